Context: an optimization exercise on an open-source flow, tuned for small area and a short achievable clock period. The choices shown serve that exercise and are no tape-out recipe. RTL that was checked went through simulation tests only; none was proved equivalent to the original. Runs are listed by start time; runs that overlapped did not see each other's results, and the first one shown may already differ from the original design. Not every run is shown, and edits may drop behaviour that the tests do not exercise. No functional check of the RTL was part of runs 2 and 3.

**flow/config.mk**
```make
export PLATFORM = sky130hd
export DESIGN_NAME = framebuffer_reader
export DESIGN_NICKNAME = framebuffer_reader
export VERILOG_FILES = /design/flow/design.v
export SDC_FILE = /design/flow/constraint.sdc
export NUM_CORES = 4
export LEC_CHECK = 0
export CAP_MARGIN = 20
export CORE_MARGIN = 2
export CORE_UTILIZATION = 40
export SLEW_MARGIN = 20
```
**flow/constraint.sdc**
```tcl
create_clock -name core_clock -period 6.0 [get_ports {clk}]
set_input_delay 1.2000 -clock core_clock [delete_from_list [all_inputs] [get_ports {clk}]]
set_output_delay 1.2000 -clock core_clock [all_outputs]
set_load 0.01 [all_outputs]
```
**flow/design.v**
```verilog
module framebuffer_reader #(
   parameter int unsigned ADDR_W      = 32,
   parameter int unsigned CNT_W       = 20,
   parameter int unsigned FIFO_DEPTH  = 64,
   parameter int unsigned MAX_PENDING = 16
) (
   input  logic              clk,
   input  logic              rst_n,
   input  logic              start,
   input  logic [ADDR_W-1:0] base_addr,
   input  logic [CNT_W-1:0]  word_count,
   output logic              busy,
   output logic              done,
   output logic [ADDR_W-1:0] master_address,
   output logic              master_read,
   input  logic              master_wait_request,
   input  logic [31:0]       master_read_data,
   input  logic              master_read_data_valid,
   output logic [31:0]       out_data,
   output logic              out_valid,
   input  logic              out_ready
   ,
   output logic [15:0]       underflow_count
);
   localparam int unsigned PTR_W  = $clog2(FIFO_DEPTH);
   localparam int unsigned FCNT_W = PTR_W + 1;
   localparam int unsigned PEND_W = $clog2(MAX_PENDING + 1);
   typedef enum logic [1:0] {
      IDLE  = 2'd0,
      ISSUE = 2'd1,
      DRAIN = 2'd2
   } state_t;
   state_t             state;
   logic [ADDR_W-1:0]  addr_q;
   logic [CNT_W-1:0]   issue_left;
   logic [CNT_W-1:0]   recv_left;
   logic [PEND_W-1:0]  pending;
   logic [31:0]        mem [FIFO_DEPTH];
   logic [PTR_W-1:0]   wr_ptr;
   logic [PTR_W-1:0]   rd_ptr;
   logic [FCNT_W-1:0]  fifo_count;
   logic [31:0]        inflight;
   logic               credit_ok;
   logic               accept;
   logic               rd_ok;
   logic               push;
   logic               pop;
   logic               last_pop;
   logic               unused_addr_lsbs;
   assign unused_addr_lsbs = &{1'b0, base_addr[1:0]};
   always_comb begin
      inflight  = 32'(fifo_count) + 32'(pending);
      credit_ok = (inflight < FIFO_DEPTH) && (32'(pending) < MAX_PENDING);
   end
   assign master_read    = (state == ISSUE) && (issue_left != '0) && credit_ok;
   assign master_address = addr_q;
   assign accept         = master_read && !master_wait_request;
   assign rd_ok = master_read_data_valid && (state != IDLE) && (pending != '0);
   assign push  = rd_ok;
   assign out_valid = (fifo_count != '0);
   assign out_data  = out_valid ? mem[rd_ptr] : '0;
   assign pop       = out_valid && out_ready;
   assign last_pop = (state == DRAIN) && (recv_left == '0) && pop &&
                     (fifo_count == FCNT_W'(1)) && !push;
   always_ff @(posedge clk or negedge rst_n) begin
      if (!rst_n) begin
         state      <= IDLE;
         addr_q     <= '0;
         issue_left <= '0;
         recv_left  <= '0;
         pending    <= '0;
         busy       <= 1'b0;
         done       <= 1'b0;
      end else begin
         done <= 1'b0;
         case ({accept, rd_ok})
            2'b10:   pending <= pending + PEND_W'(1);
            2'b01:   pending <= pending - PEND_W'(1);
            default: pending <= pending;
         endcase
         if (rd_ok) begin
            recv_left <= recv_left - CNT_W'(1);
         end
         case (state)
            IDLE: begin
               if (start) begin
                  if (word_count != '0) begin
                     addr_q     <= {base_addr[ADDR_W-1:2], 2'b00};
                     issue_left <= word_count;
                     recv_left  <= word_count;
                     busy       <= 1'b1;
                     state      <= ISSUE;
                  end else begin
                     done <= 1'b1;
                  end
               end
            end
            ISSUE: begin
               if (accept) begin
                  addr_q     <= addr_q + ADDR_W'(4);
                  issue_left <= issue_left - CNT_W'(1);
                  if (issue_left == CNT_W'(1)) begin
                     state <= DRAIN;
                  end
               end
            end
            DRAIN: begin
               if (last_pop) begin
                  done  <= 1'b1;
                  busy  <= 1'b0;
                  state <= IDLE;
               end
            end
            default: begin
               state <= IDLE;
               busy  <= 1'b0;
            end
         endcase
      end
   end
   always_ff @(posedge clk) begin
      if (push) begin
         mem[wr_ptr] <= master_read_data;
      end
   end
   always_ff @(posedge clk or negedge rst_n) begin
      if (!rst_n) begin
         wr_ptr     <= '0;
         rd_ptr     <= '0;
         fifo_count <= '0;
      end else begin
         if (push) begin
            wr_ptr <= wr_ptr + PTR_W'(1);
         end
         if (pop) begin
            rd_ptr <= rd_ptr + PTR_W'(1);
         end
         case ({push, pop})
            2'b10:   fifo_count <= fifo_count + FCNT_W'(1);
            2'b01:   fifo_count <= fifo_count - FCNT_W'(1);
            default: fifo_count <= fifo_count;
         endcase
      end
   end
   always_ff @(posedge clk or negedge rst_n) begin
      if (!rst_n) begin
         underflow_count <= '0;
      end else if ((state == IDLE) && start) begin
         underflow_count <= '0;
      end else if (busy && out_ready && !out_valid && (underflow_count != '1)) begin
         underflow_count <= underflow_count + 16'd1;
      end
   end
endmodule
```
**flow/run.sh**
```bash
#!/bin/bash
# synth_recipe.tcl (not shown) runs the flow's synth.tcl, then flattens the netlist and writes it again
# the make line also repeats each setting of config.mk as NAME=value (left out here)
make -C /OpenROAD-flow-scripts/flow DESIGN_CONFIG=/design/flow/config.mk WORK_HOME=/design/flow/orfs CLKGATE_MAP_FILE= SYNTH_SCRIPT=/design/flow/synth_recipe.tcl finish
```
==> results of run 1 <==
-- layer usage --
| layer | routed length [um] | track usage, % | vias up |
|---|---|---|---|
| met4 | 6690 | 6.110 | 6 |
| met2 | 110700 | 33.96 | 1764 |
| met1 | 96050 | 29.63 | 23729 |
| met5 | 41 | 0 | - |
| met3 | 16830 | 3.760 | 353 |
| li1 | - | - | 18126 |
-- area by class of cell --
class | count | share of cell area [%]
inverter | 21 | 0.08042
tap | 2805 | 3.581
clock inverter | 115 | 1.098
clock buffer | 275 | 5.673
sequential | 2162 | 65.67
antenna | 1 | 0.002553
multi-input combinational | 1740 | 20.08
timing repair buffer | 391 | 3.813
-- registers in the layout (all words and copies together) (netlist names) --
| signal | flops |
|---|---|
| busy | 1 |
| pending | 5 |
| recv_left | 20 |
| fifo_count | 7 |
| addr_q | 30 |
| mem | 2048 |
| underflow_count | 16 |
| issue_left | 20 |
| done | 1 |
| wr_ptr | 6 |
| rd_ptr | 6 |
| state | 2 |
-- cells in the mapped netlist (all sizes together) (4+ instances only) --
master | n | area [um^2]
a31oi | 8 | 50.05
o31ai | 4 | 35.03
or4 | 8 | 67.56
edfxtp | 2048 | 61500
xor2 | 21 | 183.9
inv | 21 | 78.83
ha | 19 | 237.7
a2111oi | 16 | 152.7
o221ai | 42 | 367.9
dfrtp | 114 | 2853
nand2b | 13 | 81.33
a211oi | 45 | 342.8
a22o | 21 | 183.9
o21ai | 96 | 488.0
nand3 | 40 | 212.7
a311oi | 11 | 96.34
clkbuf | 96 | 360.4
nand4 | 25 | 162.6
nor2b | 14 | 87.58
and3 | 12 | 75.07
nor4 | 27 | 187.7
nor3 | 30 | 161.4
a22oi | 12 | 90.09
mux4 | 467 | 10520
nor2 | 148 | 555.5
o22ai | 62 | 387.9
a21o | 8 | 60.06
a221oi | 28 | 257.8
o211ai | 10 | 75.07
a21oi | 89 | 445.4
nand2 | 138 | 518.0
nand3b | 6 | 45.04
o311ai | 7 | 61.31
and2 | 9 | 56.31
or3 | 14 | 87.58
or2 | 5 | 31.28
xnor2 | 32 | 280.3
buf | 139 | 724.4
mux2i | 207 | 2072
-- path summary, 6_finish.rpt --
check                            endpoint  slack [ns]  depth (start not counted)
setup / recovery             out_data[17]        0.12                          8
hold / removal              recv_left[14]        0.43                          1
setup reg to reg               pending[4]        1.76                         16
hold reg to reg            issue_left[11]        0.55                          1
max in group asynchronous       rd_ptr[0]        4.41                          2
min in group core_clock    issue_left[11]        0.55                          1
-- cells by family (layout without fill, tap and decap cells) --
group / Yosys count / after routing
multiplexers: 676 / 676
other: 1 / 3
adder cells (fa/ha/maj): 20 / 20
buffers and inverters: 256 / 802
AND/OR/NAND/NOR: 505 / 505
XOR/XNOR: 53 / 53
AO/OA/AOI/OAI: 484 / 484
flip-flops: 2162 / 2162
-- layout by cell type (no fill, tap or decap), types with 24 or more instances in the layout --
cell type,count
o21ai_0,89
clkdlybuf4s50_1,136
o22ai_1,62
nor2_1,82
clkinv_1,46
buf_12,39
nor2_4,66
clkbuf_16,211
clkbuf_1,60
nor3_1,29
buf_4,203
a221oi_1,26
xnor2_1,32
o221ai_1,42
a21oi_1,89
mux2i_1,207
nor4_1,24
nand4_1,24
nand3_1,39
clkinv_2,33
dfrtp_1,109
a211oi_1,44
nand2_1,137
edfxtp_1,2048
mux4_2,467
-- what timing repair did --
item | in CTS | in global routing
setup buffers | 0 | 8
endpoints found under the setup margin | 0 | 8
hold buffers | 0 | 0
-- stage by stage --
step / cell area [um^2] / utilization [%] / std cells
floorplan: 84650 / - / 4158
global placement: 91230 / 43.44 / 7110
detailed placement: 91240 / 43.45 / 7110
CTS: 97870 / 46.61 / 7500
global route: 98010 / 46.67 / 7509
finish: 98020 / 46.68 / 7510
==> impl_results.md, run 1 <==
* Initial DRC Count at around 5.4k
* Worst-path maximum fanout at 18
* RePlAce Congestion at roughly 0.81
* Min Clock Period, post-route at about 5.9 ns
* Compound-gate portion of the synthesized area at a little under 4%
* Reg-to-Reg Start: issue_left[1]
* # setup viols final at 0
* Fmax at approximately 0.17 GHz
* Via count at between 40k and 50k
* Final net count at roughly 4.6k
* Port Buffers at ~170
* Final Hold Vio Count at 0
* CTS Sinks at 2162
* Post-Place Worst Slack at between 0.9 and 1 ns
* Main combinational cell family by area after synthesis: multiplexers
* Max stage delay on crit path at approximately 1.1 ns
* Initial antenna violation count at 9
* Slowest-stage cell, CP: a2111oi_2
* Die area at approximately 220000 um^2
* DR vias/cell at slightly below 6
* GR Overflow Total at 0
* Drt wl/cell at 30.66 um
* CTS resizes at 0
* RSZ-0062 raised after global routing: false
* Area of the multi-input gates at ~20000 um^2
* Xor/xnor share of the synthesized area at less than 1%
* Critical Path RT at ~4.8 ns
* Largest net degree at the start of global routing at 75
* H-tree levels at 4
* Run status: finished clean
* Area Overhead vs Synth at 15.79%
* Final worst slack at 0.1215 ns
* Mux cell area share after synthesis at roughly 15%
* Fin. max-slew vios at 0
* TNS Setup at 0 ns
* Final hold slack at 0.4310 ns
* CTS clk-pin slew, worst paths at 0.06 ns
* Post-synth EDFFs at roughly 2.0k
* Initial Util at roughly two fifths
* # IOs at 174
* Asr flop ratio synth at under 10%
* Post-synth cell types at between 80 and 90
* CORE AREA at around 210000 um^2
* CTS tree: built
* HP Class: in2async
* Syn Area/Cell at ~20 um^2
* Max Cap Violations at 0
* Area share of fa/ha/maj cells after synthesis at less than 1%
* Crit path cell chain: and2_1 > nand2b_1 > o22ai_1 > a2111oi_2 > a2111oi_1 > buf_4 > a21o_1 > clkdlybuf4s50_1
* Fillers at approximately 17k
* Worst Max-Slew Pin Slew at around 1.3 ns
* Vias in the first global route at between 40k and 50k
* Synth Register Bits at 2162
* Cell Area, Synth at 84650 um^2
* DRC at 0
* Ratio of final minimum period to clock period at slightly below 100%
* Bufs and invs on worst path at 2
* Ys Warns at 1
* Critical path type: reg2out
* WL final at 230300 um
* Worst Skew at around 0.085 ns
* Drt first pass iters at 7
* Cells after Synth at 4157
* Die Y at roughly 460 um
* First-pass GRT wire length at about 330000 um
* Slew margin rel. at between 10% and 20%
* Die Wd at ~460 um
* Critical path arrival at about 4.7 ns
* Startpoint Class: flop
* Register area at about 64000 um^2
* Num CTS Buffers at roughly 210
* Simple-gate share of the synthesized area at around 3%
* CTS Buffer Depth at 3
* Fraction of layout cells with a size suffix above 1 at about a quarter
* Gr usage total at about a fifth
* Num rows at 168
* Worst Setup End Kind: output pin
* Synth Flop Type: edfxtp_1
* CP top delay family: compound AO/OA/AOI/OAI gates
* Register area share after synthesis at around three quarters
* Root Driver: clkbuf_16
* Post-DP HPWL at approximately 130000 um
* Setup crit start: rd_ptr[2]
* Clock Latency Late Sink at slightly below 0.9 ns
* Number of nets with antenna violations after routing at 0
Power of run 1 is not shown: the default activity estimate is doubtful for this run.
==> inputs of run 2 (changes only) <==
==> flow/design.v (replaced) <==
module framebuffer_reader #(
   parameter int unsigned ADDR_W      = 32,
   parameter int unsigned CNT_W       = 20,
   parameter int unsigned FIFO_DEPTH  = 64,
   parameter int unsigned MAX_PENDING = 16
) (
   input  logic              clk,
   input  logic              rst_n,
   input  logic              start,
   input  logic [ADDR_W-1:0] base_addr,
   input  logic [CNT_W-1:0]  word_count,
   output logic              busy,
   output logic              done,
   output logic [ADDR_W-1:0] master_address,
   output logic              master_read,
   input  logic              master_wait_request,
   input  logic [31:0]       master_read_data,
   input  logic              master_read_data_valid,
   output logic [31:0]       out_data,
   output logic              out_valid,
   input  logic              out_ready
   ,
   output logic [15:0]       underflow_count
);
   localparam int unsigned MEM_N  = FIFO_DEPTH - 1;        
   localparam int unsigned PTR_W  = $clog2(MEM_N);
   localparam int unsigned FCNT_W = $clog2(FIFO_DEPTH + 1);
   localparam int unsigned PEND_W = $clog2(MAX_PENDING + 1);
   logic               issuing;       
   logic [ADDR_W-1:2]  addr_q;
   logic [CNT_W-1:0]   issue_left;
   logic [PEND_W-1:0]  pending;       
   logic [FCNT_W-1:0]  inflight;      
   logic [31:0]        head;
   logic               head_v;
   logic [31:0]        mem [MEM_N];
   logic [PTR_W-1:0]   wr_ptr;
   logic [PTR_W-1:0]   rd_ptr;
   logic [PTR_W-1:0]   mcount;        
   logic               idle_start;
   logic               accept;
   logic               push;
   logic               pop;
   logic               load_head;
   logic               ring_ne;
   logic               ring_rd;
   logic               ring_wr;
   logic               last_pop;
   logic               unused_addr_lsbs;
   assign unused_addr_lsbs = &{1'b0, base_addr[1:0]};
   assign master_read    = issuing && !inflight[FCNT_W-1] && !pending[PEND_W-1];
   assign master_address = {addr_q, 2'b00};
   assign accept         = master_read && !master_wait_request;
   assign idle_start = !busy && start;
   assign push = master_read_data_valid && busy && (pending != '0);
   assign out_valid = head_v;
   assign out_data  = head;
   assign pop       = head_v && out_ready;
   assign ring_ne   = (mcount != '0);
   assign load_head = !head_v || out_ready;
   assign ring_rd   = load_head && ring_ne;
   assign ring_wr   = push && (ring_ne || (head_v && !out_ready));
   assign last_pop = busy && !issuing && (pending == '0) && pop && !ring_ne;
   always_ff @(posedge clk or negedge rst_n) begin
      if (!rst_n) begin
         issuing    <= 1'b0;
         pending    <= '0;
         inflight   <= '0;
         busy       <= 1'b0;
         done       <= 1'b0;
      end else begin
         done <= (idle_start && (word_count == '0)) || last_pop;
         case ({accept, push})
            2'b10:   pending <= pending + PEND_W'(1);
            2'b01:   pending <= pending - PEND_W'(1);
            default: pending <= pending;
         endcase
         case ({accept, pop})
            2'b10:   inflight <= inflight + FCNT_W'(1);
            2'b01:   inflight <= inflight - FCNT_W'(1);
            default: inflight <= inflight;
         endcase
         if (idle_start) begin
            if (word_count != '0) begin
               busy    <= 1'b1;
               issuing <= 1'b1;
            end
         end else begin
            if (accept && (issue_left == CNT_W'(1))) begin
               issuing <= 1'b0;
            end
            if (last_pop) begin
               busy <= 1'b0;
            end
         end
      end
   end
   always_ff @(posedge clk) begin
      if (idle_start) begin
         addr_q     <= base_addr[ADDR_W-1:2];
         issue_left <= word_count;
      end else if (accept) begin
         addr_q     <= addr_q + 1'b1;
         issue_left <= issue_left - CNT_W'(1);
      end
   end
   always_ff @(posedge clk) begin
      if (load_head) begin
         head <= ring_ne ? mem[rd_ptr] : master_read_data;
      end
   end
   always_ff @(posedge clk or negedge rst_n) begin
      if (!rst_n) begin
         head_v <= 1'b0;
      end else if (load_head) begin
         head_v <= ring_ne || push;
      end
   end
   always_ff @(posedge clk) begin
      if (push) begin
         mem[wr_ptr] <= master_read_data;
      end
   end
   always_ff @(posedge clk or negedge rst_n) begin
      if (!rst_n) begin
         wr_ptr <= '0;
         rd_ptr <= '0;
         mcount <= '0;
      end else begin
         if (ring_wr) begin
            wr_ptr <= (wr_ptr == PTR_W'(MEM_N - 1)) ? '0 : wr_ptr + PTR_W'(1);
         end
         if (ring_rd) begin
            rd_ptr <= (rd_ptr == PTR_W'(MEM_N - 1)) ? '0 : rd_ptr + PTR_W'(1);
         end
         case ({ring_wr, ring_rd})
            2'b10:   mcount <= mcount + PTR_W'(1);
            2'b01:   mcount <= mcount - PTR_W'(1);
            default: mcount <= mcount;
         endcase
      end
   end
   always_ff @(posedge clk or negedge rst_n) begin
      if (!rst_n) begin
         underflow_count <= '0;
      end else if (idle_start) begin
         underflow_count <= '0;
      end else if (busy && out_ready && !head_v && (underflow_count != '1)) begin
         underflow_count <= underflow_count + 16'd1;
      end
   end
endmodule
==> run 2 against run 1 <==
Against the previous run:
- still clean
- critical path depth fell by 1
- non-clock buffer count down 43
- area after synthesis is 0.20% lower
- worst hold slack better by 0.042 ns
- via count fell by 3.1%
- global-route usage down 1.6 points
- clock skew fell by 0.058 ns
- critical endpoint is now head[11]
==> impl_results.md, run 2 <==
* Fraction of layout cells with a size suffix above 1 at 20.97% (-2.8 points)
* # setup viols final at 0 (unchanged)
* DRC at 0 (unchanged)
* RSZ-0062 raised after global routing: false
* Most common cell after layout, fill and taps aside: edfxtp_1
* Ratio of final minimum period to clock period at 68.12% (-30 points)
* Syn Area/Cell at 19.92 um^2 (-2.2%)
* CTS clk-pin slew, worst paths at 0.06 ns (about the same)
* Synth top cells by count: 2098 x edfxtp_1, 391 x mux4_2, 266 x mux2i_1, 167 x nand2_1, 153 x nor2_1
* CORE AREA at 209800 um^2 (-0.10%)
* Largest net degree at the start of global routing at 117 (+56%)
* Initial antenna violation count at 13 (+4)
* Num CTS Buffers at 213 (+0.95%)
* Post-synth EDFFs at 2098 (+2.4%)
* Design area at 96890 um^2 (-1.2%)
* Drt wl/cell at 28.21 um (-8.0%)
* Synth Register Bits at 2148 (-0.65%)
* Fmax at 0.2447 GHz (+44%)
* Post-DP HPWL at 129900 um (-3.4%)
* Worst Setup End Kind: flop
* Critical Path RT at 6.49 ns (+1.69 ns)
* GRT met2 Usage at 31.35% (-2.6 points)
* First-pass GRT wire length at 307400 um (-5.8%)
* Drt first pass iters at 7 (unchanged)
* Startpoint Class: flop
* Yosys top cell by area: edfxtp_1
* Post-layout util at 46.19% (-0.49 points)
* Met3 GRT Util at 3.352% (-0.41 points)
* Final Hold Vio Count at 0 (unchanged)
* Post-DP Area at 90180 um^2 (-1.2%)
* Port Buffers at 169 (unchanged)
* Worst Skew at 0.02761 ns (-0.05783 ns)
* Gr usage total at 19.58% (-1.6 points)
* Initial DRC Count at 4705 (-13%)
* Synth top area cells: edfxtp_1 75%, mux4_2 10%, mux2i_1 3.2%, dfrtp_1 1.5%, a22oi_1 0.75%
* Largest Register: mem
* Ys Warns at 1 (unchanged)
* Cell repeated most along the worst path: buf_12
* GR Overflow Total at 0 (unchanged)
* Clock Latency Late Sink at 0.84 ns (-0.05 ns)
* Max Cap Violations at 0 (unchanged)
* # IOs at 174 (unchanged)
* Post-synth cell types at 70 (-20%)
* Die area at 214900 um^2 (-0.20%)
* TNS Setup at 0 ns (unchanged)
* Vias in the first global route at 42.43k (-2.5%)
* Area Overhead vs Synth at 14.68%
* Min Clock Period, post-route at 4.087 ns (-1.791 ns)
* Final hold slack at 0.4727 ns (+0.04175 ns)
* DR vias/cell at 5.650 (-3.5%)
* Via count at 42.62k (-3.1%)
* CTS tree: built
* Synth top area share at 74.57% (+1.9 points)
* Number of nets with antenna violations after routing at 0 (unchanged)
* Count leader, synth: edfxtp_1
* Die Y at 463.6 um (about the same)
* Slack of the worst reg-to-reg path at 1.91 ns (+0.15 ns)
* Max stage delay on crit path at 0.90 ns (-0.22 ns)
* Synth Flop Type: edfxtp_1
* Asr flop ratio synth at 2.328% (-2.9 points)
* Cells after Synth at 4242 (+2.0%)
* Num rows at 168 (unchanged)
* Met1 Use GR at 28.10% (-1.5 points)
* CTS Buffer Depth at 3 (unchanged)
* Critical path type: reg2reg
* Worst-path maximum fanout at 49 (+31)
* Register area share after synthesis at 76.05% (about the same)
* Final net count at 4682 (+0.97%)
* Largest regs: mem (2016), head (32), addr_q (30)
* Die Wd at 463.6 um (about the same)
* Slew margin rel. at 27.30% (+12 points)
* Bufs and invs on worst path at 2 (unchanged)
* Initial Util at 40.27% (about the same)
* Post-CTS Setup Inserts at 0 (unchanged)
* Max reg flops at 2016 (-1.6%)
* Cell Area, Synth at 84480 um^2 (-0.20%)
* H-tree levels at 4 (unchanged)
* CTS resizes at 0 (unchanged)
* Slowest-stage cell, CP: dfrtp_4
* Crit path cell chain: buf_12 > buf_12 > mux4_2 > mux2i_1 > o21ai_0 > o21bai_1 > a21oi_1
* HP Class: reg2reg
* Fin. max-slew vios at 0 (unchanged)
* Fillers at 17.66k (+1.9%)
* WL final at 212800 um (-7.6%)
* Hold buffers post-CTS at 0 (unchanged)
* Worst Max-Slew Pin Slew at 1.090 ns (-0.1837 ns)
* Run status: finished clean
* Critical path arrival at 4.58 ns (-0.10 ns)
* Most frequent cells in the layout: 2098 x edfxtp_1, 391 x mux4_2, 266 x mux2i_1
* CP top delay family: compound AO/OA/AOI/OAI gates
* Gr busiest metal: met2
* Root Driver: clkbuf_16
* RePlAce Congestion at 0.8155 (+1.3%)
* CTS Sinks at 2148 (-0.65%)
-- run 2: cells by family (layout without fill, tap and decap cells) --
kind of cell	after synthesis	count (layout)	share of synthesized area, %
XOR/XNOR	72	72	0.7464
adder cells (fa/ha/maj)	26	26	0.4117
AND/OR/NAND/NOR	506	506	2.744
other	1	5	0.004439
AO/OA/AOI/OAI	552	552	4.431
multiplexers	666	666	13.70
buffers and inverters	271	764	1.913
flip-flops	2148	2148	76.05
-- run 2: routing by layer --
layer / up-vias / share of wire [%] / wire (um)
li1: 18147 / - / -
met3: 270 / 7.1 / 15060
met4: 0 / 2.0 / 4198
met5: - / 0 / 0
met1: 22673 / 43 / 91010
met2: 1532 / 48 / 102500
-- run 2: cell type report --
type / count / area (um^2) / share of cell area [%]
sequential: 2148 / 64270 / 66.33
tap: 2805 / 3510 / 3.622
antenna: 3 / 7.507 / 0.007748
clock inverter: 109 / 1066 / 1.100
clock buffer: 276 / 5630 / 5.811
timing repair buffer: 348 / 3123 / 3.223
multi-input combinational: 1824 / 19160 / 19.78
inverter: 31 / 118.9 / 0.1227
-- run 2: path summary, 6_finish.rpt --
kind | from | cells past startpoint | endpoint
max | rd_ptr[0] | 7 | head[11]
min | mcount[5] | 1 | mcount[5]
max reg2reg | rd_ptr[0] | 7 | head[11]
min reg2reg | mcount[5] | 1 | mcount[5]
max in group asynchronous | rst_n | 2 | rd_ptr[1]
min in group asynchronous | rst_n | 2 | underflow_count[13]
-- run 2: through the flow --
stage,std cells,worst slack [ns]
2_1_floorplan,4243,2.059
3_3_place_gp,7156,1.332
3_5_place_dp,7156,1.308
4_1_cts,7541,1.933
5_1_grt,7544,1.702
6_report,7544,1.913
Power of run 2 is not shown: the default activity estimate is doubtful for this run.
==> inputs of run 3 (changes only) <==
--- a/flow/design.v
+++ b/flow/design.v
@@ -35,7 +35,8 @@
    logic               head_v;
    logic [31:0]        mem [MEM_N];
    logic [PTR_W-1:0]   wr_ptr;
-   logic [PTR_W-1:0]   rd_ptr;
+   logic [MEM_N-1:0]   rd_sel;        
+   logic [31:0]        ring_q;
    logic [PTR_W-1:0]   mcount;        
    logic               idle_start;
    logic               accept;
@@ -104,9 +105,15 @@
          issue_left <= issue_left - CNT_W'(1);
       end
    end
+   always_comb begin
+      ring_q = '0;
+      for (int i = 0; i < MEM_N; i++) begin
+         ring_q = ring_q | (mem[i] & {32{rd_sel[i]}});
+      end
+   end
    always_ff @(posedge clk) begin
       if (load_head) begin
-         head <= ring_ne ? mem[rd_ptr] : master_read_data;
+         head <= ring_ne ? ring_q : master_read_data;
       end
    end
    always_ff @(posedge clk or negedge rst_n) begin
@@ -124,14 +131,14 @@
    always_ff @(posedge clk or negedge rst_n) begin
       if (!rst_n) begin
          wr_ptr <= '0;
-         rd_ptr <= '0;
+         rd_sel <= MEM_N'(1);
          mcount <= '0;
       end else begin
          if (ring_wr) begin
             wr_ptr <= (wr_ptr == PTR_W'(MEM_N - 1)) ? '0 : wr_ptr + PTR_W'(1);
          end
          if (ring_rd) begin
-            rd_ptr <= (rd_ptr == PTR_W'(MEM_N - 1)) ? '0 : rd_ptr + PTR_W'(1);
+            rd_sel <= {rd_sel[MEM_N-2:0], rd_sel[MEM_N-1]};
          end
          case ({ring_wr, ring_rd})
             2'b10:   mcount <= mcount + PTR_W'(1);
--- a/flow/config.mk
+++ b/flow/config.mk
@@ -8,4 +8,5 @@
 export CAP_MARGIN = 20
 export CORE_MARGIN = 2
 export CORE_UTILIZATION = 40
+export SETUP_SLACK_MARGIN = 3.3
 export SLEW_MARGIN = 20
==> run 3 against run 2 <==
Against the previous run:
- worst hold slack improved by 0.0056 ns
- critical endpoint is now master_read
- flip-flop and latch count rose by 57
- still clean
- cell count increased by 3.5%
- cell area decreased by 0.93%
==> impl_results.md, run 3 <==
* Drt wl/cell at 43.11 um (+53%)
* Port Buffers at 169 (unchanged)
* Post-synth cell types at 65 (-7.1%)
* WL final at 336500 um (+58%)
* Drt first pass iters at 8 (+1)
* Worst-path maximum fanout at 2 (-96%)
* Post-DP HPWL at 181500 um (+40%)
* Die Y at 453.6 um (-2.1%)
* First-pass GRT wire length at 443400 um (+44%)
* Initial DRC Count at 10.22k (+120%)
* Cells after Synth at 4473 (+5.4%)
* Ratio of final minimum period to clock period at 48.22% (-20 points)
* Count leader, synth: edfxtp_1
* Cell depth of the worst setup path at 2 (-5)
* Fin. max-slew vios at 0 (unchanged)
* CTS tree: built
* Most frequent cells in the layout: 2098 x edfxtp_1, 591 x a22oi_1, 303 x buf_4
* Slew margin rel. at 23.76% (-3.5 points)
* Final net count at 5058 (+8.0%)
* Reg-to-Reg Start: rd_sel[25]
* DR vias/cell at 6.830 (+21%)
* Slowest-stage cell, CP: dfrtp_1
* Max Cap Violations at 0 (unchanged)
* Largest Register: mem
* Post-synth EDFFs at 2098 (unchanged)
* Area of the multi-input gates at 15050 um^2 (-21%)
* Synth Flop Type: edfxtp_1
* Worst Setup End Kind: output pin
* Vias in the first global route at 49.38k (+16%)
* # IOs at 174 (unchanged)
* Clock Latency Late Sink at 0.91 ns (+0.07 ns)
* Worst r2r dst: head[19]
* H-tree levels at 4 (unchanged)
* Startpoint Class: flop
* Num rows at 165 (-1.8%)
* Max stage delay on crit path at 0.40 ns (-0.50 ns)
* CORE AREA at 201500 um^2 (-4.0%)
* Run status: finished clean
* Asr flop ratio synth at 4.853% (+2.5 points)
* Gr usage total at 32.20% (+13 points)
* Fillers at 16.89k (-4.4%)
* Critical path arrival at 1.69 ns (-2.89 ns)
* CTS Buffer Depth at 3 (unchanged)
* Setup crit start: inflight[6]
* Synth top area share at 77.90% (+3.3 points)
* Bufs and invs on worst path at 1 (-1)
* Min Clock Period, post-route at 2.893 ns (-1.194 ns)
* TNS Setup at 0 ns (unchanged)
* Num CTS Buffers at 216 (+1.4%)
* Register area share after synthesis at 81.22% (+5.2 points)
* Yosys top cell by area: edfxtp_1
* Slack of the worst reg-to-reg path at 3.17 ns (+1.26 ns)
* Most common cell after layout, fill and taps aside: edfxtp_1
* Syn Area/Cell at 18.08 um^2 (-9.2%)
* Synth top area cells: edfxtp_1 78%, a22oi_1 5.5%, dfrtp_1 3.3%, a221oi_1 2.0%, a22o_1 2.0%
* Max reg flops at 2016 (unchanged)
* Number of nets with antenna violations after routing at 0 (unchanged)
* Ys Warns at 1 (unchanged)
* Cell Area, Synth at 80870 um^2 (-4.3%)
* Via count at 53.32k (+25%)
* Fmax at 0.3456 GHz (+41%)
* Largest regs: mem (2016), rd_sel (63), head (32)
* Root Driver: clkbuf_16
* RePlAce Congestion at 0.8581 (+5.2%)
* Reg2reg path depth at 5 (-2)
* CTS Sinks at 2205 (+2.7%)
* CTS clk-pin slew, worst paths at 0.06 ns (about the same)
* Critical Path RT at 4.80 ns (-1.69 ns)
* Synth Register Bits at 2205 (+2.7%)
* DRC at 0 (unchanged)
* Final Hold Vio Count at 0 (unchanged)
* Critical path type: reg2out
* Worst Skew at 0.09652 ns (+0.06891 ns)
* Hold buffers post-CTS at 0 (unchanged)
* Crit path cell chain: nor3b_4 > buf_2
* Fraction of layout cells with a size suffix above 1 at 21.01% (+0.048 points)
* Die Wd at 453.6 um (-2.1%)
* Die area at 205800 um^2 (-4.2%)
* Area Overhead vs Synth at 18.69%
* Register area at 65820 um^2 (+2.4%)
* # setup viols final at 0 (unchanged)
* Critical path destination: master_read
* Largest net degree at the start of global routing at 65 (-44%)
* HP Class: in2async
* RSZ-0062 raised after global routing: true
* Synth top cells by count: 2098 x edfxtp_1, 592 x a22oi_1, 262 x clkbuf_1, 184 x a221oi_1, 184 x a22o_1
* Initial Util at 40.13% (-0.14 points)
* GR Overflow Total at 0 (unchanged)
* Initial antenna violation count at 20 (+7)
* CP top delay family: flip-flops
* Worst Max-Slew Pin Slew at 1.144 ns (+0.05318 ns)
[run 3: how the worst min path moves through the flow]
stage | startpoint | endpoint | slack (ns)
3_5_place_dp | inflight[6] | inflight[6] | 0.47
4_1_cts | rst_n | inflight[6] | 0.44
3_3_place_gp | mcount[5] | mcount[5] | 0.46
6_report | rst_n | inflight[6] | 0.48
2_1_floorplan | mcount[5] | mcount[5] | 0.44
5_1_grt | rst_n | inflight[0] | 0.50
[run 3: cell type report]
type / count / area share (%)
timing repair buffer: 547 / 5.013
inverter: 26 / 0.1173
clock inverter: 107 / 1.031
multi-input combinational: 1948 / 15.68
tap: 2672 / 3.483
sequential: 2205 / 68.57
clock buffer: 292 / 6.080
antenna: 10 / 0.02607
[run 3: cell families after synthesis]
kind of cell,after synthesis,share of synthesized area (%)
adder cells (fa/ha/maj),24,0.3992
multiplexers,67,0.9268
AND/OR/NAND/NOR,655,4.323
AO/OA/AOI/OAI,1138,10.93
buffers and inverters,322,1.538
XOR/XNOR,61,0.6607
other,1,0.004637
flip-flops,2205,81.22
[run 3: stage by stage]
step / utilization [%] / instance area, um^2 / setup WS [ns] / hold WS (ns) / cells
2_1_floorplan: - / 81620 / 3.003 / 0.4423 / 4474
3_3_place_gp: 43.37 / 87390 / 1.676 / 0.4648 / 7233
3_5_place_dp: 43.42 / 87480 / 1.718 / 0.4679 / 7237
4_1_cts: 47.44 / 95590 / 2.820 / 0.4393 / 7779
5_1_grt: 47.63 / 95960 / 3.044 / 0.5036 / 7798
6_report: 47.64 / 95990 / 3.107 / 0.4783 / 7807
[run 3: timing repair]
item,4_1_cts,5_1_grt
pin swaps,42,10
gates resized for setup,435,47
gates cloned,1,0
setup buffers,142,16
endpoints found under the setup margin,1872,165
[run 3: per-layer routing]
layer / GRT usage (%) / wire (um) / vias to the layer above
li1: - / - / 19642
met1: 41.57 / 113300 / 27229
met2: 47.55 / 144400 / 5227
met3: 10.32 / 53160 / 1196
met4: 19.30 / 25510 / 24
met5: 0.04664 / 151 / -
Power of run 3 is not shown: the default activity estimate is doubtful for this run.
==> inputs of run 4 (changes only) <==
--- a/flow/design.v
+++ b/flow/design.v
@@ -22,11 +22,12 @@
    ,
    output logic [15:0]       underflow_count
 );
-   localparam int unsigned MEM_N  = FIFO_DEPTH - 1;        
+   localparam int unsigned MEM_N  = FIFO_DEPTH;            
    localparam int unsigned PTR_W  = $clog2(MEM_N);
    localparam int unsigned FCNT_W = $clog2(FIFO_DEPTH + 1);
    localparam int unsigned PEND_W = $clog2(MAX_PENDING + 1);
    logic               issuing;       
+   logic               mr_q;          
    logic [ADDR_W-1:2]  addr_q;
    logic [CNT_W-1:0]   issue_left;
    logic [PEND_W-1:0]  pending;       
@@ -36,60 +37,81 @@
    logic [31:0]        mem [MEM_N];
    logic [PTR_W-1:0]   wr_ptr;
    logic [MEM_N-1:0]   rd_sel;        
+   logic [PTR_W-1:0]   rd_ptr;        
+   logic               ring_ne;       
+   logic               ring_one;      
    logic [31:0]        ring_q;
-   logic [PTR_W-1:0]   mcount;        
    logic               idle_start;
    logic               accept;
    logic               push;
    logic               pop;
    logic               load_head;
-   logic               ring_ne;
    logic               ring_rd;
    logic               ring_wr;
    logic               last_pop;
+   logic               issuing_nx;
+   logic               inf_ok_nx;
+   logic               pend_ok_nx;
    logic               unused_addr_lsbs;
+   logic [PEND_W-1:0]  pending_inc, pending_dec;
+   logic [FCNT_W-1:0]  inflight_inc, inflight_dec;
+   assign pending_inc  = pending + PEND_W'(1);
+   assign pending_dec  = ~(~pending + PEND_W'(1));
+   assign inflight_inc = inflight + FCNT_W'(1);
+   assign inflight_dec = ~(~inflight + FCNT_W'(1));
    assign unused_addr_lsbs = &{1'b0, base_addr[1:0]};
-   assign master_read    = issuing && !inflight[FCNT_W-1] && !pending[PEND_W-1];
+   assign master_read    = mr_q;
    assign master_address = {addr_q, 2'b00};
-   assign accept         = master_read && !master_wait_request;
+   assign accept         = mr_q && !master_wait_request;
    assign idle_start = !busy && start;
    assign push = master_read_data_valid && busy && (pending != '0);
    assign out_valid = head_v;
    assign out_data  = head;
    assign pop       = head_v && out_ready;
-   assign ring_ne   = (mcount != '0);
    assign load_head = !head_v || out_ready;
    assign ring_rd   = load_head && ring_ne;
    assign ring_wr   = push && (ring_ne || (head_v && !out_ready));
    assign last_pop = busy && !issuing && (pending == '0) && pop && !ring_ne;
+   always_comb begin
+      issuing_nx = issuing && !(accept && (issue_left == CNT_W'(1)));
+      case ({accept, pop})
+         2'b10:   inf_ok_nx = (inflight < FCNT_W'(FIFO_DEPTH - 1));
+         2'b01:   inf_ok_nx = 1'b1;
+         default: inf_ok_nx = (inflight < FCNT_W'(FIFO_DEPTH));
+      endcase
+      case ({accept, push})
+         2'b10:   pend_ok_nx = (pending < PEND_W'(MAX_PENDING - 1));
+         2'b01:   pend_ok_nx = 1'b1;
+         default: pend_ok_nx = (pending < PEND_W'(MAX_PENDING));
+      endcase
+   end
    always_ff @(posedge clk or negedge rst_n) begin
       if (!rst_n) begin
-         issuing    <= 1'b0;
-         pending    <= '0;
-         inflight   <= '0;
-         busy       <= 1'b0;
-         done       <= 1'b0;
+         issuing  <= 1'b0;
+         mr_q     <= 1'b0;
+         pending  <= '0;
+         inflight <= '0;
+         busy     <= 1'b0;
+         done     <= 1'b0;
       end else begin
          done <= (idle_start && (word_count == '0)) || last_pop;
          case ({accept, push})
-            2'b10:   pending <= pending + PEND_W'(1);
-            2'b01:   pending <= pending - PEND_W'(1);
+            2'b10:   pending <= pending_inc;
+            2'b01:   pending <= pending_dec;
             default: pending <= pending;
          endcase
          case ({accept, pop})
-            2'b10:   inflight <= inflight + FCNT_W'(1);
-            2'b01:   inflight <= inflight - FCNT_W'(1);
+            2'b10:   inflight <= inflight_inc;
+            2'b01:   inflight <= inflight_dec;
             default: inflight <= inflight;
          endcase
          if (idle_start) begin
-            if (word_count != '0) begin
-               busy    <= 1'b1;
-               issuing <= 1'b1;
-            end
+            busy    <= (word_count != '0);
+            issuing <= (word_count != '0);
+            mr_q    <= (word_count != '0);
          end else begin
-            if (accept && (issue_left == CNT_W'(1))) begin
-               issuing <= 1'b0;
-            end
+            issuing <= issuing_nx;
+            mr_q    <= issuing_nx && inf_ok_nx && pend_ok_nx;
             if (last_pop) begin
                busy <= 1'b0;
             end
@@ -123,28 +145,29 @@
          head_v <= ring_ne || push;
       end
    end
+   assign ring_one = (wr_ptr == rd_ptr + PTR_W'(1));
    always_ff @(posedge clk) begin
-      if (push) begin
-         mem[wr_ptr] <= master_read_data;
-      end
+      mem[wr_ptr] <= master_read_data;
    end
    always_ff @(posedge clk or negedge rst_n) begin
       if (!rst_n) begin
-         wr_ptr <= '0;
-         rd_sel <= MEM_N'(1);
-         mcount <= '0;
+         wr_ptr  <= '0;
+         rd_ptr  <= '0;
+         rd_sel  <= MEM_N'(1);
+         ring_ne <= 1'b0;
       end else begin
          if (ring_wr) begin
-            wr_ptr <= (wr_ptr == PTR_W'(MEM_N - 1)) ? '0 : wr_ptr + PTR_W'(1);
+            wr_ptr <= wr_ptr + PTR_W'(1);
          end
          if (ring_rd) begin
+            rd_ptr <= rd_ptr + PTR_W'(1);
             rd_sel <= {rd_sel[MEM_N-2:0], rd_sel[MEM_N-1]};
          end
-         case ({ring_wr, ring_rd})
-            2'b10:   mcount <= mcount + PTR_W'(1);
-            2'b01:   mcount <= mcount - PTR_W'(1);
-            default: mcount <= mcount;
-         endcase
+         if (ring_wr) begin
+            ring_ne <= 1'b1;
+         end else if (ring_rd && ring_one) begin
+            ring_ne <= 1'b0;
+         end
       end
    end
    always_ff @(posedge clk or negedge rst_n) begin
--- a/flow/config.mk
+++ b/flow/config.mk
@@ -8,5 +8,5 @@
 export CAP_MARGIN = 20
 export CORE_MARGIN = 2
 export CORE_UTILIZATION = 40
-export SETUP_SLACK_MARGIN = 3.3
+export SETUP_SLACK_MARGIN = 3.4
 export SLEW_MARGIN = 20
==> run 4 against run 3 <==
Against the previous run:
- still clean
- sequential share of layout area is 0.053 points higher
- die area rose by 1.3%
- worst hold slack got worse by 0.029 ns
- setup slack better by 0.085 ns
- non-clock buffer count grew 42
- flip-flop and latch count is 35 higher
- wire length grew 1.1%
- clock skew up 0.019 ns
- area after synthesis is 1.3% higher
- critical path type unchanged
- largest cell class unchanged
- highest routed layer unchanged
==> impl_results.md, run 4 <==
* Run status: finished clean
* Clock Latency Late Sink at 0.92 ns (about the same)
* Reg2reg path depth at 6 (+1)
* Asr flop ratio synth at 4.911% (+0.058 points)
* # setup viols final at 0 (unchanged)
* Min Clock Period, post-route at 2.808 ns (-0.08536 ns)
* Syn Area/Cell at 18.16 um^2 (+0.46%)
* Critical Path RT at 4.80 ns (about the same)
* Port Buffers at 169 (unchanged)
* Synth top area cells: edfxtp_1 78%, a22oi_1 4.4%, dfrtp_1 3.3%, a221oi_1 2.6%, a22o_1 2.6%
* Slew margin rel. at 25.02% (+1.3 points)
* Largest net degree at the start of global routing at 96 (+48%)
* Most common cell after layout, fill and taps aside: edfxtp_1
* Most frequent cells in the layout: 2130 x edfxtp_1, 480 x a22oi_1, 344 x buf_4
* RSZ-0062 raised after global routing: true
* GR Overflow Total at 0 (unchanged)
* Synth top cells by count: 2130 x edfxtp_1, 480 x a22oi_1, 268 x clkbuf_1, 240 x a221oi_1, 240 x a22o_1
* Final net count at 5122 (+1.3%)
* Synth top area share at 78.10% (+0.20 points)
* Final worst slack at 3.192 ns (+0.08536 ns)
* Slowest-stage cell, CP: edfxtp_1
* Worst r2r dst: head[6]
* Worst Setup End Kind: output pin
* Synth Register Bits at 2240 (+1.6%)
* Post-layout util at 47.81% (+0.17 points)
* CTS Buffer Depth at 3 (unchanged)
* Fmax at 0.3561 GHz (+3.0%)
* Drt wl/cell at 43.00 um (-0.25%)
* Die area at 208400 um^2 (+1.3%)
* Max Cap Violations at 0 (unchanged)
* Max reg flops at 2048 (+1.6%)
* Register area share after synthesis at 81.47% (+0.25 points)
* Largest Register: mem
* Vias in the first global route at 49.29k (-0.20%)
* TNS Setup at 0 ns (unchanged)
* Area Overhead vs Synth at 19.06%
* Worst Max-Slew Pin Slew at 1.125 ns (-0.01894 ns)
* Largest regs: mem (2048), rd_sel (64), head (32)
* Ys Warns at 1 (unchanged)
* Critical path type: reg2out
* Via count at 54.61k (+2.4%)
* Reg-to-Reg Start: rd_sel[57]
* CORE AREA at 204000 um^2 (+1.2%)
* Fraction of layout cells with a size suffix above 1 at 21.03% (about the same)
* Root Driver: clkbuf_16
* CTS clk-pin slew, worst paths at 0.06 ns (about the same)
* HP Class: in2async
* Initial DRC Count at 11.10k (+8.6%)
* Drt first pass iters at 7 (-1)
* Initial Util at 40.15% (about the same)
* Num rows at 166 (+0.61%)
* Worst-path maximum fanout at 1 (-1)
* DR vias/cell at 6.904 (+1.1%)
* Synth Flop Type: edfxtp_1
* Post-DP HPWL at 180800 um (-0.38%)
* Initial antenna violation count at 31 (+55%)
* Bufs and invs on worst path at 1 (unchanged)
* Cells after Synth at 4509 (+0.80%)
* H-tree levels at 4 (unchanged)
* Final Hold Vio Count at 0 (unchanged)
* Num CTS Buffers at 218 (+0.93%)
* Die Wd at 456.5 um (+0.63%)
* Ratio of final minimum period to clock period at 46.80% (-1.4 points)
* WL final at 340200 um (+1.1%)
* Startpoint Class: flop
* Post-synth EDFFs at 2130 (+1.5%)
* Die Y at 456.5 um (+0.63%)
* DRC at 0 (unchanged)
* Yosys top cell by area: edfxtp_1
* CTS tree: built
* First-pass GRT wire length at 444500 um (+0.24%)
* Final hold slack at 0.4495 ns (-0.02876 ns)
* Cell Area, Synth at 81890 um^2 (+1.3%)
* RePlAce Congestion at 0.8719 (+1.6%)
* CP top delay family: flip-flops
* Gr usage total at 31.69% (-0.51 points)
* CTS Sinks at 2240 (+1.6%)
* Post-Place Worst Slack at 1.870 ns (+0.1519 ns)
* Fin. max-slew vios at 0 (unchanged)
* Max stage delay on crit path at 0.54 ns (+0.14 ns)
* Count leader, synth: edfxtp_1
* Slack of the worst reg-to-reg path at 3.30 ns (+0.13 ns)
* Hold buffers post-CTS at 0 (unchanged)
* Number of nets with antenna violations after routing at 0 (unchanged)
* # IOs at 174 (unchanged)
* Crit path cell chain: buf_2
* Post-synth cell types at 55 (-15%)
* Worst Skew at 0.1151 ns (+0.01857 ns)
* Critical path arrival at 1.61 ns (-0.08 ns)
[run 4: routing by layer]
metal	vias to the layer above	wire, um	share of wire (%)	global-route usage (%)
met4	16	25110	7.4	17.62
met5	-	289	0.085	0.02296
met2	5699	143400	42	45.92
li1	19849	-	-	-
met3	1303	57790	17	10.91
met1	27747	113600	33	41.76
[run 4: final cells by class]
type	instances	area [um^2]
clock buffers	275	5741
well taps	2688	3363
multi-input cells	1953	14900
flip-flops and latches	2240	66910
repair buffers	589	5152
clock inverters	134	1331
inverters	15	56.30
fillers	16999	106500
diodes	17	42.54
[run 4: repair_timing]
| action | 4_1_cts | 5_1_grt |
|---|---|---|
| endpoints found under the setup margin | 1739 | 397 |
| cloned | 0 | 1 |
| pin swaps | 53 | 6 |
| setup buffers | 165 | 48 |
| resized for setup | 485 | 72 |
[run 4: metrics by stage]
step | cells | cell area (um^2)
final | 7911 | 97500
after global routing | 7898 | 97470
after CTS | 7844 | 96780
after detailed placement | 7270 | 88090
after global placement | 7261 | 87860
after floorplan | 4510 | 82060
[run 4: worst max path at each step]
stage / from / endpoint / slack (ns) / cells after the start
2_1_floorplan: wr_ptr[2] / mem[36][0] / 2.97 / 4
5_1_grt: head[15] / out_data[15] / 3.22 / 1
3_3_place_gp: out_ready / rd_sel[21] / 1.89 / 5
6_report: head[15] / out_data[15] / 3.19 / 1
3_5_place_dp: out_ready / rd_sel[21] / 1.87 / 5
4_1_cts: out_ready / rd_sel[5] / 3.03 / 5
[run 4: logic make-up after synthesis]
logic type	after synthesis	share of synthesized area [%]
muxes	70	0.9564
adders and majority gates	15	0.2292
and+or+nand+nor	683	4.379
AOI/OAI and AO/OA	1101	10.63
DFF	2240	81.47
other	1	0.004579
xor gates and xnor gates	81	0.8663
buffers and inverters	318	1.471
Power of run 4 is not shown: the default activity estimate is doubtful for this run.
==> inputs of run 5 (changes only) <==
--- a/flow/design.v
+++ b/flow/design.v
@@ -37,6 +37,9 @@
    logic [31:0]        mem [MEM_N];
    logic [PTR_W-1:0]   wr_ptr;
    logic [MEM_N-1:0]   rd_sel;        
+   logic [MEM_N-1:0]   wr_dec;        
+   logic [7:0]         wr_lo;         
+   logic [MEM_N/8-1:0] wr_hi;         
    logic [PTR_W-1:0]   rd_ptr;        
    logic               ring_ne;       
    logic               ring_one;      
@@ -128,14 +131,14 @@
       end
    end
    always_comb begin
-      ring_q = '0;
+      ring_q = master_read_data & {32{!ring_ne}};
       for (int i = 0; i < MEM_N; i++) begin
          ring_q = ring_q | (mem[i] & {32{rd_sel[i]}});
       end
    end
    always_ff @(posedge clk) begin
       if (load_head) begin
-         head <= ring_ne ? ring_q : master_read_data;
+         head <= ring_q;
       end
    end
    always_ff @(posedge clk or negedge rst_n) begin
@@ -146,22 +149,43 @@
       end
    end
    assign ring_one = (wr_ptr == rd_ptr + PTR_W'(1));
+   always_comb begin
+      for (int i = 0; i < MEM_N; i++) begin
+         wr_dec[i] = wr_hi[i / 8] && wr_lo[i % 8];
+      end
+   end
    always_ff @(posedge clk) begin
-      mem[wr_ptr] <= master_read_data;
+      for (int i = 0; i < MEM_N; i++) begin
+         if (wr_dec[i]) begin
+            mem[i] <= master_read_data;
+         end
+      end
    end
    always_ff @(posedge clk or negedge rst_n) begin
       if (!rst_n) begin
          wr_ptr  <= '0;
+         wr_lo   <= 8'd1;
+         wr_hi   <= (MEM_N/8)'(1);
          rd_ptr  <= '0;
-         rd_sel  <= MEM_N'(1);
+         rd_sel  <= '0;
          ring_ne <= 1'b0;
       end else begin
          if (ring_wr) begin
             wr_ptr <= wr_ptr + PTR_W'(1);
+            wr_lo  <= {wr_lo[6:0], wr_lo[7]};
+            if (wr_lo[7]) begin
+               wr_hi <= {wr_hi[MEM_N/8-2:0], wr_hi[MEM_N/8-1]};
+            end
          end
          if (ring_rd) begin
             rd_ptr <= rd_ptr + PTR_W'(1);
-            rd_sel <= {rd_sel[MEM_N-2:0], rd_sel[MEM_N-1]};
+            if (ring_one && !ring_wr) begin
+               rd_sel <= '0;
+            end else begin
+               rd_sel <= {rd_sel[MEM_N-2:0], rd_sel[MEM_N-1]};
+            end
+         end else if (!ring_ne && ring_wr) begin
+            rd_sel <= wr_dec;
          end
          if (ring_wr) begin
             ring_ne <= 1'b1;
==> flow/flow/run.sh (new file) <==
#!/bin/bash
set -euo pipefail
export BUFFER_PORTS_ARGS="-buffer_cell sky130_fd_sc_hd__buf_4"
bash standard.sh > standard.log 2>&1
==> flow/standard.sh (new file) <==
#!/bin/bash
# synth_recipe.tcl (not shown) runs the flow's synth.tcl, then flattens the netlist and writes it again
# the make line also repeats each setting of config.mk as NAME=value (left out here)
make -C /OpenROAD-flow-scripts/flow DESIGN_CONFIG=/design/flow/config.mk WORK_HOME=/design/flow/orfs CLKGATE_MAP_FILE= SYNTH_SCRIPT=/design/flow/synth_recipe.tcl "${@:-finish}"
--- a/flow/config.mk
+++ b/flow/config.mk
@@ -8,5 +8,7 @@
 export CAP_MARGIN = 20
 export CORE_MARGIN = 2
 export CORE_UTILIZATION = 40
+export CTS_CLUSTER_DIAMETER = 60
+export CTS_CLUSTER_SIZE = 30
 export SETUP_SLACK_MARGIN = 3.4
 export SLEW_MARGIN = 20
removed: flow/run.sh
==> run 5 against run 4 <==
Against the previous run:
- still clean
- cell count is 2.1% higher
- utilization is 0.23 points lower
- die area is 1.7% higher
- via count is 4.0% higher
- first-iteration DRC count is 15% higher
- worst hold slack worse by 0.026 ns
- clock-buffer cell count is 118 lower
- critical path depth stayed put
- synthesized cell count is 4.3% higher
- clock skew is 0.045 ns lower
==> impl_results.md, run 5 <==
* Run status: finished clean
* Synth Flop Type: edfxtp_1
* Max stage delay on crit path at 0.59 ns (+0.05 ns)
* Vias in the first global route at 50.61k (+2.7%)
* Register area share after synthesis at 80.56% (-0.91 points)
* CORE AREA at 207100 um^2 (+1.5%)
* Fillers at 17.04k (+0.26%)
* Ratio of final minimum period to clock period at 47.73% (+0.93 points)
* Max reg flops at 2048 (unchanged)
* DRC at 0 (unchanged)
* Critical path type: reg2out
* TNS Setup at 0 ns (unchanged)
* Ys Warns at 2 (+1)
* # IOs at 174 (unchanged)
* Post-synth EDFFs at 2130 (unchanged)
* Die area at 212000 um^2 (+1.7%)
* Initial antenna violation count at 28 (-9.7%)
* Cells after Synth at 4705 (+4.3%)
* Syn Area/Cell at 17.71 um^2 (-2.5%)
* Count leader, synth: edfxtp_1
* Num CTS Buffers at 138 (-37%)
* Post-layout util at 47.57% (-0.23 points)
* Cell Area, Synth at 83310 um^2 (+1.7%)
* Via count at 56.78k (+4.0%)
* Slowest-stage cell, CP: edfxtp_1
* Clock Latency Late Sink at 0.90 ns (-0.02 ns)
* Min Clock Period, post-route at 2.864 ns (+0.05585 ns)
* Synth top cells by count: 2130 x edfxtp_1, 445 x a22oi_1, 271 x a22o_1, 270 x a221oi_1, 244 x nand2_1
* Drt first pass iters at 9 (+2)
* Asr flop ratio synth at 5.585% (+0.67 points)
* DR vias/cell at 7.031 (+1.9%)
* GR Overflow Total at 0 (unchanged)
* Drt wl/cell at 44.20 um (+2.8%)
* Most common cell after layout, fill and taps aside: edfxtp_1
* HP Class: in2async
* H-tree levels at 4 (unchanged)
* Fin. max-slew vios at 0 (unchanged)
* Critical path arrival at 1.66 ns (+0.05 ns)
* Synth top area cells: edfxtp_1 77%, a22oi_1 4.0%, dfrtp_1 3.7%, a22o_1 2.8%, a221oi_1 2.8%
* Largest net degree at the start of global routing at 78 (-19%)
* Number of nets with antenna violations after routing at 0 (unchanged)
* Worst-path maximum fanout at 1 (unchanged)
* Slew margin rel. at 11.59% (-13 points)
* Die Wd at 460.4 um (+0.86%)
* Die Y at 460.4 um (+0.86%)
* Num rows at 167 (+0.60%)
* Largest regs: mem (2048), rd_sel (64), head (32)
* Root Driver: clkbuf_16
* CTS Buffer Depth at 3 (unchanged)
* Post-DP HPWL at 170000 um (-5.9%)
* Gr usage total at 32.69% (+1.0 points)
* RePlAce Congestion at 0.8456 (-3.0%)
* First-pass GRT wire length at 461100 um (+3.7%)
* Synth Register Bits at 2256 (+0.71%)
* Worst Max-Slew Pin Slew at 1.326 ns (+0.2015 ns)
* Crit path cell chain: buf_6
* CTS tree: built
* WL final at 356900 um (+4.9%)
* Worst Skew at 0.07023 ns (-0.04486 ns)
* RSZ-0062 raised after global routing: true
* Port Buffers at 169 (unchanged)
* Bufs and invs on worst path at 1 (unchanged)
* Fmax at 0.3492 GHz (-2.0%)
* Startpoint Class: flop
* Yosys top cell by area: edfxtp_1
* Post-synth cell types at 60 (+9.1%)
* Most frequent cells in the layout: 2130 x edfxtp_1, 434 x a22oi_1, 396 x buf_4
* Synth top area share at 76.77% (-1.3 points)
* Final std cells w/o fill at 8075 (+2.1%)
* Final Hold Vio Count at 0 (unchanged)
* Critical Path RT at 4.80 ns (about the same)
* Area Overhead vs Synth at 18.23%
* Fraction of layout cells with a size suffix above 1 at 22.24% (+1.2 points)
* CP top delay family: flip-flops
* Max Cap Violations at 0 (unchanged)
* CTS Sinks at 2256 (+0.71%)
* Largest Register: mem
* CTS clk-pin slew, worst paths at 0.09 ns (+0.03 ns)
* Worst Setup End Kind: output pin
* Initial DRC Count at 12.79k (+15%)
* Final net count at 5261 (+2.7%)
* Initial Util at 40.23% (+0.083 points)
* Placed Instances at 7490 (+3.0%)
* # setup viols final at 0 (unchanged)
[run 5: final timing paths]
| check | to | start | slack [ns] | depth (start not counted) |
|---|---|---|---|---|
| worst max-delay path | out_data[30] | head[30] | 3.14 | 1 |
| worst min-delay path | pending[1] | rst_n | 0.42 | 1 |
| worst max register to register | head[5] | rd_sel[30] | 3.31 | 6 |
| worst min register to register | inflight[6] | inflight[6] | 0.47 | 1 |
| max in group asynchronous | rd_sel[19] | rst_n | 4.16 | 2 |
| min in group core_clock | inflight[6] | inflight[6] | 0.47 | 1 |
[run 5: what timing repair did]
| action | CTS | global route |
|---|---|---|
| endpoints found under the setup margin | 177 | 169 |
| gates resized for setup | 374 | 138 |
| setup buffers | 249 | 40 |
| pin swaps | 28 | 43 |
| hold buffers | 0 | 0 |
| gates cloned | 13 | 10 |
[run 5: kinds of logic after synthesis]
family | after synthesis | share of synthesized area, %
AND/OR/NAND/NOR | 824 | 5.054
flip-flops | 2256 | 80.56
adder cells (fa/ha/maj) | 15 | 0.2253
AO/OA/AOI/OAI | 1181 | 11.48
multiplexers | 9 | 0.1201
other | 1 | 0.004501
XOR/XNOR | 79 | 0.8305
buffers and inverters | 340 | 1.726
[run 5: area by class of cell]
type	count	area, um^2	area share [%]
Clock buffer	157	3617	3.672
Multi-Input combinational cell	2112	15770	16.01
Clock inverter	96	1291	1.311
Inverter	19	80.08	0.08129
Sequential cell	2256	67330	68.35
Tap cell	2788	3488	3.541
Timing Repair Buffer	629	6880	6.985
Antenna cell	18	45.04	0.04573
[run 5: routing by layer]
layer | wire [um] | part of all wire [%] | up-vias | track usage (%)
met1 | 118500 | 33 | 28846 | 42.73
met4 | 29520 | 8.3 | 34 | 20.46
met2 | 146800 | 41 | 5948 | 46.51
met3 | 61770 | 17 | 1533 | 11.28
met5 | 286 | 0.080 | - | 0.6429
li1 | - | - | 20417 | -
[run 5: through the flow]
stage / setup WS, ns / area (um^2) / hold WS [ns]
global placement: 2.400 / 88120 / 0.4695
finish: 3.136 / 98510 / 0.4234
CTS: 3.164 / 97120 / 0.4390
floorplan: 3.226 / 83410 / 0.4472
detailed placement: 2.345 / 88150 / 0.4670
global route: 3.119 / 98470 / 0.4793
Power of run 5 is not shown: the default activity estimate is doubtful for this run.
==> inputs of run 6 (changes only) <==
--- a/flow/design.v
+++ b/flow/design.v
@@ -22,8 +22,7 @@
    ,
    output logic [15:0]       underflow_count
 );
-   localparam int unsigned MEM_N  = FIFO_DEPTH;            
-   localparam int unsigned PTR_W  = $clog2(MEM_N);
+   localparam int unsigned MEM_N  = FIFO_DEPTH - 1;        
    localparam int unsigned FCNT_W = $clog2(FIFO_DEPTH + 1);
    localparam int unsigned PEND_W = $clog2(MAX_PENDING + 1);
    logic               issuing;       
@@ -34,15 +33,9 @@
    logic [FCNT_W-1:0]  inflight;      
    logic [31:0]        head;
    logic               head_v;
-   logic [31:0]        mem [MEM_N];
-   logic [PTR_W-1:0]   wr_ptr;
+   logic [31:0]        mem [MEM_N];   
    logic [MEM_N-1:0]   rd_sel;        
-   logic [MEM_N-1:0]   wr_dec;        
-   logic [7:0]         wr_lo;         
-   logic [MEM_N/8-1:0] wr_hi;         
-   logic [PTR_W-1:0]   rd_ptr;        
    logic               ring_ne;       
-   logic               ring_one;      
    logic [31:0]        ring_q;
    logic               idle_start;
    logic               accept;
@@ -55,6 +48,8 @@
    logic               issuing_nx;
    logic               inf_ok_nx;
    logic               pend_ok_nx;
+   logic               pend_nz_nx;
+   logic               rx_ok;         
    logic               unused_addr_lsbs;
    logic [PEND_W-1:0]  pending_inc, pending_dec;
    logic [FCNT_W-1:0]  inflight_inc, inflight_dec;
@@ -67,14 +62,14 @@
    assign master_address = {addr_q, 2'b00};
    assign accept         = mr_q && !master_wait_request;
    assign idle_start = !busy && start;
-   assign push = master_read_data_valid && busy && (pending != '0);
+   assign push = master_read_data_valid && rx_ok;
    assign out_valid = head_v;
    assign out_data  = head;
    assign pop       = head_v && out_ready;
    assign load_head = !head_v || out_ready;
    assign ring_rd   = load_head && ring_ne;
    assign ring_wr   = push && (ring_ne || (head_v && !out_ready));
-   assign last_pop = busy && !issuing && (pending == '0) && pop && !ring_ne;
+   assign last_pop = busy && !issuing && !rx_ok && pop && !ring_ne;
    always_comb begin
       issuing_nx = issuing && !(accept && (issue_left == CNT_W'(1)));
       case ({accept, pop})
@@ -87,17 +82,24 @@
          2'b01:   pend_ok_nx = 1'b1;
          default: pend_ok_nx = (pending < PEND_W'(MAX_PENDING));
       endcase
+      case ({accept, push})
+         2'b10:   pend_nz_nx = 1'b1;
+         2'b01:   pend_nz_nx = (pending != PEND_W'(1));
+         default: pend_nz_nx = (pending != '0);
+      endcase
    end
    always_ff @(posedge clk or negedge rst_n) begin
       if (!rst_n) begin
          issuing  <= 1'b0;
          mr_q     <= 1'b0;
+         rx_ok    <= 1'b0;
          pending  <= '0;
          inflight <= '0;
          busy     <= 1'b0;
          done     <= 1'b0;
       end else begin
          done <= (idle_start && (word_count == '0)) || last_pop;
+         rx_ok <= busy && pend_nz_nx;
          case ({accept, push})
             2'b10:   pending <= pending_inc;
             2'b01:   pending <= pending_dec;
@@ -148,48 +150,27 @@
          head_v <= ring_ne || push;
       end
    end
-   assign ring_one = (wr_ptr == rd_ptr + PTR_W'(1));
-   always_comb begin
-      for (int i = 0; i < MEM_N; i++) begin
-         wr_dec[i] = wr_hi[i / 8] && wr_lo[i % 8];
-      end
-   end
    always_ff @(posedge clk) begin
-      for (int i = 0; i < MEM_N; i++) begin
-         if (wr_dec[i]) begin
-            mem[i] <= master_read_data;
+      if (push) begin
+         mem[0] <= master_read_data;
+         for (int i = 1; i < MEM_N; i++) begin
+            mem[i] <= mem[i-1];
          end
       end
    end
    always_ff @(posedge clk or negedge rst_n) begin
       if (!rst_n) begin
-         wr_ptr  <= '0;
-         wr_lo   <= 8'd1;
-         wr_hi   <= (MEM_N/8)'(1);
-         rd_ptr  <= '0;
          rd_sel  <= '0;
          ring_ne <= 1'b0;
       end else begin
-         if (ring_wr) begin
-            wr_ptr <= wr_ptr + PTR_W'(1);
-            wr_lo  <= {wr_lo[6:0], wr_lo[7]};
-            if (wr_lo[7]) begin
-               wr_hi <= {wr_hi[MEM_N/8-2:0], wr_hi[MEM_N/8-1]};
-            end
-         end
-         if (ring_rd) begin
-            rd_ptr <= rd_ptr + PTR_W'(1);
-            if (ring_one && !ring_wr) begin
-               rd_sel <= '0;
-            end else begin
-               rd_sel <= {rd_sel[MEM_N-2:0], rd_sel[MEM_N-1]};
-            end
-         end else if (!ring_ne && ring_wr) begin
-            rd_sel <= wr_dec;
+         if (ring_wr && !ring_rd) begin
+            rd_sel <= {rd_sel[MEM_N-2:0], !ring_ne};
+         end else if (ring_rd && !ring_wr) begin
+            rd_sel <= {1'b0, rd_sel[MEM_N-1:1]};
          end
          if (ring_wr) begin
             ring_ne <= 1'b1;
-         end else if (ring_rd && ring_one) begin
+         end else if (ring_rd && rd_sel[0]) begin
             ring_ne <= 1'b0;
          end
       end
--- a/flow/config.mk
+++ b/flow/config.mk
@@ -8,7 +8,5 @@
 export CAP_MARGIN = 20
 export CORE_MARGIN = 2
 export CORE_UTILIZATION = 40
-export CTS_CLUSTER_DIAMETER = 60
-export CTS_CLUSTER_SIZE = 30
 export SETUP_SLACK_MARGIN = 3.4
 export SLEW_MARGIN = 20
==> run 6 against run 5 <==
Against the previous run:
- still clean on timing, DRC and antenna
- global-route usage down 5.5 points
- via count fell by 11%
- cell count is 6.9% lower
- first-iteration DRC count is 24% lower
- clock skew up 0.00076 ns
- utilization decreased by 0.27 points
- die area is 3.3% lower
- cell area decreased by 3.9%
- fmax up 2.0%
- clock-buffer cell count increased by 108
- non-clock buffer count decreased by 212
- flip-flop and latch count shrank 60
- critical endpoint is now out_data[23]
- largest cell class unchanged
==> impl_results.md, run 6 <==
* Run status: finished clean
* Hold buffers post-CTS at 0 (unchanged)
* # IOs at 174 (unchanged)
* Drt wl/cell at 38.28 um (-13%)
* Synth Register Bits at 2196 (-2.7%)
* Cell Area, Synth at 80570 um^2 (-3.3%)
* Synth Flop Type: edfxtp_1
* Cells after Synth at 4326 (-8.1%)
* CTS tree: built
* Port Buffers at 169 (unchanged)
* Die Wd at 452.8 um (-1.6%)
* First-pass GRT wire length at 385300 um (-16%)
* Fraction of layout cells with a size suffix above 1 at 16.66% (-5.6 points)
* Num rows at 164 (-1.8%)
* Bufs and invs on worst path at 1 (unchanged)
* Clock Latency Late Sink at 0.90 ns (about the same)
* Initial antenna violation count at 17 (-39%)
* Worst-path maximum fanout at 1 (unchanged)
* Slowest-stage cell, CP: edfxtp_1
* Critical path type: reg2out
* Initial Util at 40.27% (about the same)
* DR vias/cell at 6.758 (-3.9%)
* Synth top area cells: edfxtp_1 78%, a221oi_1 5.3%, a22o_1 5.3%, dfrtp_1 3.0%, clkbuf_1 1.3%
* Area of the multi-input gates at 13950 um^2 (-12%)
* CP top delay family: flip-flops
* Final net count at 4761 (-9.5%)
* Worst Setup End Kind: output pin
* Max Cap Violations at 0 (unchanged)
* Critical path arrival at 1.61 ns (-0.05 ns)
* TNS Setup at 0 ns (unchanged)
* Critical Path RT at 4.80 ns (about the same)
* Largest Register: mem
* Post-synth EDFFs at 2098 (-1.5%)
* Synth top area share at 78.19% (+1.4 points)
* Most common cell after layout, fill and taps aside: edfxtp_1
* Via count at 50.80k (-11%)
* Register area at 65700 um^2 (-2.4%)
* Crit path cell chain: buf_6
* Fmax at 0.3561 GHz (+2.0%)
* Gr usage total at 27.18% (-5.5 points)
* GR Overflow Total at 0 (unchanged)
* Num CTS Buffers at 212 (+54%)
* CTS Sinks at 2196 (-2.7%)
* Fillers at 16.57k (-2.8%)
* DRC at 0 (unchanged)
* Slew margin rel. at 20.36% (+8.8 points)
* Most frequent cells in the layout: 2098 x edfxtp_1, 491 x a22o_1, 488 x a221oi_1
* WL final at 287700 um (-19%)
* RSZ-0062 raised after global routing: true
* Worst Skew at 0.07099 ns (+0.0007598 ns)
* Min Clock Period, post-route at 2.808 ns (-0.05582 ns)
* Syn Area/Cell at 18.63 um^2 (+5.2%)
* Ratio of final minimum period to clock period at 46.80% (-0.93 points)
* Largest regs: mem (2016), rd_sel (63), head (32)
* Root Driver: clkbuf_16
* Largest net degree at the start of global routing at 187 (+140%)
* Final Hold Vio Count at 0 (unchanged)
* Area Overhead vs Synth at 17.45%
* Die area at 205000 um^2 (-3.3%)
* Initial DRC Count at 9671 (-24%)
* Worst Max-Slew Pin Slew at 1.195 ns (-0.1315 ns)
* Die Y at 452.8 um (-1.6%)
* Vias in the first global route at 46.85k (-7.4%)
* Ys Warns at 2 (unchanged)
* Count leader, synth: edfxtp_1
* Post-synth cell types at 55 (-8.3%)
* CTS clk-pin slew, worst paths at 0.06 ns (-0.03 ns)
* HP Class: in2async
* RePlAce Congestion at 0.8352 (-1.2%)
* Number of nets with antenna violations after routing at 0 (unchanged)
* Fin. max-slew vios at 0 (unchanged)
* CORE AREA at 200100 um^2 (-3.4%)
* Synth top cells by count: 2098 x edfxtp_1, 491 x a221oi_1, 491 x a22o_1, 269 x clkbuf_1, 148 x nand4_1
* # setup viols final at 0 (unchanged)
* Max stage delay on crit path at 0.54 ns (-0.05 ns)
* Startpoint Class: flop
* Post-DP HPWL at 135600 um (-20%)
* Register area share after synthesis at 81.23% (+0.68 points)
* H-tree levels at 4 (unchanged)
* Max reg flops at 2016 (-1.6%)
* Yosys top cell by area: edfxtp_1
* CTS Buffer Depth at 3 (unchanged)
* Drt first pass iters at 8 (-1)
* Asr flop ratio synth at 4.463% (-1.1 points)
## run 6: cells by family after synthesis
group / share of synthesized area, %
flops: 81.23
compound gates: 12.37
simple gates: 3.424
buf+inv: 1.545
mux: 0.8696
xor+xnor: 0.3152
fa+ha+maj: 0.2329
other cells: 0.004654
## run 6: final cells by class
type | count | area share, %
flip-flops and latches | 2196 | 69.42
multi-input cells | 1811 | 14.74
clock buffers | 265 | 5.881
repair buffers | 417 | 4.979
well taps | 2656 | 3.512
clock inverters | 132 | 1.321
inverters | 18 | 0.08594
diodes | 21 | 0.05553
## run 6: metal layers
metal	share of wire (%)	vias up	track usage (%)
li1	-	19209	-
met1	35	26179	36.59
met2	45	4560	40.93
met3	15	841	7.058
met4	5.3	6	13.55
met5	0.013	-	0
## run 6: path summary, 6_finish.rpt
kind | startpoint | endpoint | slack (ns) | cells past startpoint
worst max-delay path | head[23] | out_data[23] | 3.19 | 1
worst min-delay path | rst_n | underflow_count[3] | 0.32 | 1
worst max register to register | rd_sel[25] | head[13] | 3.33 | 4
worst min register to register | mem[33][13] | mem[34][13] | 0.41 | 0
max in group asynchronous | rst_n | rd_sel[49] | 4.54 | 2
min in group core_clock | mem[33][13] | mem[34][13] | 0.41 | 0
## run 6: metrics by stage
step / util (%) / hold WS, ns / instance area (um^2) / setup slack (ns) / std cells
6_report: 47.30 / 0.3212 / 94630 / 3.192 / 7516
5_1_grt: 47.28 / 0.3447 / 94590 / 3.184 / 7499
4_1_cts: 47.00 / 0.3142 / 94030 / 3.154 / 7454
3_5_place_dp: 42.51 / 0.4327 / 85050 / 1.715 / 6930
3_3_place_gp: 42.51 / 0.4270 / 85050 / 1.786 / 6929
2_1_floorplan: - / 0.4267 / 80580 / -26.36 / 4327
## run 6: what timing repair did
action                     CTS  global route
resized for setup          139            19
setup buffers              127            41
pin swaps                    1             1
setup endpoints to repair  283           159
Power of run 6 is not shown: the default activity estimate is doubtful for this run.
==> inputs of run 7 (changes only) <==
--- a/flow/design.v
+++ b/flow/design.v
@@ -124,24 +124,27 @@
       end
    end
    always_ff @(posedge clk) begin
+      addr_q <= ({(ADDR_W-2){idle_start}} & base_addr[ADDR_W-1:2])
+              | ({(ADDR_W-2){!idle_start && accept}} & (addr_q + 1'b1))
+              | ({(ADDR_W-2){!idle_start && !accept}} & addr_q);
+   end
+   always_ff @(posedge clk) begin
       if (idle_start) begin
-         addr_q     <= base_addr[ADDR_W-1:2];
          issue_left <= word_count;
       end else if (accept) begin
-         addr_q     <= addr_q + 1'b1;
          issue_left <= issue_left - CNT_W'(1);
       end
    end
    always_comb begin
-      ring_q = master_read_data & {32{!ring_ne}};
+      ring_q = '0;
       for (int i = 0; i < MEM_N; i++) begin
          ring_q = ring_q | (mem[i] & {32{rd_sel[i]}});
       end
    end
    always_ff @(posedge clk) begin
-      if (load_head) begin
-         head <= ring_q;
-      end
+      head <= ({32{load_head && ring_ne}} & ring_q)
+            | ({32{load_head && !ring_ne}} & master_read_data)
+            | ({32{!load_head}} & head);
    end
    always_ff @(posedge clk or negedge rst_n) begin
       if (!rst_n) begin
--- a/flow/config.mk
+++ b/flow/config.mk
@@ -8,5 +8,7 @@
 export CAP_MARGIN = 20
 export CORE_MARGIN = 2
 export CORE_UTILIZATION = 40
+export CTS_CLUSTER_DIAMETER = 50
+export CTS_CLUSTER_SIZE = 25
 export SETUP_SLACK_MARGIN = 3.4
 export SLEW_MARGIN = 20
==> run 7 against run 6 <==
Against the previous run:
- non-clock buffer count fell by 60
- cell count shrank 1.9%
- area after synthesis shrank 0.80%
- global-route usage down 0.95 points
==> impl_results.md, run 7 <==
* H-tree levels at 4 (unchanged)
* Fillers at 16.72k (+0.95%)
* Fraction of layout cells with a size suffix above 1 at 16.76% (+0.11 points)
* Gr usage total at 26.23% (-0.95 points)
* Critical path arrival at 3.31 ns (+1.70 ns)
* TNS Setup at 0 ns (unchanged)
* Post-DP HPWL at 141900 um (+4.7%)
* CTS clk-pin slew, worst paths at 0.10 ns (+0.04 ns)
* Via count at 49.17k (-3.2%)
* RSZ-0062 raised after global routing: true
* Final std cells w/o fill at 7374 (-1.9%)
* Synth Register Bits at 2196 (unchanged)
* CORE AREA at 199200 um^2 (-0.41%)
* Worst Skew at 0.04471 ns (-0.02628 ns)
* CTS Buffer Depth at 3 (unchanged)
* Die Wd at 451.0 um (-0.40%)
* # IOs at 174 (unchanged)
* Initial DRC Count at 9029 (-6.6%)
* Drt first pass iters at 7 (-1)
* Post-DP Area at 84370 um^2 (-0.81%)
* # setup viols final at 0 (unchanged)
* Port Buffers at 169 (unchanged)
* Area Overhead vs Synth at 15.27%
* Clock Latency Late Sink at 0.83 ns (-0.07 ns)
* HP Class: reg2reg
* Fmax at 0.3759 GHz (+5.6%)
* Count leader, synth: edfxtp_1
* Synth top area cells: edfxtp_1 76%, a221oi_1 5.3%, a22o_1 5.3%, dfrtp_1 3.1%, dfxtp_1 1.6%
* WL final at 275100 um (-4.4%)
* Design area at 92130 um^2 (-2.6%)
* Register area share after synthesis at 81.11% (-0.12 points)
* Placed Instances at 6958 (+0.40%)
* Post-synth cell types at 57 (+3.6%)
* Post-Place Worst Slack at 1.936 ns (+0.2209 ns)
* Highest metal used: met5
* Initial Util at 40.12% (-0.16 points)
* Num rows at 164 (unchanged)
* Yosys top cell by area: edfxtp_1
* Cell Area, Synth at 79930 um^2 (-0.80%)
* Area of the multi-input gates at 14210 um^2 (+1.9%)
* Final Hold Vio Count at 0 (unchanged)
* Met2 wire len at 122400 um (-5.0%)
* Cells after Synth at 4356 (+0.69%)
* RePlAce Congestion at 0.8452 (+1.2%)
* CTS tree: built
* Synth top cells by count: 2036 x edfxtp_1, 480 x a221oi_1, 480 x a22o_1, 285 x clkbuf_1, 150 x nand2_1
* CTS Sinks at 2196 (unchanged)
* Most frequent cells in the layout: 2036 x edfxtp_1, 480 x a22o_1, 477 x a221oi_1
* Critical Path RT at 6.65 ns (+1.85 ns)
* Ratio of final minimum period to clock period at 44.34% (-2.5 points)
* Worst Max-Slew Pin Slew at 1.249 ns (+0.05468 ns)
* Max stage delay on crit path at 0.76 ns (+0.22 ns)
* DR vias/cell at 6.667 (-1.3%)
* Synth top area share at 76.49% (-1.7 points)
* CP top delay family: flip-flops
* Fin. max-slew vios at 0 (unchanged)
* Num CTS Buffers at 158 (-25%)
* Final worst slack at 3.340 ns (+0.1479 ns)
* Vias in the first global route at 46.16k (-1.5%)
* Startpoint Class: flop
* Worst Setup End Kind: flop
* Final net count at 4676 (-1.8%)
* Synth Flop Type: edfxtp_1
* Die area at 203400 um^2 (-0.79%)
* Bufs and invs on worst path at 1 (unchanged)
* DR WL met3 at 39550 um (-5.8%)
* Min Clock Period, post-route at 2.660 ns (-0.1479 ns)
* Largest net degree at the start of global routing at 184 (-1.6%)
* Met1 Routed Length at 99480 um (-2.0%)
* Max Cap Violations at 0 (unchanged)
* Hold buffers post-CTS at 0 (unchanged)
* Worst-path maximum fanout at 15 (+14)
* Root Driver: clkbuf_16
* Die Y at 451.0 um (-0.40%)
* Asr flop ratio synth at 4.463% (unchanged)
* Number of nets with antenna violations after routing at 0 (unchanged)
* Post-synth EDFFs at 2036 (-3.0%)
* Largest Register: mem
* Critical path type: reg2reg
* Slowest-stage cell, CP: dfrtp_4
* Ys Warns at 2 (unchanged)
* Initial antenna violation count at 16 (-1)
* Largest regs: mem (2016), rd_sel (63), head (32)
* Register area at 65110 um^2 (-0.90%)
* Run status: finished clean
* GR Overflow Total at 0 (unchanged)
* Most common cell after layout, fill and taps aside: edfxtp_1
* Max reg flops at 2016 (unchanged)
* DRC at 0 (unchanged)
* Drt wl/cell at 37.31 um (-2.5%)
* Slew margin rel. at 16.71% (-3.6 points)
* Syn Area/Cell at 18.35 um^2 (-1.5%)
* First-pass GRT wire length at 373500 um (-3.1%)
* Crit path cell chain: buf_4 > a22o_1 > a221oi_1 > nand4_1 > nor4_2 > o22ai_1
-- run 7: layout make-up --
type                    instances  area share [%]
multi-input cells            1841           15.43
diodes                         11         0.02988
inverters                      16         0.06926
well taps                    2656           3.607
clock buffers                 166           4.416
repair buffers                357           3.936
flip-flops and latches       2196           70.66
repair inverters                1        0.005432
clock inverters               130           1.844
-- run 7: stage by stage --
stage	hold WS, ns	util (%)
finish	0.4236	46.24
detailed placement	0.4329	42.34
CTS	0.4218	45.99
global placement	0.4285	42.34
global route	0.4357	46.23
floorplan	0.4260	-
-- run 7: worst paths after layout --
path	from	to	slack [ns]	cells past startpoint
worst max-delay path	rd_sel[44]	head[22]	3.34	6
worst min-delay path	mem[12][0]	mem[13][0]	0.42	0
worst max register to register	rd_sel[44]	head[22]	3.34	6
worst min register to register	mem[12][0]	mem[13][0]	0.42	0
max in group asynchronous	rst_n	rd_sel[54]	4.27	2
min in group asynchronous	rst_n	underflow_count[9]	0.44	1
-- run 7: cells by family after synthesis --
kind of cell               count (synthesis)  synth area share, %
buffers and inverters                    322                1.523
other                                      1             0.004692
AOI/OAI and AO/OA                       1215                12.49
adders and majority gates                 15               0.2348
DFF                                     2196                81.11
muxes                                     65               0.8140
xor gates and xnor gates                  62               0.6794
and+or+nand+nor                          480                3.140
-- run 7: per-layer routing --
layer | global-route usage [%] | vias to the layer above
li1 | - | 18883
met1 | 36.14 | 25474
met2 | 39.54 | 4056
met3 | 6.812 | 737
met4 | 10.89 | 16
met5 | 0 | -
-- run 7: what timing repair did --
item | in CTS | in global routing
hold endpoints to repair | 0 | 0
pin swaps | 4 | 3
setup buffers | 63 | 35
setup endpoints to repair | 1752 | 603
gates resized for setup | 126 | 31
cloned | 8 | 3
Power of run 7 is not shown: the default activity estimate is doubtful for this run.
==> inputs of run 8 (changes only) <==
--- a/flow/config.mk
+++ b/flow/config.mk
@@ -8,7 +8,5 @@
 export CAP_MARGIN = 20
 export CORE_MARGIN = 2
 export CORE_UTILIZATION = 40
-export CTS_CLUSTER_DIAMETER = 50
-export CTS_CLUSTER_SIZE = 25
 export SETUP_SLACK_MARGIN = 3.4
 export SLEW_MARGIN = 20
==> run 8 against run 7 <==
Against the previous run:
- cell count grew 1.3%
- wire length grew 0.63%
- clock skew grew 0.028 ns
==> impl_results.md, run 8 <==
* Most common cell after layout, fill and taps aside: edfxtp_1
* Hold worst-path end: mem[20][27]
* Max Cap Violations at 0 (unchanged)
* CORE AREA at 199200 um^2 (unchanged)
* Fin. max-slew vios at 0 (unchanged)
* Min Clock Period, post-route at 2.642 ns (-0.01796 ns)
* CTS Sinks at 2196 (unchanged)
* Largest regs: mem (2016), rd_sel (63), head (32)
* Initial DRC Count at 9028 (-0.011%)
* Register area share after synthesis at 81.11% (unchanged)
* CTS Buffer Depth at 3 (unchanged)
* # IOs at 174 (unchanged)
* GRT met2 Usage at 39.45% (-0.089 points)
* Post-DP Area at 84370 um^2 (unchanged)
* Min-delay src: mem[19][27]
* Synth top area cells: edfxtp_1 76%, a221oi_1 5.3%, a22o_1 5.3%, dfrtp_1 3.1%, dfxtp_1 1.6%
* WL final at 276800 um (+0.63%)
* Worst r2r dst: head[29]
* Gr busiest metal: met2
* Reg-to-Reg Start: rd_sel[45]
* Count leader, synth: edfxtp_1
* Fraction of layout cells with a size suffix above 1 at 16.89% (+0.13 points)
* Worst-path maximum fanout at 20 (+5)
* CTS clk-pin slew, worst paths at 0.06 ns (-0.04 ns)
* GR Overflow Total at 0 (unchanged)
* Synth Register Bits at 2196 (unchanged)
* Final hold slack at 0.3945 ns (-0.02912 ns)
* Die Wd at 451.0 um (unchanged)
* Register area at 65130 um^2 (about the same)
* Met1 Use GR at 36.52% (+0.38 points)
* Syn Area/Cell at 18.35 um^2 (unchanged)
* DRC at 0 (unchanged)
* Final net count at 4724 (+1.0%)
* Clock Latency Late Sink at 0.87 ns (+0.04 ns)
* Yosys top cell by area: edfxtp_1
* Asr flop ratio synth at 4.463% (unchanged)
* Worst Max-Slew Pin Slew at 1.219 ns (-0.03022 ns)
* Fmax at 0.3785 GHz (+0.68%)
* Met3 GRT Util at 6.234% (-0.58 points)
* CTS tree: built
* Num CTS Buffers at 211 (+34%)
* H-tree levels at 4 (unchanged)
* Num rows at 164 (unchanged)
* Run status: finished clean
* Synth top area share at 76.49% (unchanged)
* RSZ-0062 raised after global routing: true
* Design area at 93370 um^2 (+1.3%)
* TNS Setup at 0 ns (unchanged)
* Die Y at 451.0 um (unchanged)
* Vias in the first global route at 46.60k (+0.96%)
* Drt wl/cell at 37.06 um (-0.67%)
* Post-synth cell types at 57 (unchanged)
* Slew margin rel. at 18.73% (+2.0 points)
* Ys Warns at 2 (unchanged)
* Largest net degree at the start of global routing at 154 (-16%)
* Hold Path Stages at 0 (unchanged)
* Gr usage total at 26.20% (-0.029 points)
* First-pass GRT wire length at 373900 um (about the same)
* Area Overhead vs Synth at 16.82%
* Post-synth EDFFs at 2036 (unchanged)
* Worst Setup End Kind: flop
* Reg2reg path depth at 6 (unchanged)
* Critical path type: reg2reg
* Slack of the worst reg-to-reg path at 3.36 ns (+0.02 ns)
* Initial antenna violation count at 17 (+1)
* Worst Skew at 0.07247 ns (+0.02776 ns)
* Die area at 203400 um^2 (unchanged)
* Area of the multi-input gates at 14220 um^2 (about the same)
* Synth Flop Type: edfxtp_1
* Critical path arrival at 3.35 ns (+0.04 ns)
* Root Driver: clkbuf_16
* Largest Register: mem
* RePlAce Congestion at 0.8452 (unchanged)
* Ratio of final minimum period to clock period at 44.04% (-0.30 points)
* Most frequent cells in the layout: 2036 x edfxtp_1, 480 x a22o_1, 479 x a221oi_1
* Hold buffers post-CTS at 0 (unchanged)
* Port Buffers at 169 (unchanged)
* Critical Path RT at 6.71 ns (+0.06 ns)
* Fillers at 16.61k (-0.71%)
* Final Hold Vio Count at 0 (unchanged)
* Cell Area, Synth at 79930 um^2 (unchanged)
* Number of nets with antenna violations after routing at 0 (unchanged)
* Via count at 49.75k (+1.2%)
* Synth top cells by count: 2036 x edfxtp_1, 480 x a221oi_1, 480 x a22o_1, 285 x clkbuf_1, 150 x nand2_1
* HP Class: reg2reg
* # setup viols final at 0 (unchanged)
* Cells after Synth at 4356 (unchanged)
* DR vias/cell at 6.661 (-0.10%)
* Startpoint Class: flop
* Post-DP HPWL at 141900 um (unchanged)
* Initial Util at 40.12% (unchanged)
* Max reg flops at 2016 (unchanged)
* Drt first pass iters at 9 (+2)
[run 8: cell counts after synthesis]
Identical to the previous run, type by type.
[run 8: worst max path at each step]
stage | start | end | slack (ns) | depth (start not counted)
after detailed placement | master_read_data_valid | mem[0][28] | 1.94 | 5
after global routing | busy | busy | 3.35 | 1
after CTS | master_read_data_valid | mem[34][27] | 3.25 | 5
final | rd_sel[45] | head[29] | 3.36 | 6
after global placement | master_read_data_valid | mem[0][28] | 1.98 | 5
after floorplan | master_read_data_valid | pending[3] | -26.29 | 8
[run 8: through the flow]
step,utilization (%),setup slack (ns),std cells
after global routing,46.85,3.346,7458
after floorplan,-,-26.29,4357
after global placement,42.34,1.982,6958
final,46.86,3.358,7470
after CTS,46.51,3.253,7407
after detailed placement,42.34,1.936,6958
[run 8: kinds of logic (layout without fill, tap and decap cells)]
logic type,count (synthesis),in the layout,share of synthesized area [%]
compound gates,1215,1215,12.49
xor+xnor,62,62,0.6794
fa+ha+maj,15,15,0.2348
buf+inv,322,765,1.523
flops,2196,2196,81.11
mux,65,65,0.8140
other cells,1,14,0.004692
simple gates,480,482,3.140
[run 8: critical path, stage by stage (launching register included)]
cell and delay (ns):
dfrtp_4 0.73, buf_6 0.34, a22o_1 0.25, a221oi_1 0.27, nand4_1 0.24, nor4_4 0.51, o22ai_1 0.13
[run 8: repair_timing]
item / 4_1_cts / 5_1_grt
endpoints found under the setup margin: 1757 / 1340
pin swaps: 2 / 4
gates cloned: 8 / 3
gates resized for setup: 133 / 34
setup buffers: 45 / 48
[run 8: routing by layer]
| metal | up-vias | part of all wire [%] |
|---|---|---|
| met1 | 25701 | 36 |
| met5 | - | 0.029 |
| met4 | 10 | 4.8 |
| li1 | 18979 | - |
| met3 | 802 | 14 |
| met2 | 4262 | 45 |
[run 8: area by class of cell]
| cell class | count | area share, % |
|---|---|---|
| multi-input combinational | 1841 | 15.23 |
| clock buffer | 276 | 6.089 |
| timing repair buffer | 352 | 3.922 |
| timing repair inverter | 1 | 0.005360 |
| tap | 2656 | 3.559 |
| antenna | 12 | 0.03216 |
| inverter | 16 | 0.06834 |
| clock inverter | 120 | 1.347 |
| sequential | 2196 | 69.75 |
Power of run 8 is not shown: the default activity estimate is doubtful for this run.

-- re-timing with driven ports --
The flow's constraints put no driver on any port. The routed layouts listed below were extracted and timed again, unchanged, in two steps. Step 1 assumes that a clkbuf_16 drives the clock port and a buf_2 every other input. Step 2 also shifts input and output timing later by t, the mid clock arrival at the registers, as if the neighbouring blocks saw the same clock. a / b / c = ideal ports / drivers / drivers and shift; a / b = the first two.
run | shift t [ns] | setup WS [ns] | pins driven straight from the clock port
run 1 | 0.929 | 0.121 / 0.033 / 0.962 | 1
run 2 | 0.911 | 1.913 / 1.913 / 1.306 | 1
run 3 | 0.950 | 3.107 / 3.017 / 2.395 | 1
run 4 | 0.936 | 3.192 / 3.115 / 2.723 | 1
run 5 | 0.944 | 3.136 / 3.046 / 2.519 | 1
run 6 | 0.950 | 3.192 / 3.109 / 2.533 | 1
run 7 | 0.901 | 3.340 / 3.303 / 2.473 | 1
run 8 | 0.926 | 3.358 / 3.308 / 2.702 | 1
After both steps setup and hold are still met in every run listed. For run 7, which loses most, drivers alone change the setup slack by -0.037 ns; drivers and shift together by -0.867 ns.
